Background: an optimization exercise with open tools, aiming at small area. Do not read the settings as production practice. The RTL was checked by simulation tests, not by an equivalence proof against the original design. The runs stand in the order in which they began. Some may have run side by side, so a run need not build on the results above it, and the first need not be the original design. Not every run is shown, and edits may drop behaviour that the tests do not exercise.

`design/flow/design.v`:
```
package regfile_pkg;
  typedef enum logic [0:0] {IDLE, CLEAR} rf_state_t;
  localparam int DEFAULT_DATA_W   = 32;
  localparam int DEFAULT_NUM_REGS = 32;
  localparam int DEFAULT_NUM_RD   = 2;
  localparam int MERGE_W      = 512;
  localparam int MERGE_STRB_W = MERGE_W / 8;
  function automatic logic [MERGE_W-1:0] byte_merge(
    input logic [MERGE_W-1:0]      oldVal,
    input logic [MERGE_W-1:0]      newVal,
    input logic [MERGE_STRB_W-1:0] strb
  );
    logic [MERGE_W-1:0] merged;
    merged = oldVal;
    for (int i = 0; i < MERGE_STRB_W; i++) begin
      if (strb[i]) merged[i*8 +: 8] = newVal[i*8 +: 8];
    end
    byte_merge = merged;
  endfunction
endpackage
module regfile_clear_seq #(
  parameter int NUM_REGS = 32,
  parameter int ADDR_W   = $clog2(NUM_REGS)
) (
  input  logic              clk,
  input  logic              rst,
  input  logic              clearReq,
  output logic              busy,
  output logic              clrWe,
  output logic [ADDR_W-1:0] clrAddr
);
  localparam logic [ADDR_W-1:0] LAST_ADDR = ADDR_W'(NUM_REGS - 1);
  regfile_pkg::rf_state_t state, stateNext;
  logic [ADDR_W-1:0] cnt, cntNext;
  always_ff @(posedge clk or posedge rst) begin
    if (rst) begin
      state <= regfile_pkg::IDLE;
      cnt   <= '0;
    end else begin
      state <= stateNext;
      cnt   <= cntNext;
    end
  end
  always_comb begin
    stateNext = state;
    cntNext   = cnt;
    case (state)
      regfile_pkg::IDLE: begin
        if (clearReq) begin
          stateNext = regfile_pkg::CLEAR;
          cntNext   = '0;
        end
      end
      regfile_pkg::CLEAR: begin
        if (cnt == LAST_ADDR) begin
          stateNext = regfile_pkg::IDLE;
          cntNext   = '0;
        end else begin
          cntNext = cnt + 1'b1;
        end
      end
      default: stateNext = regfile_pkg::IDLE;
    endcase
  end
  assign busy    = (state == regfile_pkg::CLEAR);
  assign clrWe   = busy;
  assign clrAddr = cnt;
endmodule
module regfile_multiport #(
  parameter int DATA_W   = regfile_pkg::DEFAULT_DATA_W,
  parameter int NUM_REGS = regfile_pkg::DEFAULT_NUM_REGS,
  parameter int NUM_RD   = regfile_pkg::DEFAULT_NUM_RD,
  parameter int ZERO_REG = 1
) (
  input  logic                                clk,
  input  logic                                rst,
  input  logic                                we,
  input  logic [$clog2(NUM_REGS)-1:0]         waddr,
  input  logic [DATA_W-1:0]                   wdata,
  input  logic [DATA_W/8-1:0]                 wstrb,
  input  logic [NUM_RD*$clog2(NUM_REGS)-1:0]  raddr,
  output logic [NUM_RD*DATA_W-1:0]            rdata,
  input  logic                                clear_req,
  output logic                                busy
);
  localparam int ADDR_W = $clog2(NUM_REGS);
  localparam int STRB_W = DATA_W / 8;
  logic [DATA_W-1:0] mem [NUM_REGS];
  logic              clrWe;
  logic [ADDR_W-1:0] clrAddr;
  logic              wrOk;
  logic [DATA_W-1:0] wrMerged;
  function automatic logic addrLive(input logic [ADDR_W-1:0] a);
    addrLive = (32'(a) < NUM_REGS) && !((ZERO_REG != 0) && (a == '0));
  endfunction
  function automatic logic [DATA_W-1:0] mergeWord(
    input logic [DATA_W-1:0] oldVal,
    input logic [DATA_W-1:0] newVal,
    input logic [STRB_W-1:0] strb
  );
    mergeWord = DATA_W'(regfile_pkg::byte_merge(regfile_pkg::MERGE_W'(oldVal), regfile_pkg::MERGE_W'(newVal),
                                                regfile_pkg::MERGE_STRB_W'(strb)));
  endfunction
  regfile_clear_seq #(.NUM_REGS(NUM_REGS)) uClearSeq (
    .clk      (clk),
    .rst      (rst),
    .clearReq (clear_req),
    .busy     (busy),
    .clrWe    (clrWe),
    .clrAddr  (clrAddr)
  );
  assign wrOk     = we && !busy && addrLive(waddr);
  assign wrMerged = mergeWord(mem[waddr], wdata, wstrb);
  always_ff @(posedge clk or posedge rst) begin
    if (rst) begin
      for (int i = 0; i < NUM_REGS; i++) mem[i] <= '0;
    end else if (clrWe) begin
      mem[clrAddr] <= '0;
    end else if (wrOk) begin
      mem[waddr] <= wrMerged;
    end
  end
  always_comb begin
    logic [ADDR_W-1:0] ra;
    ra    = '0;
    rdata = '0;
    for (int k = 0; k < NUM_RD; k++) begin
      ra = raddr[k*ADDR_W +: ADDR_W];
      if (addrLive(ra)) begin
        rdata[k*DATA_W +: DATA_W] = mem[ra];
      end
    end
  end
endmodule
```
`design/flow/constraint.sdc`:
```
create_clock -name core_clock -period 6.5 [get_ports {clk}]
set_input_delay 1.3000 -clock core_clock [delete_from_list [all_inputs] [get_ports {clk}]]
set_output_delay 1.3000 -clock core_clock [all_outputs]
set_load 0.01 [all_outputs]
```
`design/flow/run.sh`:
```
#!/bin/bash
# synth_recipe.tcl (not shown) runs the flow's synth.tcl, then flattens the netlist and writes it again
# the make line also repeats each setting of config.mk as NAME=value (left out here)
make -C /OpenROAD-flow-scripts/flow DESIGN_CONFIG=/design/flow/config.mk WORK_HOME=/design/flow/orfs CLKGATE_MAP_FILE= SYNTH_SCRIPT=/design/flow/synth_recipe.tcl finish
```
`design/flow/config.mk`:
```
export PLATFORM = sky130hd
export DESIGN_NAME = regfile_multiport
export DESIGN_NICKNAME = regfile_multiport
export VERILOG_FILES = /design/flow/design.v
export SDC_FILE = /design/flow/constraint.sdc
export NUM_CORES = 4
export LEC_CHECK = 0
export CAP_MARGIN = 20
export CORE_MARGIN = 2
export CORE_UTILIZATION = 30
export GPL_ROUTABILITY_DRIVEN = 1
export PLACE_DENSITY = 0.45
export SLEW_MARGIN = 20
```
==> flow_results.org, run 1 <==
** STA
- Crit path time final :: approximately 6400 ps
- The tightest hold path in the finished design has a slack of 480 ps.
- Setup Total Neg Slack :: 0 ps
- Largest clock skew in the final design :: 30.4 ps
- Relative slew slack :: 7.68%
- Max Clock Freq :: 156 MHz
- Setup repair after global routing missed its margin :: false
- Final hold violations :: 0
- Worst Tran Pin Value :: about 1400 ps
- Number of setup violations in the final report :: 0
- Period utilisation layout :: 98.4%
- Total count of max-transition violations in the final report :: 0

** Worst setup path
- Traced cell by cell, the critical path runs through clkdlybuf4s50_1 > nand3b_1 > nor2_4 > buf_4 > a222oi_1 > nand3_1 > nor2_1 > nand2_1 > clkdlybuf4s50_1.
- Delay of the slowest cell on the worst path :: 890 ps
- CP startpoint :: raddr[7]
- Reg-to-reg endpoint :: mem[21][12]
- Counting stages on the worst path, the most repeated cell is clkdlybuf4s50_1.
- Worst-path cell with the longest stage delay :: clkdlybuf4s50_1
- Of all nets on the critical path, the largest fanout is 10.
- In this run the critical register-to-register path is launched from uClearSeq.state.
- Data on the critical path is required at its endpoint by 5200 ps.
- STA classifies the critical path startpoint as an input pin.
- Worst setup slack for register-to-register paths :: 2350 ps
- STA classifies the critical path endpoint as an output pin.
- Depth of the worst register-to-register path :: 8
- The critical path in this run is classified as in2out.
- Arrival time of the worst setup path :: about 5100 ps

** Clock network
- TritonCTS created 131 clock buffers.
- The tree is rooted in a clkbuf_16.
- Source-to-sink clock delay at the later pin of the worst-skew pair :: 870 ps
- CTS H-tree lvls :: 4
- The clock passes through at most 3 buffers.
- TritonCTS built the clock tree.
- Number of clock sinks :: 1030
- Clock-pin slew was measured on the worst setup and hold paths at 60 ps.
- Post-CTS setup buffer count :: 0
- Number of instances resized during post-cts repair :: 0
- Number of hold buffers added after cts :: 0

** Logic synthesis
- Counting instances in the post-synthesis netlist gives the leading cell types as 1030 x dfrtp_1, 940 x a22oi_1, 849 x nand2_1.
- Netlist area before placement :: 0.0578 mm^2
- Post-synthesis cell type with the largest combined area :: dfrtp_1
- The Yosys step of the flow raised 3 warnings.
- Counting flops with a built-in enable in the synthesized netlist gives 0.
- Summing the sequential cell areas from Yosys gives 44.6% of the chip area.
- Share of flip-flops with an asynchronous set or reset after synthesis :: 100%
- Flip-flop and latch count after synthesis :: 1030
- The most used flip-flop cell after synthesis is dfrtp_1.
- Post-synth net total :: 6417
- Yosys mapped the design onto 84 distinct sky130hd cell types.
- Synthesis handed over a netlist of 6356 instances.
- Sorting the synthesized cells by area gives the leading types as dfrtp_1 45%, a22oi_1 12%, nand2_1 5.5%.
- Syn Area/Cell :: 9.10 um^2
- The top cell type by area accounts for 44.6% of the synthesized area.
- The most common cell in the synthesized netlist is dfrtp_1.

** Run status
- The flow ran to the end and the layout has no timing, DRC or antenna violations.

** GRT
- The first global-routing pass estimated between 600 and 700 mm of wire.
- Antenna violations before repair :: 72
- For this run, the total global-route usage over all layers was measured as 49.5%.
- The number of global-route vias before repair is 63100.
- GR Overflow Total :: 0
- Maximum number of pins on one net before global-route repair :: 158

** Placement
- At the end of routability-driven placement, the weighted congestion stood at approximately 1.0.
- The wire-length estimate of the detail-placed layout is 320 mm.
- Once placement finished, the instance area stood at roughly 0.065 mm^2.
- IO buf count :: 119

** Drt
- After detailed routing, the average wire length per cell comes to 54.5 um.
- In the routed layout, each cell is associated on average with a via count of between 7 and 8.
- The detailed router finished its first iteration with approximately 14000 violations.
- In the routed design, unresolved DRC markers number 0.
- Routed via count :: 69700
- Number of iterations in the first detailed-routing pass :: 13
- Post-detailed-route count of antenna-violating nets :: 0
- Total routed wirelength :: 501 mm

** Floorplanning
- After floorplanning, the core was sized to cover 0.192 mm^2.
- Die Width :: 443 um
- Ports :: 120
- Initial core utilization :: between 30% and 40%
- The die covers 0.196 mm^2.
- After floorplanning, the core was divided into 161 placement rows.
- Die Height :: 443 um

** Hold path
- Along the worst hold path, the cell count comes to 1.
- Hold path startpoint :: mem[0][2]
- Path type of the worst min-delay path :: reg2reg
- End point of the most critical hold path :: mem[0][2]

** Layout
- The layout has 19600 filler cells.
- Nets@finish :: around 6600
- Once layout is done, the placed cells without fillers occupy roughly 0.070 mm^2.
- Layout cell share with drive strength beyond 1 :: 15.9%
- The area growth from synthesis to layout is 21.2%.

** Run
- Max-cap violations in this run came to 0.
## final cells by class
class                           count  area (um^2)  area share (%)
Tap cell                         2526         3160            4.51
Clock inverter                     56          686           0.979
Timing Repair Buffer              650         6460            9.23
Inverter                           25         97.6           0.139
Antenna cell                       65          163           0.232
Multi-Input combinational cell   4663        29900            42.7
Sequential cell                  1030        25800            36.8
Clock buffer                      179         3790            5.41
## worst max-delay path: cells and delay by family
family,cells,cell delay [ps]
and+or+nand+nor,5,1660
buffers and inverters,3,1930
AOI/OAI and AO/OA,1,150
## sequential cells by signal (all words and copies together), names as in the netlist
| signal | flops |
|---|---|
| uClearSeq.cnt | 5 |
| uClearSeq.state | 1 |
| mem | 1024 |
## cell usage in the layout (no fill, tap or decap), types with 54 or more instances in the layout
cell,count
a22oi_1,940
and3_1,222
buf_4,427
clkbuf_16,135
nand2_1,847
diode_2,65
o21ai_0,469
nor2_1,178
clkdlybuf4s50_1,114
nor3_1,59
dfrtp_1,1029
nand3_1,362
a2111oi_0,60
a21oi_1,110
nor2_4,78
a22o_1,362
mux2_2,70
a222oi_1,54
nand4_1,168
buf_12,101
o21ai_1,80
## how the worst max path moves through the flow
stage,endpoint,slack [ps],cells after the start
2_1_floorplan,mem[0][0],-9000,1
3_3_place_gp,rdata[23],-360,9
3_5_place_dp,rdata[23],290,10
4_1_cts,rdata[23],270,10
5_1_grt,rdata[43],200,10
6_report,rdata[49],100,9
## routing by layer
metal	routed length [um]	vias up	global-route usage [%]
li1	-	24800	-
met1	183000	35100	60.2
met2	194000	7353	65.7
met3	69800	2481	21.4
met4	53400	52	43.3
met5	651	-	1.71
## logic make-up after synthesis
kind of cell	count (synthesis)	share of synthesized area, %
compound gates	2338	29.0
fa+ha+maj	6	0.130
buf+inv	663	5.63
flops	1030	44.6
mux	87	1.66
simple gates	2232	19.0
## stage by stage
step                std cells  worst slack (ps)  util, %
detailed placement       8892               287     34.0
global placement         8889              -361     34.0
global route             9136               201     36.4
finish                   9194               103     36.5
CTS                      9127               274     36.4
floorplan                6356             -9000        -
Power of run 1 is not shown: the default activity estimate is doubtful for this run.
==> inputs of run 2 (changes only) <==
==> design/flow/design.v (replaced) <==
package regfile_pkg;
  localparam int DEFAULT_DATA_W   = 32;
  localparam int DEFAULT_NUM_REGS = 32;
  localparam int DEFAULT_NUM_RD   = 2;
endpackage
module regfile_clear_seq #(
  parameter int NUM_REGS = 32,
  parameter int ADDR_W   = $clog2(NUM_REGS)
) (
  input  logic              clk,
  input  logic              rst,
  input  logic              clearReq,
  output logic              busy,
  output logic [ADDR_W-1:0] clrAddr
);
  logic [ADDR_W:0] cnt;
  always_ff @(posedge clk or posedge rst) begin
    if (rst)       cnt <= '0;
    else if (busy) cnt <= cnt + 1'b1;
    else           cnt <= {clearReq, {ADDR_W{1'b0}}};
  end
  assign busy    = cnt[ADDR_W];
  assign clrAddr = cnt[ADDR_W-1:0];
endmodule
module regfile_multiport #(
  parameter int DATA_W   = regfile_pkg::DEFAULT_DATA_W,
  parameter int NUM_REGS = regfile_pkg::DEFAULT_NUM_REGS,
  parameter int NUM_RD   = regfile_pkg::DEFAULT_NUM_RD,
  parameter int ZERO_REG = 1
) (
  input  logic                                clk,
  input  logic                                rst,
  input  logic                                we,
  input  logic [$clog2(NUM_REGS)-1:0]         waddr,
  input  logic [DATA_W-1:0]                   wdata,
  input  logic [DATA_W/8-1:0]                 wstrb,
  input  logic [NUM_RD*$clog2(NUM_REGS)-1:0]  raddr,
  output logic [NUM_RD*DATA_W-1:0]            rdata,
  input  logic                                clear_req,
  output logic                                busy
);
  localparam int ADDR_W = $clog2(NUM_REGS);
  localparam int STRB_W = DATA_W / 8;
  localparam int FIRST  = (ZERO_REG != 0) ? 1 : 0;
  logic [ADDR_W-1:0] clrAddr;
  regfile_clear_seq #(.NUM_REGS(NUM_REGS)) uClearSeq (
    .clk      (clk),
    .rst      (rst),
    .clearReq (clear_req),
    .busy     (busy),
    .clrAddr  (clrAddr)
  );
  logic [NUM_REGS*DATA_W-1:0] mem;     
  logic [NUM_REGS-1:0]        valid;
  logic [NUM_RD*NUM_REGS-1:0] rdSel;    
  for (genvar r = 0; r < NUM_REGS; r++) begin : gRow
    if (r < FIRST) begin : gZero
      assign mem[r*DATA_W +: DATA_W] = '0;
      assign valid[r]                = 1'b0;
    end else begin : gLive
      logic wrRow, clrRow, vld;
      logic [DATA_W-1:0] q;
      logic [STRB_W-1:0] ld, hold;
      assign wrRow  = we && !busy && (waddr == ADDR_W'(r));
      assign clrRow = busy && (clrAddr == ADDR_W'(r));
      always_ff @(posedge clk or posedge rst) begin
        if (rst) vld <= 1'b0;
        else     vld <= (vld || wrRow) && !clrRow;
      end
      assign valid[r]                = vld;
      assign mem[r*DATA_W +: DATA_W] = q;
      for (genvar b = 0; b < STRB_W; b++) begin : gByte
        assign ld[b]   = wrRow && wstrb[b];
        assign hold[b] = !(wrRow && (wstrb[b] || !vld));
        always_ff @(posedge clk) begin
          q[b*8 +: 8] <= (q[b*8 +: 8] & {8{hold[b]}}) | (wdata[b*8 +: 8] & {8{ld[b]}});
        end
      end
    end
    for (genvar k = 0; k < NUM_RD; k++) begin : gSel
      assign rdSel[k*NUM_REGS + r] = valid[r] && (raddr[k*ADDR_W +: ADDR_W] == ADDR_W'(r));
    end
  end
  always_comb begin
    rdata = '0;
    for (int k = 0; k < NUM_RD; k++)
      for (int r = FIRST; r < NUM_REGS; r++)
        rdata[k*DATA_W +: DATA_W] = rdata[k*DATA_W +: DATA_W] | (mem[r*DATA_W +: DATA_W] & {DATA_W{rdSel[k*NUM_REGS + r]}});
  end
endmodule
==> flow_results.org, run 2 <==
** Drt
- Detailed-route DRC error count :: 0 (unchanged)
- The number of iterations in the first detailed-routing pass is 9 (was 13).
- The via density per instance came to 7.66 (was 7.58).
- Routed via count :: 56800 (was 69700)
- The post-detailed-routing wire length is 401 mm (was 501 mm).
- Post-detailed-route count of antenna-violating nets :: 0 (unchanged)
- DR WL/cell :: 54.1 um (was 54.5 um)
- The initial DRC count came to 11900 (was 14000).

** Logic synthesis
- The average instance area after synthesis is 9.21 um^2 (was 9.10 um^2).
- Most repeated cell in the gate-level netlist after synthesis :: o2bb2ai_1 (was dfrtp_1)
- The number of enable-type register cells in the synthesized netlist was 0 (unchanged).
- List of most frequent post-synthesis cells :: 993 x o2bb2ai_1, 992 x dfxtp_1, 551 x a22oi_1 (was 1030 x dfrtp_1, 940 x a22oi_1, 849 x nand2_1)
- The number of cells produced by synthesis is 5048 (was 6356).
- Fraction of the yosys area taken by sequential cells :: 44.7% (was 44.6%)
- The synthesized net count is 5109 (was 6417).
- The yosys synthesis warning count came to 2 (was 3).
- The number of synthesized register bits was 1029 (was 1030).
- Count of unique library cells instantiated by Yosys :: 57 (was 84)
- The area fraction of the dominant cell type after synthesis was 42.7% (was 44.6%).
- The most common flop cell mapped by yosys is dfxtp_1 (was dfrtp_1).
- The summed instance area of the synthesized netlist was 0.0465 mm^2 (was 0.0578 mm^2).
- The post-synthesis cell type with the largest combined area was dfxtp_1 (was dfrtp_1).
- The post-synthesis async set-or-reset flop share is 3.60% (was 100%).
- Area contributors post-synth :: dfxtp_1 43%, o2bb2ai_1 19%, a22oi_1 8.9% (was dfrtp_1 45%, a22oi_1 12%, nand2_1 5.5%)

** Layout
- Most frequent cells in the layout :: 993 x o2bb2ai_1, 992 x dfxtp_1, 551 x a22oi_1, 504 x nor3_1, 475 x nand2_1 (was 1029 x dfrtp_1, 940 x a22oi_1, 847 x nand2_1, 469 x o21ai_0, 427 x buf_4)
- Cell area after layout :: 0.0575 mm^2 (was 0.0701 mm^2)
- Layout cell share with drive strength beyond 1 :: 16.8% (was 15.9%)
- Largest registers ranked by flip-flop count :: gRow.gLive.q: 992 flops, gRow.gLive.vld: 31 flops, uClearSeq.cnt: 6 flops (was mem: 1024 flops, uClearSeq.cnt: 5 flops, uClearSeq.state: 1 flops)
- P&R area growth vs syn :: 23.6% (was 21.2%)
- Flip-flop count of the largest register, all copies and words added :: 992 (was 1024)
- Most flop-heavy register :: gRow.gLive.q (was mem)
- Multi-input combinational cell area :: 0.0243 mm^2 (was 0.0299 mm^2)
- Nets@finish :: 5292 (was 6562)
- The area of all sequential standard cells came to 0.0208 mm^2 (was 0.0258 mm^2).
- The most frequent standard cell in the layout excluding fill and tap cells was o2bb2ai_1 (was dfrtp_1).
- Fillers :: 15700 (was 19600)

** Worst setup path
- Worst endpoint required time :: 5200 ps (about the same)
- The endpoint of the worst register-to-register path is gRow[1].gLive.q[7] (was mem[21][12]).
- Startpoint class of the critical path :: input pin (unchanged)
- Launching point of the worst reg2reg path :: gRow[1].gLive.vld (was uClearSeq.state)
- The arrival time reported for the critical path endpoint came to 5330 ps (was 5100 ps).
- The kind of end point of the critical path is an output pin (unchanged).
- The worst setup path startpoint was raddr[5] (was raddr[7]).
- The largest fanout on the critical path was 15 (was 10).
- CP Capture Point :: rdata[57] (was rdata[49])
- Worst setup slack for register-to-register paths :: 3010 ps (was 2350 ps)
- The number of cells on the worst reg-to-reg path is 3 (was 8).
- The start-to-end type of the worst setup path is in2out (unchanged).

** GRT
- The number of global-route vias before repair was 50800 (was 63100).
- Antenna violations before repair :: 41 (was 72)
- The largest net degree at the start of global routing came to 40 (was 158).
- GR Overflow Total :: 0 (unchanged)
- The global-route wire length before repair came to 513 mm (was 646 mm).
- The overall fraction of global-route tracks in use is 48.8% (was 49.5%).

** Placement
- The final RePlAce weighted congestion was 1.13 (was 1.04).
- Placement Setup Slack :: 134 ps (was 287 ps)
- IO buf count :: 119 (unchanged)
- Placed Instance Area :: 0.0532 mm^2 (was 0.0654 mm^2)
- The HPWL reported at the end of detailed placement was 260 mm (was 320 mm).

** Hold path
- Path type of the worst min-delay path :: reg2reg (unchanged)

** STA
- Max Clock Freq :: 151 MHz (was 156 MHz)
- The total negative slack is -383 ps (was 0 ps).
- The slew at the pin with the worst max-slew slack came to 1330 ps (was 1380 ps).
- Relative slew slack :: 11.0% (was 7.68%)
- Post-layout worst setup margin :: -133 ps (was 103 ps)
- Number of setup violations in the final report :: 7 (was 0)
- The count of final hold-check violations came to 0 (unchanged).
- The share of the clock period used by the worst path came to 102% (was 98.4%).
- The final critical path time including I/O delays and setup is 6630 ps (was 6400 ps).
- The final setup skew is 25.2 ps (was 30.4 ps).
- Setup repair after global routing missed its margin: false (unchanged).
- Total count of max-transition violations in the final report :: 0 (unchanged)

** Run status
- Causes of the layout check failure :: negative setup slack
- Result of the run :: failed layout checks (was finished clean)

** Floorplanning
- Number of rows in the core area :: 144 (was 161)
- Die Width :: 398 um (was 443 um)
- The floorplan die area came to 0.158 mm^2 (was 0.196 mm^2).
- The area of the placeable core was 0.154 mm^2 (was 0.192 mm^2).
- The initial cell density of the core was 30.2% (was 30.1%).
- Die Height :: 398 um (was 443 um)
- Ports :: 120 (unchanged)

** Clock network
- The TritonCTS buffer count was 118 (was 131).
- Number of hold buffers added after cts :: 0 (unchanged)
- Clk pin slew, worst setup/hold paths :: 60 ps (about the same)
- The maximum buffer depth of the clock tree came to 3 (unchanged).
- The level count of the clock H-tree came to 3 (was 4).
- Clock tree from TritonCTS :: done (unchanged)
- The post-CTS setup repair buffer count was 0 (unchanged).
- Clk root buf :: clkbuf_16 (unchanged)
- The TritonCTS sink count was 1029 (was 1030).
- Source-to-sink clock delay at the later pin of the worst-skew pair :: 780 ps (was 870 ps)

** Run
- Maximum Capacitance Violations :: 0 (unchanged)
## run 2: cell types whose count changed in the layout (fill, tap and decap cells not counted), sizes merged, moves of 361 or more
| cell | before | now |
|---|---|---|
| nor3 | 61 | 549 |
| dfrtp | 1030 | 37 |
| dfxtp | 0 | 992 |
| a22o | 362 | 1 |
| o21ai | 559 | 124 |
| o2bb2ai | 4 | 993 |
| a22oi | 940 | 551 |
## run 2: per-layer routing
| layer | wire, um | GRT usage, % | up-vias | share of wire, % |
|---|---|---|---|---|
| li1 | - | - | 20500 | - |
| met1 | 151000 | 61.5 | 27900 | 38 |
| met2 | 151000 | 64.4 | 6407 | 38 |
| met3 | 61700 | 21.5 | 1923 | 15 |
| met4 | 37700 | 37.2 | 22 | 9.4 |
| met5 | 178 | 0.212 | - | 0.044 |
## run 2: per-stage QoR
step	cells	utilization [%]	hold slack (ps)
final	7416	37.3	464
after global routing	7382	37.2	474
after CTS	7377	37.2	464
after detailed placement	7154	34.5	447
after global placement	7151	34.4	445
after floorplan	5048	-	433
## run 2: worst min-delay path by stage
stage	slack [ps]	cells after the start	from	endpoint
finish	460	1	gRow[24].gLive.q[30]	gRow[24].gLive.q[30]
global route	470	1	gRow[12].gLive.q[8]	gRow[12].gLive.q[8]
CTS	460	1	gRow[18].gLive.q[2]	gRow[18].gLive.q[2]
detailed placement	450	1	gRow[22].gLive.q[2]	gRow[22].gLive.q[2]
global placement	440	1	gRow[27].gLive.q[10]	gRow[27].gLive.q[10]
floorplan	430	1	gRow[10].gLive.q[16]	gRow[10].gLive.q[16]
## run 2: timing repair
item	4_1_cts	5_1_grt
endpoints found under the hold margin	0	0
resized for setup	0	1
setup endpoints to repair	0	1
## run 2: kinds of logic after synthesis
logic type               count (synthesis)  share of synthesized area [%]
adder cells (fa/ha/maj)                  6                          0.161
AND/OR/NAND/NOR                       1520                           16.1
AO/OA/AOI/OAI                         1945                           34.1
buffers and inverters                  546                           4.96
flip-flops                            1029                           44.7
XOR/XNOR                                 2                         0.0377
## run 2: area by class of cell
| cell class | instances | share of cell area, % |
|---|---|---|
| Multi-Input combinational cell | 3473 | 42.3 |
| Clock inverter | 56 | 1.08 |
| Inverter | 36 | 0.235 |
| Timing Repair Buffer | 573 | 9.52 |
| Sequential cell | 1029 | 36.2 |
| Tap cell | 2044 | 4.45 |
| Antenna cell | 38 | 0.165 |
| Clock buffer | 167 | 6.08 |
## run 2: critical path, stage by stage
cell and delay (ps):
clkdlybuf4s50_1 720, or2b_4 700, nor3_2 250, a2111oi_0 1000, nand3_1 200, or4_1 610
clkdlybuf4s50_1 520
Power of run 2 is not shown: the default activity estimate is doubtful for this run.
==> inputs of run 3 (changes only) <==
--- a/design/flow/design.v
+++ b/design/flow/design.v
@@ -50,6 +50,10 @@
     .busy     (busy),
     .clrAddr  (clrAddr)
   );
+  logic [DATA_W-1:0] wrData;
+  for (genvar c = 0; c < DATA_W; c++) begin : gWrData
+    assign wrData[c] = wdata[c] && wstrb[c / 8];
+  end
   logic [NUM_REGS*DATA_W-1:0] mem;     
   logic [NUM_REGS-1:0]        valid;
   logic [NUM_RD*NUM_REGS-1:0] rdSel;    
@@ -60,7 +64,7 @@
     end else begin : gLive
       logic wrRow, clrRow, vld;
       logic [DATA_W-1:0] q;
-      logic [STRB_W-1:0] ld, hold;
+      logic [STRB_W-1:0] hold;
       assign wrRow  = we && !busy && (waddr == ADDR_W'(r));
       assign clrRow = busy && (clrAddr == ADDR_W'(r));
       always_ff @(posedge clk or posedge rst) begin
@@ -70,10 +74,9 @@
       assign valid[r]                = vld;
       assign mem[r*DATA_W +: DATA_W] = q;
       for (genvar b = 0; b < STRB_W; b++) begin : gByte
-        assign ld[b]   = wrRow && wstrb[b];
         assign hold[b] = !(wrRow && (wstrb[b] || !vld));
         always_ff @(posedge clk) begin
-          q[b*8 +: 8] <= (q[b*8 +: 8] & {8{hold[b]}}) | (wdata[b*8 +: 8] & {8{ld[b]}});
+          q[b*8 +: 8] <= (q[b*8 +: 8] & {8{hold[b]}}) | (wrData[b*8 +: 8] & {8{wrRow}});
         end
       end
     end
@@ -81,10 +84,60 @@
       assign rdSel[k*NUM_REGS + r] = valid[r] && (raddr[k*ADDR_W +: ADDR_W] == ADDR_W'(r));
     end
   end
-  always_comb begin
-    rdata = '0;
-    for (int k = 0; k < NUM_RD; k++)
-      for (int r = FIRST; r < NUM_REGS; r++)
-        rdata[k*DATA_W +: DATA_W] = rdata[k*DATA_W +: DATA_W] | (mem[r*DATA_W +: DATA_W] & {DATA_W{rdSel[k*NUM_REGS + r]}});
+  localparam int NLIVE = NUM_REGS - FIRST;      
+  localparam int NAOI  = NLIVE / 3;             
+  localparam int NREST = NLIVE - 3 * NAOI;      
+  localparam int NTERM = NAOI + (NREST != 0 ? 1 : 0);
+  for (genvar k = 0; k < NUM_RD; k++) begin : gRd
+    for (genvar d = 0; d < DATA_W; d++) begin : gBit
+      logic [NTERM-1:0] termN;    
+      for (genvar g = 0; g < NAOI; g++) begin : gAoi
+        localparam int R = FIRST + 3 * g;
+        regfile_aoi222 uAoi (
+          .a1 (rdSel[k*NUM_REGS + R]),     .a2 (mem[R*DATA_W + d]),
+          .b1 (rdSel[k*NUM_REGS + R + 1]), .b2 (mem[(R+1)*DATA_W + d]),
+          .c1 (rdSel[k*NUM_REGS + R + 2]), .c2 (mem[(R+2)*DATA_W + d]),
+          .y  (termN[g])
+        );
+      end
+      if (NREST == 1) begin : gRest1
+        localparam int R = FIRST + 3 * NAOI;
+        regfile_nand2 uNand (.a(rdSel[k*NUM_REGS + R]), .b(mem[R*DATA_W + d]), .y(termN[NAOI]));
+      end else if (NREST == 2) begin : gRest2
+        localparam int R = FIRST + 3 * NAOI;
+        regfile_aoi22 uAoi (
+          .a1 (rdSel[k*NUM_REGS + R]),     .a2 (mem[R*DATA_W + d]),
+          .b1 (rdSel[k*NUM_REGS + R + 1]), .b2 (mem[(R+1)*DATA_W + d]),
+          .y  (termN[NAOI])
+        );
+      end
+      regfile_or_n #(.N(NTERM)) uOr (.inN(termN), .y(rdata[k*DATA_W + d]));
+    end
   end
 endmodule
+module regfile_aoi222 (
+  input  logic a1, a2, b1, b2, c1, c2,
+  output logic y
+);
+  assign y = !((a1 && a2) || (b1 && b2) || (c1 && c2));
+endmodule
+module regfile_aoi22 (
+  input  logic a1, a2, b1, b2,
+  output logic y
+);
+  assign y = !((a1 && a2) || (b1 && b2));
+endmodule
+module regfile_nand2 (
+  input  logic a, b,
+  output logic y
+);
+  assign y = !(a && b);
+endmodule
+module regfile_or_n #(
+  parameter int N = 11
+) (
+  input  logic [N-1:0] inN,
+  output logic         y
+);
+  assign y = !(&inN);
+endmodule
--- a/design/flow/config.mk
+++ b/design/flow/config.mk
@@ -7,7 +7,9 @@
 export LEC_CHECK = 0
 export CAP_MARGIN = 20
 export CORE_MARGIN = 2
-export CORE_UTILIZATION = 30
+export CORE_UTILIZATION = 40
 export GPL_ROUTABILITY_DRIVEN = 1
-export PLACE_DENSITY = 0.45
+export PLACE_DENSITY = 0.5
+export SETUP_SLACK_MARGIN = 0.4
 export SLEW_MARGIN = 20
+export SYNTH_HIERARCHICAL = 1
==> flow_results.org, run 3 <==
** GRT
- GR Overflow Total :: 0 (unchanged)
- The global-route wire length before repair is 314 mm (was 513 mm).
- The number of antenna violations at the first check in global routing was 18 (was 41).
- The largest net degree at the start of global routing is 40 (unchanged).
- Aggregate global-route resource usage :: 40.5% (was 48.8%)
- Vias in the first global route :: 41000 (was 50800)

** Placement
- IO buf count :: 119 (unchanged)
- The number of cells in the design after placement is 5190 (was 7154).
- Placement Setup Slack :: 370 ps (was 134 ps)
- The HPWL reported at the end of detailed placement is 145 mm (was 260 mm).
- The final RePlAce weighted congestion is 1.01 (was 1.13).

** Logic synthesis
- Count of unique library cells instantiated by Yosys :: 44 (was 57)
- Dominant register cell in the synthesized netlist :: dfxtp_1 (unchanged)
- Area contributors post-synth :: dfxtp_1 47%, o2bb2ai_1 21%, a222oi_1 15% (was dfxtp_1 43%, o2bb2ai_1 19%, a22oi_1 8.9%)
- The post-synthesis async set-or-reset flop share is 3.60% (unchanged).
- The post-synthesis cell type with the largest combined area was dfxtp_1 (unchanged).
- The area fraction of the dominant cell type after synthesis is 47.1% (was 42.7%).
- The average instance area after synthesis is 11.3 um^2 (was 9.21 um^2).
- The sequential element share of the synthesized area was 49.3% (was 44.7%).
- Number of instances in the synthesized netlist :: 3730 (was 5048)
- The number of enable-type register cells in the synthesized netlist was 0 (unchanged).
- Netlist area before placement :: 0.0422 mm^2 (was 0.0465 mm^2)
- The synthesized net count was 3786 (was 5109).
- The number of synthesized register bits is 1029 (unchanged).
- Yosys warns :: 8 (was 2)
- List of most frequent post-synthesis cells :: 992 x dfxtp_1, 992 x o2bb2ai_1, 640 x a222oi_1 (was 993 x o2bb2ai_1, 992 x dfxtp_1, 551 x a22oi_1)

** STA
- The slack of the critical path came to 409 ps (was -133 ps).
- Setup Total Neg Slack :: 0 ps (was -383 ps)
- The share of the clock period used by the worst path is 93.7% (was 102%).
- Setup repair after global routing missed its margin: false (unchanged).
- Worst Tran Pin Value :: 1220 ps (was 1330 ps)
- The worst slew margin relative to its limit came to 18.6% (was 11.0%).
- Crit path time final :: 6090 ps (was 6630 ps)
- Largest clock skew in the final design :: 23.7 ps (was 25.2 ps)
- Number of setup violations in the final report :: 0 (was 7)
- The achievable frequency was 164 MHz (was 151 MHz).
- Final hold violations :: 0 (unchanged)
- Total count of max-transition violations in the final report :: 0 (unchanged)
- The final-layout worst hold slack was 482 ps (was 464 ps).

** Hold path
- Hold path startpoint :: gRow[26].gLive.q[28] (was gRow[24].gLive.q[30])
- The worst hold path class is reg2reg (unchanged).
- Depth of the worst hold-timing path :: 1 (unchanged)

** Drt
- The number of iterations in the first detailed-routing pass came to 12 (was 9).
- The via density per instance is 7.88 (was 7.66).
- DR WL/cell :: 41.9 um (was 54.1 um)
- The total via count after detailed routing came to 42600 (was 56800).
- Detailed-route DRC error count :: 0 (unchanged)
- Number of DRC markers after the initial detailed-route iteration :: 9485 (was 11900)
- The residual antenna-violating net count after detailed routing is 0 (unchanged).
- The post-detailed-routing wire length came to 227 mm (was 401 mm).

** Floorplanning
- Ports :: 120 (unchanged)
- The height of the die was 329 um (was 398 um).
- Total die area :: 0.108 mm^2 (was 0.158 mm^2)
- Die Width :: 329 um (was 398 um)
- Area of the core region :: 0.105 mm^2 (was 0.154 mm^2)
- Number of rows in the core area :: 119 (was 144)
- The initial cell density of the core came to 40.2% (was 30.2%).

** Layout
- Flip-flop count of the largest register, all copies and words added :: 992 (unchanged)
- Most frequent cells in the layout: 992 x o2bb2ai_1, 992 x dfxtp_1, 640 x a222oi_1, 187 x buf_4, 129 x nand4_1 (was 993 x o2bb2ai_1, 992 x dfxtp_1, 551 x a22oi_1, 504 x nor3_1, 475 x nand2_1).
- Largest registers ranked by flip-flop count: gRow.gLive.q: 992 flops, gRow.gLive.vld: 31 flops, uClearSeq.cnt: 6 flops (unchanged).
- Fillers :: 9591 (was 15700)
- Layout cell share with drive strength beyond 1 :: 13.4% (was 16.8%)
- P&R area growth vs syn :: 17.8% (was 23.6%)
- Multi-input combinational cell area :: 0.0204 mm^2 (was 0.0243 mm^2)
- The count of placed standard cells in the final layout, fillers left out came to 5410 (was 7416).
- The area of all sequential standard cells came to 0.0208 mm^2 (about the same).
- Most flop-heavy register :: gRow.gLive.q (unchanged)
- Nets@finish :: 3973 (was 5292)

** Clock network
- The level count of the clock H-tree is 3 (unchanged).
- The maximum buffer depth of the clock tree came to 3 (unchanged).
- The TritonCTS buffer count was 114 (was 118).
- Post-CTS setup buffer count :: 0 (unchanged)
- Source-to-sink clock delay at the later pin of the worst-skew pair :: 730 ps (was 780 ps)
- Clk pin slew, worst setup/hold paths :: 60 ps (about the same)
- The library cell used as clock root buffer was clkbuf_16 (unchanged).
- The CTS tree was done (unchanged).
- The TritonCTS sink count is 1029 (unchanged).

** Worst setup path
- Startpoint class of the critical path :: input pin (unchanged)
- Worst endpoint required time :: 5200 ps (about the same)
- Crit. End Element :: output pin (unchanged)
- Reg-to-reg endpoint :: gRow[16].gLive.q[21] (was gRow[1].gLive.q[7])
- CP Capture Point :: rdata[56] (was rdata[57])
- Depth of the worst register-to-register path :: 4 (was 3)
- The start-to-end type of the worst setup path was in2out (unchanged).
- Launching point of the worst reg2reg path :: uClearSeq.cnt[5] (was gRow[1].gLive.vld)
- Worst setup slack for register-to-register paths :: 3350 ps (was 3010 ps)
- The worst setup path startpoint was raddr[6] (was raddr[5]).
- Arrival time of the worst setup path :: 4790 ps (was 5330 ps)
- The largest fanout on the critical path was 16 (was 15).

** Run status
- Result of the run: finished clean (was failed layout checks).

** Run
- Maximum Capacitance Violations :: 0 (unchanged)
run 3: cell count changes in the layout (fill, tap and decap cells not counted), moves of 87 or more:
cell	before	now
a2111oi_0	159	0
a222oi_1	55	640
a22oi_1	551	2
buf_4	381	187
nand2_1	475	125
nand2b_1	6	93
nand3_1	155	67
nor3_1	504	4
run 3: worst min-delay path by stage:
stage	endpoint
5_1_grt	gRow[23].gLive.q[16]
6_report	gRow[26].gLive.q[28]
4_1_cts	gRow[29].gLive.q[9]
3_5_place_dp	gRow[31].gLive.q[6]
2_1_floorplan	uClearSeq.cnt[0]
3_3_place_gp	gRow[25].gLive.q[12]
run 3: through the flow:
step / instance area, um^2 / utilization, %
3_3_place_gp: 45700 / 43.5
2_1_floorplan: 42200 / -
6_report: 49700 / 47.3
3_5_place_dp: 45700 / 43.6
5_1_grt: 49700 / 47.3
4_1_cts: 49600 / 47.3
run 3: repair_timing:
| action | in CTS | in global routing |
|---|---|---|
| hold buffers | 0 | 0 |
| pin swaps | 0 | 1 |
| setup endpoints to repair | 3 | 4 |
| gates resized for setup | 1 | 3 |
run 3: modules after synthesis (local to each module, per instance), a selection:
| module | copies in the design | cells |
|---|---|---|
| regfile_aoi222 | 640 | 1 |
| regfile_nand2 | 64 | 1 |
| regfile_multiport | 1 | 2748 |
run 3: cells by family (layout without fill, tap and decap cells):
family	count (synthesis)	count (layout)	synth area share (%)
AOI/OAI and AO/OA	1718	1718	37.3
xor gates and xnor gates	1	1	0.0208
adders and majority gates	1	1	0.0297
buffers and inverters	263	546	2.62
DFF	1029	1029	49.3
muxes	2	2	0.0475
other	0	6	0
and+or+nand+nor	716	716	10.6
run 3: layer usage:
metal  share of wire (%)  wire length (um)  vias to the layer above  global-route usage [%]
met4                 6.6             14900                       16                    23.6
met5               0.051               115                        -                       0
met3                  14             32200                      800                    14.1
met2                  41             93400                     3721                    57.5
met1                  38             86300                    21200                    52.8
li1                    -                 -                    16900                       -
run 3: final cells by class:
type / count / area share (%)
Sequential cell: 1029 / 41.8
Multi-Input combinational cell: 2438 / 41.0
Clock buffer: 173 / 6.92
Timing Repair Buffer: 321 / 5.73
Tap cell: 1391 / 3.50
Clock inverter: 39 / 0.909
Inverter: 13 / 0.0982
Antenna cell: 6 / 0.0302
run 3: worst max-delay path, cell delays in order:
cell and delay (ps):
clkdlybuf4s50_1 640, nand2_1 200, nor2_1 110, and3_1 290, buf_4 310, a222oi_1 670
nand4_1 320, or3_1 450, clkdlybuf4s50_1 490
Power of run 3 is not shown: the default activity estimate is doubtful for this run.
==> inputs of run 4 (changes only) <==
--- a/design/flow/design.v
+++ b/design/flow/design.v
@@ -43,6 +43,8 @@
   localparam int STRB_W = DATA_W / 8;
   localparam int FIRST  = (ZERO_REG != 0) ? 1 : 0;
   logic [ADDR_W-1:0] clrAddr;
+  logic [ADDR_W-1:0] rowAddr;    
+  logic              rowAct;     
   regfile_clear_seq #(.NUM_REGS(NUM_REGS)) uClearSeq (
     .clk      (clk),
     .rst      (rst),
@@ -54,6 +56,8 @@
   for (genvar c = 0; c < DATA_W; c++) begin : gWrData
     assign wrData[c] = wdata[c] && wstrb[c / 8];
   end
+  assign rowAddr = busy ? clrAddr : waddr;
+  assign rowAct  = busy || we;
   logic [NUM_REGS*DATA_W-1:0] mem;     
   logic [NUM_REGS-1:0]        valid;
   logic [NUM_RD*NUM_REGS-1:0] rdSel;    
@@ -62,11 +66,12 @@
       assign mem[r*DATA_W +: DATA_W] = '0;
       assign valid[r]                = 1'b0;
     end else begin : gLive
-      logic wrRow, clrRow, vld;
+      logic hit, wrRow, clrRow, vld;
       logic [DATA_W-1:0] q;
       logic [STRB_W-1:0] hold;
-      assign wrRow  = we && !busy && (waddr == ADDR_W'(r));
-      assign clrRow = busy && (clrAddr == ADDR_W'(r));
+      assign hit    = rowAct && (rowAddr == ADDR_W'(r));
+      assign wrRow  = hit && !busy;
+      assign clrRow = hit && busy;
       always_ff @(posedge clk or posedge rst) begin
         if (rst) vld <= 1'b0;
         else     vld <= (vld || wrRow) && !clrRow;
==> design/flow/flow/run.sh (new file) <==
#!/bin/bash
# Own layout flow: the standard layout (standard synthesis unchanged), with two changes:
# the port buffers use buf_2 cells instead of the default delay-buffer cell, and clock tree
# synthesis inserts no dummy loads. Each tool's output stays in ORFS's per-step logs under
# orfs/logs/; make's own output goes to standard.log here.
set -euo pipefail
bash standard.sh finish \
  "BUFFER_PORTS_ARGS=-buffer_cell sky130_fd_sc_hd__buf_2" \
  "CTS_ARGS=-sink_clustering_enable -repair_clock_nets -dont_use_dummy_load -sink_clustering_size 32 -sink_clustering_max_diameter 80 -buf_list sky130_fd_sc_hd__clkbuf_16" \
  > standard.log 2>&1
==> design/flow/standard.sh (new file) <==
#!/bin/bash
# synth_recipe.tcl (not shown) runs the flow's synth.tcl, then flattens the netlist and writes it again
# the make line also repeats each setting of config.mk as NAME=value (left out here)
make -C /OpenROAD-flow-scripts/flow DESIGN_CONFIG=/design/flow/config.mk WORK_HOME=/design/flow/orfs CLKGATE_MAP_FILE= SYNTH_SCRIPT=/design/flow/synth_recipe.tcl "${@:-finish}"
==> design/flow/config.mk (replaced) <==
export PLATFORM = sky130hd
export DESIGN_NAME = regfile_multiport
export DESIGN_NICKNAME = regfile_multiport
export VERILOG_FILES = /design/flow/design.v
export SDC_FILE = /design/flow/constraint.sdc
export NUM_CORES = 4
export LEC_CHECK = 0
export CAP_MARGIN = 10
export CORE_MARGIN = 2
export CORE_UTILIZATION = 60
export CTS_BUF_LIST = sky130_fd_sc_hd__clkbuf_16
export CTS_CLUSTER_DIAMETER = 80
export CTS_CLUSTER_SIZE = 32
export GPL_ROUTABILITY_DRIVEN = 1
export PLACE_DENSITY = 0.7
export SETUP_SLACK_MARGIN = 0.2
export SLEW_MARGIN = 10
export SYNTH_HIERARCHICAL = 1
removed: design/flow/run.sh
==> flow_results.org, run 4 <==
** Run status
- Result of the run :: finished clean (unchanged)

** Layout
- Most frequent cells in the layout :: 992 x o2bb2ai_1, 992 x dfxtp_1, 648 x a222oi_1, 182 x nand3_1 (was 992 x o2bb2ai_1, 992 x dfxtp_1, 640 x a222oi_1, 187 x buf_4, 129 x nand4_1)
- Largest registers ranked by flip-flop count: gRow.gLive.q: 992 flops, uClearSeq.cnt: 6 flops (was gRow.gLive.q: 992 flops, gRow.gLive.vld: 31 flops, uClearSeq.cnt: 6 flops).
- The final layout net count is 3864 (was 3973).
- The register bank with the most flops was gRow.gLive.q (unchanged).
- P&R area growth vs syn :: 7.16% (was 17.8%)
- Fillers :: 5383 (was 9591)
- Flip-flop count of the largest register, all copies and words added :: 992 (unchanged)
- Layout cell share with drive strength beyond 1 :: 8.57% (was 13.4%)

** Floorplanning
- Ports :: 120 (unchanged)
- Area of the core region :: 0.0688 mm^2 (was 0.105 mm^2)
- Number of rows in the core area :: 96 (was 119)
- The floorplan die area is 0.0718 mm^2 (was 0.108 mm^2).
- The initial cell density of the core was 60.7% (was 40.2%).
- The die outline width is 268 um (was 329 um).
- The height of the die is 268 um (was 329 um).

** Logic synthesis
- Post-synthesis cell type with the largest combined area :: dfxtp_1 (unchanged)
- Yosys warns :: 8 (unchanged)
- Netlist area before placement :: 0.0418 mm^2 (was 0.0422 mm^2)
- List of most frequent post-synthesis cells: 992 x dfxtp_1, 992 x o2bb2ai_1, 648 x a222oi_1 (was 992 x dfxtp_1, 992 x o2bb2ai_1, 640 x a222oi_1).
- The most common flop cell mapped by yosys is dfxtp_1 (unchanged).
- Area contributors post-synth: dfxtp_1 48%, o2bb2ai_1 21%, a222oi_1 16% (was dfxtp_1 47%, o2bb2ai_1 21%, a222oi_1 15%).
- The number of cells produced by synthesis was 3755 (was 3730).
- Flip-flop and latch count after synthesis :: 1029 (unchanged)
- The average instance area after synthesis is 11.1 um^2 (was 11.3 um^2).
- Portion of synthesized cell area occupied by the leading cell type :: 47.5% (was 47.1%)
- Count of unique library cells instantiated by Yosys :: 44 (unchanged)
- Share of flip-flops with an asynchronous set or reset after synthesis :: 3.60% (unchanged)
- The synthesized net count came to 3811 (was 3786).
- The number of enable-type register cells in the synthesized netlist is 0 (unchanged).
- Fraction of the yosys area taken by sequential cells :: 49.7% (was 49.3%)

** Worst setup path
- Crit. End Element :: output pin (unchanged)
- Depth of the worst register-to-register path :: 5 (was 4)
- The largest fanout on the critical path was 17 (was 16).
- Startpoint-to-endpoint class of the critical path :: in2out (unchanged)
- The worst setup slack for register-to-register paths came to 2650 ps (was 3350 ps).
- Arrival time of the worst setup path :: 4310 ps (was 4790 ps)
- Startpoint class of the critical path :: input pin (unchanged)
- The launch point of the worst reg-to-reg path is uClearSeq.cnt[5] (unchanged).
- Worst endpoint required time :: 5200 ps (about the same)

** STA
- The share of the clock period used by the worst path came to 86.3% (was 93.7%).
- Final hold violations :: 0 (unchanged)
- The final critical path time including I/O delays and setup came to 5610 ps (was 6090 ps).
- Largest clock skew in the final design :: 60.6 ps (was 23.7 ps)
- The slew at the pin with the worst max-slew slack came to 1370 ps (was 1220 ps).
- Setup Total Neg Slack :: 0 ps (unchanged)
- Total count of max-transition violations in the final report :: 0 (unchanged)
- The achievable frequency was 178 MHz (was 164 MHz).
- The worst slew margin relative to its limit was 8.68% (was 18.6%).
- Number of setup violations in the final report :: 0 (unchanged)
- Setup repair after global routing missed its margin: false (unchanged).

** Drt
- Routed via count :: 43500 (was 42600)
- Total routed wirelength :: 196 mm (was 227 mm)
- Ratio of routed vias to standard cells :: 9.15 (was 7.88)
- The initial DRC count was 13500 (was 9485).
- The detailed-route wire length per cell was 41.3 um (was 41.9 um).
- The DRC violation count after routing was 0 (unchanged).
- The residual antenna-violating net count after detailed routing came to 0 (unchanged).
- Number of iterations in the first detailed-routing pass :: 15 (was 12)

** Clock network
- CTS H-tree lvls :: 2 (was 3)
- The TritonCTS buffer count came to 44 (was 114).
- The clock transition time at the flip-flop clock pins of the worst setup and hold paths came to 90 ps (was 60 ps).
- The worst-skew pair later-pin latency was 680 ps (was 730 ps).
- The number of resized instances in the post-cts repair step came to 0 (was 1).
- The library cell used as clock root buffer is clkbuf_16 (unchanged).
- The total of hold buffers inserted after clock tree synthesis came to 0 (unchanged).
- The post-CTS setup repair buffer count was 0 (unchanged).
- Worst-case clock buffer depth :: 3 (unchanged)
- The CTS tree was done (unchanged).
- Number of clock sinks :: 1029 (unchanged)

** GRT
- The final global-route overflow total was 0 (unchanged).
- Maximum number of pins on one net before global-route repair :: 40 (unchanged)
- The overall fraction of global-route tracks in use came to 52.4% (was 40.5%).
- Antenna violations before repair :: 15 (was 18)
- Vias in the first global route :: 40900 (was 41000)
- The global-route wire length before repair is 277 mm (was 314 mm).

** Placement
- Final weighted congestion in routability-driven placement :: 1.04 (was 1.01)
- The port buffer count is 119 (unchanged).
- The HPWL reported at the end of detailed placement came to 126 mm (was 145 mm).

** Hold path
- End point of the most critical hold path :: gRow[26].gLive.q[14] (was gRow[26].gLive.q[28])
- The worst hold path depth came to 1 (unchanged).
- The worst hold path class is reg2reg (unchanged).
- The startpoint of the most critical hold path was gRow[26].gLive.q[14] (was gRow[26].gLive.q[28]).

** Run
- Maximum Capacitance Violations :: 0 (unchanged)
-- run 4: logic make-up after synthesis --
group | after synthesis | synth area share (%)
XOR/XNOR | 1 | 0.0210
flip-flops | 1029 | 49.7
AO/OA/AOI/OAI | 1704 | 37.3
buffers and inverters | 251 | 2.41
multiplexers | 2 | 0.0479
AND/OR/NAND/NOR | 767 | 10.5
adder cells (fa/ha/maj) | 1 | 0.0299
-- run 4: Yosys stat by module (local to each module, per instance), a selection --
module	cell area (um^2)	copies in the design	cells inside	flops+latches
regfile_aoi222	10.0	640	1	0
regfile_multiport	33400	1	2773	1023
regfile_nand2	3.75	64	1	0
-- run 4: critical path: stages --
cell and delay, ps:
buf_2 130, and2_1 210, nor2b_1 170, and3_1 590, buf_4 460, a222oi_1 400
nand4_1 370, or3_1 510, buf_2 160
-- run 4: metal layers --
metal	vias up	track usage [%]	share of wire [%]
met2	4890	70.4	38
met4	8	35.6	8.7
met1	20600	66.7	34
li1	16600	-	-
met3	1330	23.5	19
met5	-	1.49	0.027
-- run 4: per-stage QoR --
step / hold WS, ps / util (%) / setup slack (ps) / area [um^2] / std cells
floorplan: 452 / - / 2240 / 41800 / 3755
global placement: 464 / 63.3 / 1170 / 43600 / 4691
detailed placement: 468 / 63.3 / 1170 / 43600 / 4691
CTS: 489 / 64.9 / 1160 / 44700 / 4735
global route: 500 / 65.0 / 981 / 44800 / 4741
finish: 489 / 65.1 / 887 / 44800 / 4751
-- run 4: area by class of cell --
cell class / count / area [um^2] / area share [%]
antenna: 14 / 35.0 / 0.0782
sequential: 1029 / 20800 / 46.4
inverter: 3 / 11.3 / 0.0251
tap: 931 / 1160 / 2.60
clock buffer: 44 / 1100 / 2.46
multi-input combinational: 2475 / 20000 / 44.7
timing repair buffer: 255 / 1670 / 3.73
-- run 4: worst max-delay path by stage --
stage           endpoint     start  cells past startpoint  slack [ps]
2_1_floorplan   rdata[0]  raddr[4]                      6        2240
4_1_cts        rdata[32]  raddr[9]                      9        1160
3_5_place_dp   rdata[32]  raddr[9]                      9        1170
5_1_grt        rdata[12]  raddr[0]                      9         980
3_3_place_gp   rdata[58]  raddr[8]                      9        1170
6_report        rdata[7]  raddr[2]                      9         890
Power of run 4 is not shown: the default activity estimate is doubtful for this run.
==> inputs of run 5 (changes only) <==
--- a/design/flow/design.v
+++ b/design/flow/design.v
@@ -78,10 +78,16 @@
       end
       assign valid[r]                = vld;
       assign mem[r*DATA_W +: DATA_W] = q;
+      regfile_holdctl #(.STRB_W(STRB_W)) uHold (.wrRow(wrRow), .vld(vld), .strb(wstrb), .hold(hold));
       for (genvar b = 0; b < STRB_W; b++) begin : gByte
-        assign hold[b] = !(wrRow && (wstrb[b] || !vld));
+        logic [7:0] qNext;
+        for (genvar i = 0; i < 8; i++) begin : gBit
+          regfile_ao22 uNext (
+            .a1 (q[b*8 + i]), .a2 (hold[b]), .b1 (wrData[b*8 + i]), .b2 (wrRow), .y (qNext[i])
+          );
+        end
         always_ff @(posedge clk) begin
-          q[b*8 +: 8] <= (q[b*8 +: 8] & {8{hold[b]}}) | (wrData[b*8 +: 8] & {8{wrRow}});
+          q[b*8 +: 8] <= qNext;
         end
       end
     end
@@ -146,3 +152,23 @@
 );
   assign y = !(&inN);
 endmodule
+module regfile_holdctl #(
+  parameter int STRB_W = 4
+) (
+  input  logic              wrRow,
+  input  logic              vld,
+  input  logic [STRB_W-1:0] strb,
+  output logic [STRB_W-1:0] hold
+);
+  logic wrInv;
+  assign wrInv = wrRow && !vld;
+  for (genvar b = 0; b < STRB_W; b++) begin : gByte
+    assign hold[b] = !((wrRow && strb[b]) || wrInv);
+  end
+endmodule
+module regfile_ao22 (
+  input  logic a1, a2, b1, b2,
+  output logic y
+);
+  assign y = (a1 && a2) || (b1 && b2);
+endmodule
--- a/design/flow/config.mk
+++ b/design/flow/config.mk
@@ -7,12 +7,12 @@
 export LEC_CHECK = 0
 export CAP_MARGIN = 10
 export CORE_MARGIN = 2
-export CORE_UTILIZATION = 60
+export CORE_UTILIZATION = 50
 export CTS_BUF_LIST = sky130_fd_sc_hd__clkbuf_16
 export CTS_CLUSTER_DIAMETER = 80
 export CTS_CLUSTER_SIZE = 32
 export GPL_ROUTABILITY_DRIVEN = 1
-export PLACE_DENSITY = 0.7
+export PLACE_DENSITY = 0.6
 export SETUP_SLACK_MARGIN = 0.2
 export SLEW_MARGIN = 10
 export SYNTH_HIERARCHICAL = 1
==> flow_results.org, run 5 <==
** Logic synthesis
- The average instance area after synthesis came to 11.7 um^2 (was 11.1 um^2).
- Count of unique library cells instantiated by Yosys :: 43 (was 44)
- Area contributors post-synth: dfxtp_1 49%, a22o_1 21%, a222oi_1 17% (was dfxtp_1 48%, o2bb2ai_1 21%, a222oi_1 16%).
- Area share of xor/xnor cells in the synthesized design :: 0.0216% (was 0.0210%)
- List of most frequent post-synthesis cells :: 993 x a22o_1, 992 x dfxtp_1, 671 x a222oi_1 (was 992 x dfxtp_1, 992 x o2bb2ai_1, 648 x a222oi_1)
- The post-synthesis async set-or-reset flop share was 3.60% (unchanged).
- The summed instance area of the synthesized netlist was 0.0406 mm^2 (was 0.0418 mm^2).
- Among all cell types in the netlist, the one instantiated most often is a22o_1.
- Flip-flop and latch count after synthesis :: 1029 (unchanged)
- The number of enable-type register cells in the synthesized netlist came to 0 (unchanged).
- The synthesized net count is 3531 (was 3811).
- Yosys warns :: 8 (unchanged)
- Post-synthesis cell type with the largest combined area :: dfxtp_1 (unchanged)
- The synthesized-area fraction occupied by adder cells was 0.0308% (was 0.0299%).
- The most common flop cell mapped by yosys is dfxtp_1 (unchanged).
- Post-synthesis compound-gate area fraction :: 40.4% (was 37.3%)
- The sequential element share of the synthesized area came to 51.2% (was 49.7%).
- The simple-gate share of the synthesized area is 7.54% (was 10.5%).
- The number of cells produced by synthesis is 3475 (was 3755).
- The combinational family with the most area after synthesis is compound AO/OA/AOI/OAI gates (unchanged).
- The multiplexer area fraction after synthesis came to 0.0493% (was 0.0479%).
- The area fraction of the dominant cell type after synthesis came to 48.9% (was 47.5%).

** Drt
- DR WL met3 :: 33.5 mm (was 37.2 mm)
- Uppermost metal layer occupied by signal nets :: met5 (unchanged)
- Met2 Routed Length :: 83.2 mm (was 75.1 mm)
- Ratio of routed vias to standard cells :: 8.79 (was 9.15)
- Number of DRC markers after the initial detailed-route iteration :: 10400 (was 13500)
- The total via count after detailed routing is 42400 (was 43500).
- Number of iterations in the first detailed-routing pass :: 17 (was 15)
- The met1 wire length was 73.4 mm (was 66.9 mm).
- Total routed wirelength :: 209 mm (was 196 mm)
- The detailed-route wire length per cell came to 43.3 um (was 41.3 um).
- The residual antenna-violating net count after detailed routing was 0 (unchanged).
- The DRC violation count after routing was 0 (unchanged).

** Worst setup path
- The start-to-end type of the worst setup path was in2out (unchanged).
- Combined buffer and inverter count along the critical path :: 2 (was 3)
- The cell class contributing the biggest share of worst-path delay is simple AND/OR/NAND/NOR gates (unchanged).
- Startpoint class of the critical path :: input pin (unchanged)
- Depth of the worst register-to-register path :: 6 (was 5)
- The endpoint identified for the worst register-to-register timing path is gRow[17].gLive.q[13].
- The kind of end point of the critical path was an output pin (unchanged).
- Delay of the slowest cell on the worst path :: 750 ps (was 590 ps)
- Worst endpoint required time :: 5200 ps (about the same)
- Worst setup slack for register-to-register paths :: 2590 ps (was 2650 ps)
- Cell breakdown of the critical path: buf_2 > nor2b_1 > nor2b_1 > and3_2 > a222oi_1 > nand4_1 > or3_1 > buf_2 (was buf_2 > and2_1 > nor2b_1 > and3_1 > buf_4 > a222oi_1 > nand4_1 > or3_1 > buf_2).
- The cell type of the slowest stage on the worst timing path was nand4_1 (was and3_1).
- The arrival time reported for the critical path endpoint came to 4510 ps (was 4310 ps).
- The launch point of the worst reg-to-reg path is uClearSeq.cnt[5] (unchanged).
- CP max FO :: 32 (was 17)

** STA
- Total count of max-transition violations in the final report :: 0 (unchanged)
- Setup repair after global routing missed its margin :: false (unchanged)
- The slew at the pin with the worst max-slew slack was 1430 ps (was 1370 ps).
- Max Clock Freq :: 172 MHz (was 178 MHz)
- The final-layout worst hold slack came to 513 ps (was 489 ps).
- Largest clock skew in the final design :: 77.3 ps (was 60.6 ps)
- The final critical path time including I/O delays and setup was 5810 ps (was 5610 ps).
- Period utilisation layout :: 89.4% (was 86.3%)
- The count of final hold-check violations came to 0 (unchanged).
- Number of setup violations in the final report :: 0 (unchanged)
- Setup Total Neg Slack :: 0 ps (unchanged)
- The worst slew margin relative to its limit came to 4.35% (was 8.68%).

** Layout
- The number of fillers in the final layout came to 6853 (was 5383).
- Flip-flop count of the largest register, all copies and words added :: 992 (unchanged)
- The final standard cell utilization of the core was 55.8% (was 65.1%).
- The library cell used most frequently in the layout, excluding fill and tap cells, is a22o_1.
- Most flop-heavy register :: gRow.gLive.q (unchanged)
- P&R area growth vs syn :: 10.5% (was 7.16%)
- Nets@finish :: 3813 (was 3864)
- Largest registers ranked by flip-flop count: gRow.gLive.q: 992 flops, uClearSeq.cnt: 6 flops (unchanged).
- The fraction of final layout cells sized beyond drive strength 1 is 11.4% (was 8.57%).
- Most frequent cells in the layout :: 993 x a22o_1, 992 x dfxtp_1, 671 x a222oi_1, 145 x buf_4, 130 x nand4_1 (was 992 x o2bb2ai_1, 992 x dfxtp_1, 648 x a222oi_1, 182 x nand3_1)

** Placement
- The final RePlAce weighted congestion came to 1.08 (was 1.04).
- The port buffer count was 119 (unchanged).
- Post-detailed-placement half-perimeter wirelength :: 133 mm (was 126 mm)

** GRT
- The final global-route overflow total came to 0 (unchanged).
- Aggregate global-route resource usage :: 47.9% (was 52.4%)
- Antenna violations before repair :: 16 (was 15)
- The number of global-route vias before repair was 39300 (was 40900).
- Wire length of the first global-routing pass :: 290 mm (was 277 mm)
- Maximum number of pins on one net before global-route repair :: 40 (unchanged)

** Hold path
- The worst hold path depth was 1 (unchanged).
- Path type of the worst min-delay path :: reg2reg (unchanged)
- End point of the most critical hold path :: gRow[29].gLive.q[1] (was gRow[26].gLive.q[14])
- The startpoint of the most critical hold path is gRow[29].gLive.q[1] (was gRow[26].gLive.q[14]).

** Floorplanning
- Die Height :: 289 um (was 268 um)
- Ports :: 120 (unchanged)
- Total die area :: 0.0835 mm^2 (was 0.0718 mm^2)
- The initial cell density of the core came to 50.5% (was 60.7%).
- Area of the core region :: 0.0804 mm^2 (was 0.0688 mm^2)
- The row count is 104 (was 96).
- The die outline width was 289 um (was 268 um).

** Clock network
- The number of resized instances in the post-cts repair step is 0 (unchanged).
- The total of hold buffers inserted after clock tree synthesis came to 0 (unchanged).
- The post-CTS setup repair buffer count is 0 (unchanged).
- Clock tree from TritonCTS :: done (unchanged)
- Clock buffers created by TritonCTS :: 46 (was 44)
- Number of clock sinks :: 1029 (unchanged)
- The clock transition time at the flip-flop clock pins of the worst setup and hold paths is 70 ps (was 90 ps).
- The level count of the clock H-tree was 2 (unchanged).
- The library cell used as clock root buffer was clkbuf_16 (unchanged).
- Worst-case clock buffer depth :: 3 (unchanged)
- Source-to-sink clock delay at the later pin of the worst-skew pair :: 670 ps (was 680 ps)

** Run status
- Result of the run: finished clean (unchanged).

** Run
- Maximum Capacitance Violations :: 0 (unchanged)
-- run 5: cell count changes after synthesis, sizes merged, moves of 30 or more --
cell and change:
o21ai +124, nand2b -120, nand2 -48, inv +46, o2bb2ai -992, clkbuf -193
a22o +993, and2 +30, nand3 -119, nor2 +37
-- run 5: logic make-up after synthesis --
group,Yosys count
compound gates,1820
flops,1029
simple gates,544
buf+inv,78
mux,2
xor+xnor,1
fa+ha+maj,1
-- run 5: through the flow --
| stage | area, um^2 | cells | worst slack [ps] |
|---|---|---|---|
| final | 44900 | 4826 | 691 |
| after global routing | 44900 | 4815 | 791 |
| after CTS | 44800 | 4814 | 1150 |
| after detailed placement | 43700 | 4768 | 1160 |
| after global placement | 43700 | 4768 | 1150 |
| after floorplan | 40600 | 3475 | 343 |
-- run 5: per-module statistics from Yosys (local to each module, per instance), excerpt --
module	times used	cell area (um^2)	cells	flip-flops and latches
regfile_ao22	992	8.76	1	0
regfile_aoi222	640	10.0	1	0
regfile_multiport	1	22600	1346	1023
regfile_nand2	64	3.75	1	0
-- run 5: worst max-delay path by stage --
| stage | from | slack [ps] | depth (start not counted) | to |
|---|---|---|---|---|
| after floorplan | raddr[9] | 340 | 6 | rdata[32] |
| after global placement | raddr[3] | 1150 | 8 | rdata[10] |
| after detailed placement | raddr[3] | 1160 | 8 | rdata[10] |
| after CTS | raddr[3] | 1150 | 8 | rdata[10] |
| after global routing | raddr[4] | 790 | 8 | rdata[11] |
| final | raddr[4] | 690 | 8 | rdata[11] |
-- run 5: area by class of cell --
| class | count | area [um^2] | area share (%) |
|---|---|---|---|
| Sequential cell | 1029 | 20800 | 46.3 |
| Multi-Input combinational cell | 2368 | 19700 | 44.0 |
| Timing Repair Buffer | 264 | 1680 | 3.75 |
| Tap cell | 1060 | 1330 | 2.95 |
| Clock buffer | 46 | 1150 | 2.56 |
| Inverter | 48 | 180 | 0.401 |
| Antenna cell | 11 | 27.5 | 0.0613 |
-- run 5: per-layer routing --
layer,global-route usage (%),vias up
met2,66.5,4239
met4,34.5,20
met3,19.1,1041
met1,59.9,20700
met5,0.398,-
li1,-,16400
Power of run 5 is not shown: the default activity estimate is doubtful for this run.
==> inputs of run 6 (changes only) <==
--- a/design/flow/design.v
+++ b/design/flow/design.v
@@ -78,16 +78,10 @@
       end
       assign valid[r]                = vld;
       assign mem[r*DATA_W +: DATA_W] = q;
-      regfile_holdctl #(.STRB_W(STRB_W)) uHold (.wrRow(wrRow), .vld(vld), .strb(wstrb), .hold(hold));
       for (genvar b = 0; b < STRB_W; b++) begin : gByte
-        logic [7:0] qNext;
-        for (genvar i = 0; i < 8; i++) begin : gBit
-          regfile_ao22 uNext (
-            .a1 (q[b*8 + i]), .a2 (hold[b]), .b1 (wrData[b*8 + i]), .b2 (wrRow), .y (qNext[i])
-          );
-        end
+        assign hold[b] = !(wrRow && (wstrb[b] || !vld));
         always_ff @(posedge clk) begin
-          q[b*8 +: 8] <= qNext;
+          q[b*8 +: 8] <= (q[b*8 +: 8] & {8{hold[b]}}) | (wrData[b*8 +: 8] & {8{wrRow}});
         end
       end
     end
@@ -152,23 +146,3 @@
 );
   assign y = !(&inN);
 endmodule
-module regfile_holdctl #(
-  parameter int STRB_W = 4
-) (
-  input  logic              wrRow,
-  input  logic              vld,
-  input  logic [STRB_W-1:0] strb,
-  output logic [STRB_W-1:0] hold
-);
-  logic wrInv;
-  assign wrInv = wrRow && !vld;
-  for (genvar b = 0; b < STRB_W; b++) begin : gByte
-    assign hold[b] = !((wrRow && strb[b]) || wrInv);
-  end
-endmodule
-module regfile_ao22 (
-  input  logic a1, a2, b1, b2,
-  output logic y
-);
-  assign y = (a1 && a2) || (b1 && b2);
-endmodule
==> design/flow/flow/run.sh (replaced) <==
#!/bin/bash
# Own layout flow: the standard layout (standard synthesis unchanged), with these changes:
# the port buffers use buf_1 cells instead of the default delay-buffer cell, clock tree
# synthesis inserts no dummy loads, and after global routing the resizer downsizes gates on
# paths with positive slack (RECOVER_POWER). Each tool's output stays in ORFS's per-step logs
# under orfs/logs/; make's own output goes to standard.log here.
set -euo pipefail
bash standard.sh finish \
  "BUFFER_PORTS_ARGS=-buffer_cell sky130_fd_sc_hd__buf_1" \
  "CTS_ARGS=-sink_clustering_enable -repair_clock_nets -dont_use_dummy_load -sink_clustering_size 30 -sink_clustering_max_diameter 75 -buf_list sky130_fd_sc_hd__clkbuf_16" \
  "RECOVER_POWER=100" \
  > standard.log 2>&1
--- a/design/flow/config.mk
+++ b/design/flow/config.mk
@@ -7,12 +7,12 @@
 export LEC_CHECK = 0
 export CAP_MARGIN = 10
 export CORE_MARGIN = 2
-export CORE_UTILIZATION = 50
+export CORE_UTILIZATION = 60
 export CTS_BUF_LIST = sky130_fd_sc_hd__clkbuf_16
-export CTS_CLUSTER_DIAMETER = 80
-export CTS_CLUSTER_SIZE = 32
+export CTS_CLUSTER_DIAMETER = 75
+export CTS_CLUSTER_SIZE = 30
 export GPL_ROUTABILITY_DRIVEN = 1
-export PLACE_DENSITY = 0.6
+export PLACE_DENSITY = 0.7
 export SETUP_SLACK_MARGIN = 0.2
 export SLEW_MARGIN = 10
 export SYNTH_HIERARCHICAL = 1
==> flow_results.org, run 6 <==
** Placement
- Placed Instance Area :: 0.0437 mm^2 (about the same)
- Final weighted congestion in routability-driven placement :: 1.06 (was 1.08)
- Post-detailed-placement half-perimeter wirelength :: 127 mm (was 133 mm)
- The worst slack at placement was 977 ps (was 1160 ps).
- IO buf count :: 119 (unchanged)

** Clock network
- Number of hold buffers added after cts :: 0 (unchanged)
- The number of resized instances in the post-cts repair step came to 0 (unchanged).
- Worst-case clock buffer depth :: 3 (unchanged)
- Clk pin slew, worst setup/hold paths :: 80 ps (was 70 ps)
- CTS H-tree lvls :: 2 (unchanged)
- Clock buffers created by TritonCTS :: 47 (was 46)
- Source-to-sink clock delay at the later pin of the worst-skew pair :: 680 ps (was 670 ps)
- Post-CTS setup buffer count :: 0 (unchanged)
- The TritonCTS sink count came to 1029 (unchanged).
- Clock tree from TritonCTS :: done (unchanged)
- Clk root buf :: clkbuf_16 (unchanged)

** STA
- The final number of setup-violating endpoints came to 0 (unchanged).
- Total count of max-transition violations in the final report :: 486 (was 0)
- The final setup skew is 49.8 ps (was 77.3 ps).
- The total negative slack came to 0 ps (unchanged).
- The slew at the pin with the worst max-slew slack came to 2390 ps (was 1430 ps).
- The achievable frequency was 160 MHz (was 172 MHz).
- The slack of the critical path is 243 ps (was 691 ps).
- Crit path time final :: 6260 ps (was 5810 ps)
- Setup repair after global routing missed its margin :: false (unchanged)
- Relative slew slack :: -59.2% (was 4.35%)
- The share of the clock period used by the worst path came to 96.3% (was 89.4%).
- Final hold violations :: 0 (unchanged)

** Logic synthesis
- The number of synthesized register bits came to 1029 (unchanged).
- The yosys synthesis warning count was 8 (unchanged).
- The average instance area after synthesis was 11.1 um^2 (was 11.7 um^2).
- Fraction of the yosys area taken by sequential cells :: 49.7% (was 51.2%)
- The post-synthesis cell type with the largest combined area is dfxtp_1 (unchanged).
- Area contributors post-synth :: dfxtp_1 48%, o2bb2ai_1 21%, a222oi_1 16% (was dfxtp_1 49%, a22o_1 21%, a222oi_1 17%)
- The number of library cell types mapped by synthesis was 44 (was 43).
- Share of flip-flops with an asynchronous set or reset after synthesis :: 3.60% (unchanged)
- The synthesized net count was 3811 (was 3531).
- List of most frequent post-synthesis cells :: 992 x dfxtp_1, 992 x o2bb2ai_1, 648 x a222oi_1 (was 993 x a22o_1, 992 x dfxtp_1, 671 x a222oi_1)
- The summed instance area of the synthesized netlist is 0.0418 mm^2 (was 0.0406 mm^2).
- Count of flip-flops with a built-in enable after synthesis :: 0 (unchanged)
- Number of instances in the synthesized netlist :: 3755 (was 3475)
- Portion of synthesized cell area occupied by the leading cell type :: 47.5% (was 48.9%)
- The most common flop cell mapped by yosys was dfxtp_1 (unchanged).

** GRT
- GR Overflow Total :: 0 (unchanged)
- The largest net degree at the start of global routing came to 42 (was 40).
- Wire length of the first global-routing pass :: 275 mm (was 290 mm)
- Aggregate global-route resource usage :: 51.6% (was 47.9%)
- Vias in the first global route :: 40700 (was 39300)
- The number of antenna violations at the first check in global routing came to 7 (was 16).

** Worst setup path
- The required time of the critical path is 5200 ps (about the same).
- Crit. End Element :: output pin (unchanged)
- Startpoint-to-endpoint class of the critical path :: in2out (unchanged)
- CP max FO :: 17 (was 32)
- The arrival time reported for the critical path endpoint was 4960 ps (was 4510 ps).
- The startpoint type of the worst setup path is an input pin (unchanged).

** Drt
- The post-detailed-routing wire length is 193 mm (was 209 mm).
- Number of iterations in the first detailed-routing pass :: 17 (unchanged)
- Routed via count :: 43200 (was 42400)
- DR WL/cell :: 40.4 um (was 43.3 um)
- Post-detailed-route count of antenna-violating nets :: 0 (unchanged)
- The initial DRC count came to 12400 (was 10400).
- The DRC violation count after routing was 0 (unchanged).
- Ratio of routed vias to standard cells :: 9.05 (was 8.79)

** Floorplanning
- The floorplan die area was 0.0718 mm^2 (was 0.0835 mm^2).
- Die Width :: 268 um (was 289 um)
- Ports :: 120 (unchanged)
- Number of rows in the core area :: 96 (was 104)
- The height of the die was 268 um (was 289 um).
- The initial cell density of the core was 60.7% (was 50.5%).
- The area of the placeable core was 0.0688 mm^2 (was 0.0804 mm^2).

** Layout
- Most frequent cells in the layout :: 992 x o2bb2ai_1, 992 x dfxtp_1, 648 x a222oi_1, 188 x nand3_1, 133 x nand2_1 (was 993 x a22o_1, 992 x dfxtp_1, 671 x a222oi_1, 145 x buf_4, 130 x nand4_1)
- The final layout net count came to 3896 (was 3813).
- Most flop-heavy register :: gRow.gLive.q (unchanged)
- Cell area after layout :: 0.0447 mm^2 (was 0.0449 mm^2)
- Flip-flop count of the largest register, all copies and words added :: 992 (unchanged)
- Largest registers ranked by flip-flop count: gRow.gLive.q: 992 flops, uClearSeq.cnt: 6 flops (unchanged).
- The synthesis-to-finish area growth came to 6.98% (was 10.5%).
- Area of all sequential standard cells :: 0.0208 mm^2 (unchanged)
- The fraction of final layout cells sized beyond drive strength 1 came to 4.90% (was 11.4%).
- Fillers :: 5462 (was 6853)
- The final standard cell utilization of the core is 65.0% (was 55.8%).
- Multi-input combinational cell area :: 0.0200 mm^2 (was 0.0197 mm^2)

** Run status
- Result of the run: failed layout checks (was finished clean).
- In this run the layout check failures are max-capacitance violations, max-slew violations.

** Hold path
- The worst hold path class is reg2reg (unchanged).

** Run
- The reported max-cap violation count came to 22 (was 0).
==> run 6: changes by cell type after synthesis, sizes merged, moves of 30 or more <==
cell	before	now
clkbuf	15	208
nand3	69	188
o2bb2ai	0	992
nor2	42	5
o21ai	124	0
and2	42	12
nand2	86	134
a22o	993	0
nand2b	3	123
inv	48	2
==> run 6: area by class of cell <==
cell class,count,share of cell area [%]
antenna,11,0.0616
clock buffer,47,2.63
inverter,3,0.0252
multi-input combinational,2475,44.6
sequential,1029,46.5
tap,931,2.61
timing repair buffer,284,3.56
==> run 6: per-module statistics from Yosys, one instance, submodules excluded, a selection <==
module | cell area, um^2 | cells | times used
regfile_aoi222 | 10.0 | 1 | 640
regfile_multiport | 33400 | 2773 | 1
regfile_nand2 | 3.75 | 1 | 64
==> run 6: cells by family (layout without fill, tap and decap cells) <==
| family | Yosys count | after routing | synth area share [%] |
|---|---|---|---|
| adder cells (fa/ha/maj) | 1 | 1 | 0.0299 |
| XOR/XNOR | 1 | 1 | 0.0210 |
| multiplexers | 2 | 2 | 0.0479 |
| other | 0 | 11 | 0 |
| buffers and inverters | 251 | 334 | 2.41 |
| AO/OA/AOI/OAI | 1704 | 1704 | 37.3 |
| flip-flops | 1029 | 1029 | 49.7 |
| AND/OR/NAND/NOR | 767 | 767 | 10.5 |
==> run 6: routing by layer <==
| layer | routed length (um) | part of all wire (%) | GRT usage, % | up-vias |
|---|---|---|---|---|
| met2 | 77600 | 40 | 74.1 | 4723 |
| met1 | 63700 | 33 | 62.4 | 20400 |
| met3 | 33400 | 17 | 22.0 | 1412 |
| li1 | - | - | - | 16700 |
| met5 | 658 | 0.34 | 6.82 | - |
| met4 | 17700 | 9.2 | 34.6 | 18 |
==> run 6: worst max-delay path, stage by stage <==
cell and delay [ps]:
buf_1 160, nor2b_1 350, and2_0 280, and3_1 1020
clkbuf_1 850, a222oi_1 370, nand4_1 280, or3_1 170
buf_1 150
==> run 6: path summary, 6_finish.rpt <==
path                            slack [ps]  cells after the start                         end            startpoint
worst max-delay path                   240                      9                   rdata[53]              raddr[8]
worst min-delay path                   490                      1        gRow[29].gLive.q[24]  gRow[29].gLive.q[24]
worst max register to register        1380                      5        gRow[10].gLive.q[14]      uClearSeq.cnt[5]
worst min register to register         490                      1        gRow[29].gLive.q[24]  gRow[29].gLive.q[24]
max in group asynchronous             4130                      3  asynchronous set/reset pin                   rst
min in group asynchronous              550                      2            uClearSeq.cnt[4]                   rst
==> run 6: stage by stage <==
| step | hold slack [ps] | instances |
|---|---|---|
| finish | 486 | 4780 |
| global route | 499 | 4774 |
| CTS | 487 | 4768 |
| detailed placement | 468 | 4721 |
| global placement | 463 | 4721 |
| floorplan | 452 | 3755 |
Power of run 6 is not shown: the default activity estimate is doubtful for this run.
==> inputs of run 7 (changes only) <==
--- a/design/flow/design.v
+++ b/design/flow/design.v
@@ -56,7 +56,9 @@
   for (genvar c = 0; c < DATA_W; c++) begin : gWrData
     assign wrData[c] = wdata[c] && wstrb[c / 8];
   end
-  assign rowAddr = busy ? clrAddr : waddr;
+  regfile_addrsel #(.ADDR_W(ADDR_W)) uAddrSel (
+    .sel (busy), .a (waddr), .b (clrAddr), .y (rowAddr)
+  );
   assign rowAct  = busy || we;
   logic [NUM_REGS*DATA_W-1:0] mem;     
   logic [NUM_REGS-1:0]        valid;
@@ -78,10 +80,16 @@
       end
       assign valid[r]                = vld;
       assign mem[r*DATA_W +: DATA_W] = q;
+      regfile_holdctl #(.STRB_W(STRB_W)) uHold (.wrRow(wrRow), .vld(vld), .strb(wstrb), .hold(hold));
       for (genvar b = 0; b < STRB_W; b++) begin : gByte
-        assign hold[b] = !(wrRow && (wstrb[b] || !vld));
+        logic [7:0] qNext;
+        for (genvar i = 0; i < 8; i++) begin : gBit
+          regfile_ao22 uNext (
+            .a1 (q[b*8 + i]), .a2 (hold[b]), .b1 (wrData[b*8 + i]), .b2 (wrRow), .y (qNext[i])
+          );
+        end
         always_ff @(posedge clk) begin
-          q[b*8 +: 8] <= (q[b*8 +: 8] & {8{hold[b]}}) | (wrData[b*8 +: 8] & {8{wrRow}});
+          q[b*8 +: 8] <= qNext;
         end
       end
     end
@@ -146,3 +154,33 @@
 );
   assign y = !(&inN);
 endmodule
+module regfile_holdctl #(
+  parameter int STRB_W = 4
+) (
+  input  logic              wrRow,
+  input  logic              vld,
+  input  logic [STRB_W-1:0] strb,
+  output logic [STRB_W-1:0] hold
+);
+  logic wrInv;
+  assign wrInv = wrRow && !vld;
+  for (genvar b = 0; b < STRB_W; b++) begin : gByte
+    assign hold[b] = !((wrRow && strb[b]) || wrInv);
+  end
+endmodule
+module regfile_ao22 (
+  input  logic a1, a2, b1, b2,
+  output logic y
+);
+  assign y = (a1 && a2) || (b1 && b2);
+endmodule
+module regfile_addrsel #(
+  parameter int ADDR_W = 5
+) (
+  input  logic              sel,
+  input  logic [ADDR_W-1:0] a,
+  input  logic [ADDR_W-1:0] b,
+  output logic [ADDR_W-1:0] y
+);
+  assign y = sel ? b : a;
+endmodule
==> design/flow/flow/run.sh (replaced) <==
#!/bin/bash
# Own layout flow: the standard layout (standard synthesis unchanged), with two changes:
# the port buffers use buf_2 cells instead of the default delay-buffer cell, and clock tree
# synthesis inserts no dummy loads. Each tool's output stays in ORFS's per-step logs under
# orfs/logs/; make's own output goes to standard.log here.
set -euo pipefail
bash standard.sh finish \
  "BUFFER_PORTS_ARGS=-buffer_cell sky130_fd_sc_hd__buf_2" \
  "CTS_ARGS=-sink_clustering_enable -repair_clock_nets -dont_use_dummy_load -sink_clustering_size 28 -sink_clustering_max_diameter 70 -buf_list sky130_fd_sc_hd__clkbuf_16" \
  > standard.log 2>&1
--- a/design/flow/config.mk
+++ b/design/flow/config.mk
@@ -7,12 +7,12 @@
 export LEC_CHECK = 0
 export CAP_MARGIN = 10
 export CORE_MARGIN = 2
-export CORE_UTILIZATION = 60
+export CORE_UTILIZATION = 50
 export CTS_BUF_LIST = sky130_fd_sc_hd__clkbuf_16
-export CTS_CLUSTER_DIAMETER = 75
-export CTS_CLUSTER_SIZE = 30
+export CTS_CLUSTER_DIAMETER = 70
+export CTS_CLUSTER_SIZE = 28
 export GPL_ROUTABILITY_DRIVEN = 1
-export PLACE_DENSITY = 0.7
+export PLACE_DENSITY = 0.6
 export SETUP_SLACK_MARGIN = 0.2
 export SLEW_MARGIN = 10
 export SYNTH_HIERARCHICAL = 1
==> flow_results.org, run 7 <==
** Logic synthesis
- The area fraction of the dominant cell type after synthesis was 49.1% (was 47.5%).
- Count of unique library cells instantiated by Yosys :: 52 (was 44)
- The yosys synthesis warning count came to 8 (unchanged).
- Number of instances in the synthesized netlist :: 3433 (was 3755)
- Count of flip-flops with a built-in enable after synthesis :: 0 (unchanged)
- The synthesized net count is 3489 (was 3811).
- Syn Area/Cell :: 11.8 um^2 (was 11.1 um^2)
- Area contributors post-synth :: dfxtp_1 49%, a22o_1 21%, a222oi_1 16% (was dfxtp_1 48%, o2bb2ai_1 21%, a222oi_1 16%)
- The summed instance area of the synthesized netlist is 0.0404 mm^2 (was 0.0418 mm^2).
- List of most frequent post-synthesis cells: 992 x a22o_1, 992 x dfxtp_1, 640 x a222oi_1 (was 992 x dfxtp_1, 992 x o2bb2ai_1, 648 x a222oi_1).
- Post-synthesis cell type with the largest combined area :: dfxtp_1 (unchanged)
- The sequential element share of the synthesized area was 51.4% (was 49.7%).
- Flip-flop and latch count after synthesis :: 1029 (unchanged)
- Dominant register cell in the synthesized netlist :: dfxtp_1 (unchanged)
- The post-synthesis async set-or-reset flop share came to 3.60% (unchanged).

** Run
- The reported max-cap violation count was 0 (was 22).

** Floorplanning
- Die Height :: 288 um (was 268 um)
- The area of the placeable core came to 0.0803 mm^2 (was 0.0688 mm^2).
- Initial core utilization :: 50.4% (was 60.7%)
- Ports :: 120 (unchanged)
- The die outline width is 288 um (was 268 um).
- Total die area :: 0.0832 mm^2 (was 0.0718 mm^2)
- Number of rows in the core area :: 104 (was 96)

** STA
- The total negative slack came to 0 ps (unchanged).
- Period utilisation layout :: 86.7% (was 96.3%)
- The final-report max-slew violation count came to 0 (was 486).
- The final setup skew is 63.2 ps (was 49.8 ps).
- Crit path time final :: 5640 ps (was 6260 ps)
- The achievable frequency is 177 MHz (was 160 MHz).
- Setup repair after global routing missed its margin: false (unchanged).
- Worst Tran Pin Value :: 1370 ps (was 2390 ps)
- The worst slew margin relative to its limit came to 8.74% (was -59.2%).
- Number of setup violations in the final report :: 0 (unchanged)
- Final hold violations :: 0 (unchanged)

** Hold path
- Path type of the worst min-delay path :: reg2reg (unchanged)

** GRT
- Maximum number of pins on one net before global-route repair :: 40 (was 42)
- The final global-route overflow total was 0 (unchanged).
- Antenna violations before repair :: 15 (was 7)
- Wire length of the first global-routing pass :: 275 mm (about the same)
- The overall fraction of global-route tracks in use was 44.9% (was 51.6%).
- The number of global-route vias before repair was 38500 (was 40700).

** Clock network
- Clk pin slew, worst setup/hold paths :: 90 ps (was 80 ps)
- The level count of the clock H-tree came to 2 (unchanged).
- The CTS tree is done (unchanged).
- The number of resized instances in the post-cts repair step is 0 (unchanged).
- The TritonCTS sink count is 1029 (unchanged).
- The library cell used as clock root buffer was clkbuf_16 (unchanged).
- The total of hold buffers inserted after clock tree synthesis came to 0 (unchanged).
- The post-CTS setup repair buffer count was 0 (unchanged).
- Worst-case clock buffer depth :: 3 (unchanged)
- The TritonCTS buffer count came to 53 (was 47).
- The worst-skew pair later-pin latency was 690 ps (was 680 ps).

** Worst setup path
- Startpoint-to-endpoint class of the critical path :: in2out (unchanged)
- Startpoint class of the critical path :: input pin (unchanged)
- The arrival time reported for the critical path endpoint is 4340 ps (was 4960 ps).
- The largest fanout on the critical path was 16 (was 17).
- Worst endpoint required time :: 5200 ps (about the same)
- Crit. End Element :: output pin (unchanged)

** Layout
- Flip-flop count of the largest register, all copies and words added :: 992 (unchanged)
- The final layout net count was 3797 (was 3896).
- Most flop-heavy register :: gRow.gLive.q (unchanged)
- Most frequent cells in the layout: 992 x a22o_1, 992 x dfxtp_1, 640 x a222oi_1, 152 x buf_4, 129 x nand4_1 (was 992 x o2bb2ai_1, 992 x dfxtp_1, 648 x a222oi_1, 188 x nand3_1, 133 x nand2_1).
- Final design utilization :: 56.1% (was 65.0%)
- Layout cell share with drive strength beyond 1 :: 11.7% (was 4.90%)
- The post-route standard cell area excluding fillers is 0.0450 mm^2 (was 0.0447 mm^2).
- Largest registers ranked by flip-flop count :: gRow.gLive.q: 992 flops, uClearSeq.cnt: 6 flops (unchanged)
- Count of placed standard cells in the final layout, fillers left out :: 4805 (was 4780)
- P&R area growth vs syn :: 11.3% (was 6.98%)

** Drt
- Post-detailed-route count of antenna-violating nets :: 0 (unchanged)
- Total routed wirelength :: 196 mm (was 193 mm)
- Number of DRC markers after the initial detailed-route iteration :: 9689 (was 12400)
- The via density per instance is 8.54 (was 9.05).
- DR WL/cell :: 40.8 um (was 40.4 um)
- Routed via count :: 41100 (was 43200)
- Detailed-route DRC error count :: 0 (unchanged)
- The number of iterations in the first detailed-routing pass was 14 (was 17).

** Placement
- Final weighted congestion in routability-driven placement :: 1.02 (was 1.06)
- Placed Instance Area :: 0.0437 mm^2 (about the same)
- The port buffer count is 119 (unchanged).
- Number of cells after detailed placement :: 4746 (was 4721)
- The HPWL reported at the end of detailed placement came to 127 mm (about the same).

** Run status
- Result of the run: finished clean (was failed layout checks).
run 7: per-stage QoR:
stage | worst slack (ps) | hold WS (ps)
2_1_floorplan | 493 | 448
3_3_place_gp | 1020 | 474
3_5_place_dp | 1050 | 480
4_1_cts | 1040 | 496
5_1_grt | 970 | 512
6_report | 864 | 501
run 7: layout make-up:
class / instances / area, um^2
fill: 6819 / 35300
sequential: 1029 / 20800
multi-input combinational: 2349 / 19600
timing repair buffer: 273 / 1780
clock buffer: 53 / 1330
tap: 1060 / 1330
inverter: 35 / 131
antenna: 6 / 15.0
run 7: final timing paths:
path | depth (start not counted) | start | to | slack (ps)
worst min-delay path | 1 | uClearSeq.cnt[0] | uClearSeq.cnt[0] | 500
worst min register to register | 1 | uClearSeq.cnt[0] | uClearSeq.cnt[0] | 500
worst max register to register | 5 | uClearSeq.cnt[5] | gRow[5].gLive.q[21] | 2420
max in group asynchronous | 3 | rst | asynchronous set/reset pin | 5380
worst max-delay path | 8 | raddr[8] | rdata[56] | 860
min in group asynchronous | 2 | rst | uClearSeq.cnt[0] | 580
run 7: critical path, cell delays in order:
cell and delay (ps):
buf_2 120, and2_0 290, and3_1 680, buf_4 410, a222oi_1 550, nand4_1 360
or3_1 460, buf_2 150
run 7: metal layers:
layer	vias up	GRT usage (%)	wire length, um
met5	-	0.227	81
met4	12	32.3	17100
met3	904	13.8	27800
met2	3780	65.5	81300
met1	20100	56.1	69700
li1	16200	-	-
run 7: kinds of logic after synthesis:
logic type	Yosys count	share of synthesized area, %
xor gates and xnor gates	1	0.0217
muxes	8	0.213
DFF	1029	51.4
and+or+nand+nor	534	7.79
adders and majority gates	1	0.0309
buffers and inverters	55	0.684
AOI/OAI and AO/OA	1805	39.9
run 7: modules after synthesis, one instance, submodules excluded, excerpt:
module,flip-flops and latches,copies in the design
regfile_nand2,0,64
regfile_multiport,1023,1
regfile_ao22,0,992
regfile_aoi222,0,640
Power of run 7 is not shown: the default activity estimate is doubtful for this run.

## static timing again, ports no longer ideal
No port has a modelled driver above. Below, the same layouts with a new extraction and two added sets of constraints.
Step 1, drivers: a clkbuf_16 drives clk and a buf_2 each remaining input, both assumed.
Step 2 adds t to the input delays and takes it off the output delays; t is the mean of the earliest and latest rising clock arrival at the registers after step 1. Input paths then give back, and output paths get back, about the clock's delay inside the block.
Three values: no drivers, after step 1, after step 2; two values: the first two.
run	t (ns)	setup slack, ns	cell pins on the clock port's net
run 1	0.939	0.103 / 0.078 / 0.078	1
run 2	0.861	-0.133 / -0.276 / -0.276	1
run 3	0.788	0.409 / 0.370 / 0.370	1
run 4	0.717	0.887 / 0.803 / 0.803	1
run 5	0.701	0.691 / 0.531 / 0.531	1
run 6	0.732	0.243 / 0.166 / 0.166	1
run 7	0.728	0.864 / 0.786 / 0.786	1
The setup slack of run 5, which loses most, moves by -0.160 ns with the drivers and by -0.160 ns with both steps.
